This is an optimization exercise on Yosys and OpenROAD, whose aim is small area, not a production implementation.
Only simulation tests tie the RTL to the original design; equivalence was not proved.
Runs are listed by start time; runs that overlapped did not see each other's results, and the first one shown may already differ from the original design.
Some runs may be left out. An edit can pass the tests and still lose a function that they never use. The flow treats the clock pin as an ideal source, which a real chip does not have.

===== design/flow/design.v =====
package mips_isa_pkg;
  typedef logic [31:0] word_t;
  typedef logic [4:0]  reg_addr_t;
  typedef logic [5:0]  opcode_t;
  typedef logic [5:0]  funct_t;
  typedef logic [15:0] imm_t;
  localparam opcode_t OP_RTYPE = 6'h00;
  localparam opcode_t OP_J     = 6'h02;
  localparam opcode_t OP_BEQ   = 6'h04;
  localparam opcode_t OP_BNE   = 6'h05;
  localparam opcode_t OP_ADDIU = 6'h09;
  localparam opcode_t OP_ORI   = 6'h0d;
  localparam opcode_t OP_LUI   = 6'h0f;
  localparam opcode_t OP_LW    = 6'h23;
  localparam opcode_t OP_SW    = 6'h2b;
  localparam funct_t FN_SLL  = 6'h00;
  localparam funct_t FN_SRL  = 6'h02;
  localparam funct_t FN_JR   = 6'h08;
  localparam funct_t FN_ADDU = 6'h21;
  localparam funct_t FN_SUBU = 6'h23;
  localparam funct_t FN_AND  = 6'h24;
  localparam funct_t FN_OR   = 6'h25;
  localparam funct_t FN_XOR  = 6'h26;
  localparam funct_t FN_SLTU = 6'h2b;
  localparam word_t RESET_VECTOR = 32'hbfc0_0000;
  localparam reg_addr_t REG_V0 = 5'd2;
  localparam reg_addr_t REG_RA = 5'd31;
endpackage
package mips_ctrl_pkg;
  typedef enum logic [2:0] {
    ST_HALT,
    ST_FETCH,
    ST_DECODE,
    ST_EXEC,
    ST_MEM,
    ST_WB
  } cpu_state_e;
  typedef enum logic [3:0] {
    ALU_ADD,
    ALU_SUB,
    ALU_AND,
    ALU_OR,
    ALU_XOR,
    ALU_SLTU,
    ALU_SLL,
    ALU_SRL,
    ALU_LUI
  } alu_func_e;
  typedef enum logic {
    ALU_A_PC,
    ALU_A_REG
  } alu_a_sel_e;
  typedef enum logic [2:0] {
    ALU_B_REG,
    ALU_B_FOUR,
    ALU_B_SEXT,
    ALU_B_SEXT_SH2,
    ALU_B_ZEXT
  } alu_b_sel_e;
  typedef enum logic [1:0] {
    PC_SRC_ALU,
    PC_SRC_ALU_OUT,
    PC_SRC_JUMP,
    PC_SRC_REG_A
  } pc_src_e;
  typedef enum logic {
    REG_DST_RT,
    REG_DST_RD
  } reg_dst_e;
  localparam logic [3:0] BYTE_EN_ALL = 4'b1111;
endpackage
`timescale 1ns/1ps
module mips_cpu_alu
(
  input  mips_ctrl_pkg::alu_func_e  alu_func,
  input  mips_isa_pkg::word_t      a,
  input  mips_isa_pkg::word_t      b,
  input  logic [4:0] shamt,
  output mips_isa_pkg::word_t      result,
  output logic       condition
);
  always_comb begin
    case (alu_func)
      mips_ctrl_pkg::ALU_ADD:  result = a + b;
      mips_ctrl_pkg::ALU_SUB:  result = a - b;
      mips_ctrl_pkg::ALU_AND:  result = a & b;
      mips_ctrl_pkg::ALU_OR:   result = a | b;
      mips_ctrl_pkg::ALU_XOR:  result = a ^ b;
      mips_ctrl_pkg::ALU_SLTU: result = {31'd0, (a < b)};
      mips_ctrl_pkg::ALU_SLL:  result = b << shamt;
      mips_ctrl_pkg::ALU_SRL:  result = b >> shamt;
      mips_ctrl_pkg::ALU_LUI:  result = {b[15:0], 16'h0000};
      default:  result = a + b;
    endcase
  end
  assign condition = (a == b);
endmodule
`timescale 1ns/1ps
module mips_cpu_register_file
(
  input  logic      clk,
  input  logic      reset,
  input  logic      write_enable,
  input  mips_isa_pkg::reg_addr_t read_reg_1,
  input  mips_isa_pkg::reg_addr_t read_reg_2,
  input  mips_isa_pkg::reg_addr_t write_reg,
  input  mips_isa_pkg::word_t     write_data,
  output mips_isa_pkg::word_t     read_data_1,
  output mips_isa_pkg::word_t     read_data_2,
  output mips_isa_pkg::word_t     read_data_v0
);
  mips_isa_pkg::word_t regs [32];
  always_ff @(posedge clk) begin
    if (reset) begin
      for (int i = 0; i < 32; i++) begin
        regs[i] <= '0;
      end
    end else if (write_enable && write_reg != '0) begin
      regs[write_reg] <= write_data;
    end
  end
  assign read_data_1  = regs[read_reg_1];
  assign read_data_2  = regs[read_reg_2];
  assign read_data_v0 = regs[mips_isa_pkg::REG_V0];
endmodule
`timescale 1ns/1ps
module mips_cpu_controller
(
  input  logic       clk,
  input  logic       reset,
  input  mips_isa_pkg::opcode_t    opcode,
  input  mips_isa_pkg::funct_t     funct,
  input  logic       waitrequest,
  input  logic       condition,
  input  logic       pc_is_zero,
  output logic       read,
  output logic       write,
  output logic [3:0] byteenable,
  output logic       pc_write,
  output logic       ir_write,
  output logic       iord,
  output mips_ctrl_pkg::pc_src_e    pc_src,
  output logic       branch_latch,
  output logic       branch_taken,
  output logic       reg_write,
  output mips_ctrl_pkg::reg_dst_e   reg_dst,
  output logic       mem_to_reg,
  output mips_ctrl_pkg::alu_a_sel_e alu_a_sel,
  output mips_ctrl_pkg::alu_b_sel_e alu_b_sel,
  output mips_ctrl_pkg::alu_func_e  alu_func,
  output logic       alu_out_en,
  output logic       active
);
  mips_ctrl_pkg::cpu_state_e state, state_next;
  mips_ctrl_pkg::alu_func_e  rtype_func;
  logic       instr_done;
  always_ff @(posedge clk) begin
    if (reset) begin
      state <= mips_ctrl_pkg::ST_FETCH;
    end else begin
      state <= state_next;
    end
  end
  assign active     = (state != mips_ctrl_pkg::ST_HALT);
  assign byteenable = (read || write) ? mips_ctrl_pkg::BYTE_EN_ALL : 4'b0000;
  always_comb begin
    case (funct)
      mips_isa_pkg::FN_SUBU: rtype_func = mips_ctrl_pkg::ALU_SUB;
      mips_isa_pkg::FN_AND:  rtype_func = mips_ctrl_pkg::ALU_AND;
      mips_isa_pkg::FN_OR:   rtype_func = mips_ctrl_pkg::ALU_OR;
      mips_isa_pkg::FN_XOR:  rtype_func = mips_ctrl_pkg::ALU_XOR;
      mips_isa_pkg::FN_SLTU: rtype_func = mips_ctrl_pkg::ALU_SLTU;
      mips_isa_pkg::FN_SLL:  rtype_func = mips_ctrl_pkg::ALU_SLL;
      mips_isa_pkg::FN_SRL:  rtype_func = mips_ctrl_pkg::ALU_SRL;
      default: rtype_func = mips_ctrl_pkg::ALU_ADD;
    endcase
  end
  always_comb begin
    state_next   = state;
    instr_done   = 1'b0;
    read         = 1'b0;
    write        = 1'b0;
    pc_write     = 1'b0;
    ir_write     = 1'b0;
    iord         = 1'b0;
    pc_src       = mips_ctrl_pkg::PC_SRC_ALU;
    branch_latch = 1'b0;
    branch_taken = 1'b0;
    reg_write    = 1'b0;
    reg_dst      = mips_ctrl_pkg::REG_DST_RT;
    mem_to_reg   = 1'b0;
    alu_a_sel    = mips_ctrl_pkg::ALU_A_PC;
    alu_b_sel    = mips_ctrl_pkg::ALU_B_FOUR;
    alu_func     = mips_ctrl_pkg::ALU_ADD;
    alu_out_en   = 1'b0;
    case (state)
      mips_ctrl_pkg::ST_FETCH: begin
        read = 1'b1;
        if (!waitrequest) begin
          ir_write   = 1'b1;
          pc_write   = 1'b1;
          state_next = mips_ctrl_pkg::ST_DECODE;
        end
      end
      mips_ctrl_pkg::ST_DECODE: begin
        alu_b_sel  = mips_ctrl_pkg::ALU_B_SEXT_SH2;
        alu_out_en = 1'b1;
        state_next = mips_ctrl_pkg::ST_EXEC;
      end
      mips_ctrl_pkg::ST_EXEC: begin
        alu_a_sel  = mips_ctrl_pkg::ALU_A_REG;
        alu_out_en = 1'b1;
        state_next = mips_ctrl_pkg::ST_WB;
        case (opcode)
          mips_isa_pkg::OP_RTYPE: begin
            alu_b_sel = mips_ctrl_pkg::ALU_B_REG;
            alu_func  = rtype_func;
            if (funct == mips_isa_pkg::FN_JR) begin
              alu_out_en   = 1'b0;
              pc_src       = mips_ctrl_pkg::PC_SRC_REG_A;
              branch_latch = 1'b1;
              branch_taken = 1'b1;
              instr_done   = 1'b1;
            end
          end
          mips_isa_pkg::OP_ADDIU: alu_b_sel = mips_ctrl_pkg::ALU_B_SEXT;
          mips_isa_pkg::OP_ORI: begin
            alu_b_sel = mips_ctrl_pkg::ALU_B_ZEXT;
            alu_func  = mips_ctrl_pkg::ALU_OR;
          end
          mips_isa_pkg::OP_LUI: begin
            alu_b_sel = mips_ctrl_pkg::ALU_B_ZEXT;
            alu_func  = mips_ctrl_pkg::ALU_LUI;
          end
          mips_isa_pkg::OP_LW, mips_isa_pkg::OP_SW: begin
            alu_b_sel  = mips_ctrl_pkg::ALU_B_SEXT;
            state_next = mips_ctrl_pkg::ST_MEM;
          end
          mips_isa_pkg::OP_BEQ, mips_isa_pkg::OP_BNE: begin
            alu_b_sel    = mips_ctrl_pkg::ALU_B_REG;
            alu_func     = mips_ctrl_pkg::ALU_SUB;
            alu_out_en   = 1'b0;
            pc_src       = mips_ctrl_pkg::PC_SRC_ALU_OUT;
            branch_latch = 1'b1;
            branch_taken = (opcode == mips_isa_pkg::OP_BEQ) ? condition : !condition;
            instr_done   = 1'b1;
          end
          mips_isa_pkg::OP_J: begin
            alu_out_en   = 1'b0;
            pc_src       = mips_ctrl_pkg::PC_SRC_JUMP;
            branch_latch = 1'b1;
            branch_taken = 1'b1;
            instr_done   = 1'b1;
          end
          default: begin
            alu_out_en = 1'b0;
            instr_done = 1'b1;
          end
        endcase
      end
      mips_ctrl_pkg::ST_MEM: begin
        iord = 1'b1;
        if (opcode == mips_isa_pkg::OP_SW) begin
          write = 1'b1;
          if (!waitrequest) begin
            instr_done = 1'b1;
          end
        end else begin
          read = 1'b1;
          if (!waitrequest) begin
            state_next = mips_ctrl_pkg::ST_WB;
          end
        end
      end
      mips_ctrl_pkg::ST_WB: begin
        reg_write  = 1'b1;
        reg_dst    = (opcode == mips_isa_pkg::OP_RTYPE) ? mips_ctrl_pkg::REG_DST_RD : mips_ctrl_pkg::REG_DST_RT;
        mem_to_reg = (opcode == mips_isa_pkg::OP_LW);
        instr_done = 1'b1;
      end
      default: state_next = mips_ctrl_pkg::ST_HALT;
    endcase
    if (instr_done) begin
      state_next = pc_is_zero ? mips_ctrl_pkg::ST_HALT : mips_ctrl_pkg::ST_FETCH;
    end
  end
endmodule
`timescale 1ns/1ps
module mips_cpu_bus
(
  input  logic       clk,
  input  logic       reset,
  output logic       active,
  output mips_isa_pkg::word_t      register_v0,
  output mips_isa_pkg::word_t      address,
  output logic       write,
  output logic       read,
  input  logic       waitrequest,
  output mips_isa_pkg::word_t      writedata,
  output logic [3:0] byteenable,
  input  mips_isa_pkg::word_t      readdata
);
  function automatic logic [31:0] byte_swap(input logic [31:0] w);
    byte_swap = {w[7:0], w[15:8], w[23:16], w[31:24]};
  endfunction
  mips_isa_pkg::word_t pc, ir, reg_a, reg_b, alu_out, mdr;
  mips_isa_pkg::word_t branch_target;
  logic  branch_flag;
  mips_isa_pkg::word_t readdata_swapped;
  mips_isa_pkg::word_t rf_data_1, rf_data_2, rf_write_data;
  mips_isa_pkg::word_t alu_a, alu_b, alu_result;
  mips_isa_pkg::word_t sext_imm, zext_imm, jump_target, pc_next;
  logic  condition, stall, pc_is_zero;
  mips_isa_pkg::opcode_t   opcode;
  mips_isa_pkg::funct_t    funct;
  mips_isa_pkg::reg_addr_t rs, rt, rd, write_reg;
  mips_isa_pkg::imm_t      imm;
  logic [4:0] shamt;
  logic       pc_write, ir_write, iord, branch_latch, branch_taken;
  logic       reg_write, mem_to_reg, alu_out_en;
  mips_ctrl_pkg::pc_src_e    pc_src;
  mips_ctrl_pkg::reg_dst_e   reg_dst;
  mips_ctrl_pkg::alu_a_sel_e alu_a_sel;
  mips_ctrl_pkg::alu_b_sel_e alu_b_sel;
  mips_ctrl_pkg::alu_func_e  alu_func;
  assign opcode = ir[31:26];
  assign rs     = ir[25:21];
  assign rt     = ir[20:16];
  assign rd     = ir[15:11];
  assign shamt  = ir[10:6];
  assign funct  = ir[5:0];
  assign imm    = ir[15:0];
  assign sext_imm    = {{16{imm[15]}}, imm};
  assign zext_imm    = {16'h0000, imm};
  assign jump_target = {pc[31:28], ir[25:0], 2'b00};
  assign readdata_swapped = byte_swap(readdata);
  assign writedata        = byte_swap(reg_b);
  assign address          = iord ? alu_out : pc;
  assign stall      = (read || write) && waitrequest;
  assign pc_is_zero = (pc == '0);
  assign alu_a = (alu_a_sel == mips_ctrl_pkg::ALU_A_REG) ? reg_a : pc;
  always_comb begin
    case (alu_b_sel)
      mips_ctrl_pkg::ALU_B_REG:      alu_b = reg_b;
      mips_ctrl_pkg::ALU_B_FOUR:     alu_b = 32'd4;
      mips_ctrl_pkg::ALU_B_SEXT:     alu_b = sext_imm;
      mips_ctrl_pkg::ALU_B_SEXT_SH2: alu_b = {sext_imm[29:0], 2'b00};
      mips_ctrl_pkg::ALU_B_ZEXT:     alu_b = zext_imm;
      default:        alu_b = reg_b;
    endcase
  end
  always_comb begin
    case (pc_src)
      mips_ctrl_pkg::PC_SRC_ALU:     pc_next = alu_result;
      mips_ctrl_pkg::PC_SRC_ALU_OUT: pc_next = alu_out;
      mips_ctrl_pkg::PC_SRC_JUMP:    pc_next = jump_target;
      mips_ctrl_pkg::PC_SRC_REG_A:   pc_next = reg_a;
      default:        pc_next = alu_result;
    endcase
  end
  assign write_reg     = (reg_dst == mips_ctrl_pkg::REG_DST_RD) ? rd : rt;
  assign rf_write_data = mem_to_reg ? mdr : alu_out;
  always_ff @(posedge clk) begin
    if (reset) begin
      pc          <= mips_isa_pkg::RESET_VECTOR;
      branch_flag <= 1'b0;
    end else begin
      if (pc_write) begin
        pc <= branch_flag ? branch_target : pc_next;
      end
      if (branch_latch) begin
        branch_flag <= branch_taken;
      end else if (pc_write) begin
        branch_flag <= 1'b0;
      end
    end
  end
  always_ff @(posedge clk) begin
    if (ir_write) begin
      ir <= readdata_swapped;
    end
    if (!stall) begin
      reg_a <= rf_data_1;
      reg_b <= rf_data_2;
    end
    if (alu_out_en) begin
      alu_out <= alu_result;
    end
    if (read && iord && !waitrequest) begin
      mdr <= readdata_swapped;
    end
    if (branch_latch) begin
      branch_target <= pc_next;
    end
  end
  mips_cpu_controller u_controller (
    .clk          (clk),
    .reset        (reset),
    .opcode       (opcode),
    .funct        (funct),
    .waitrequest  (waitrequest),
    .condition    (condition),
    .pc_is_zero   (pc_is_zero),
    .read         (read),
    .write        (write),
    .byteenable   (byteenable),
    .pc_write     (pc_write),
    .ir_write     (ir_write),
    .iord         (iord),
    .pc_src       (pc_src),
    .branch_latch (branch_latch),
    .branch_taken (branch_taken),
    .reg_write    (reg_write),
    .reg_dst      (reg_dst),
    .mem_to_reg   (mem_to_reg),
    .alu_a_sel    (alu_a_sel),
    .alu_b_sel    (alu_b_sel),
    .alu_func     (alu_func),
    .alu_out_en   (alu_out_en),
    .active       (active)
  );
  mips_cpu_register_file u_register_file (
    .clk          (clk),
    .reset        (reset),
    .write_enable (reg_write),
    .read_reg_1   (rs),
    .read_reg_2   (rt),
    .write_reg    (write_reg),
    .write_data   (rf_write_data),
    .read_data_1  (rf_data_1),
    .read_data_2  (rf_data_2),
    .read_data_v0 (register_v0)
  );
  mips_cpu_alu u_alu (
    .alu_func  (alu_func),
    .a         (alu_a),
    .b         (alu_b),
    .shamt     (shamt),
    .result    (alu_result),
    .condition (condition)
  );
endmodule

===== design/flow/run.sh =====
#!/bin/bash
# synth_recipe.tcl (not shown) runs the flow's synth.tcl, then flattens the netlist and writes it again
# the make line also repeats each setting of config.mk as NAME=value (left out here)
make -C /OpenROAD-flow-scripts/flow DESIGN_CONFIG=/design/flow/config.mk WORK_HOME=/design/flow/orfs CLKGATE_MAP_FILE= SYNTH_SCRIPT=/design/flow/synth_recipe.tcl finish

===== design/flow/config.mk =====
export PLATFORM = sky130hd
export DESIGN_NAME = mips_cpu_bus
export DESIGN_NICKNAME = mips_cpu_bus
export VERILOG_FILES = /design/flow/design.v
export SDC_FILE = /design/flow/constraint.sdc
export NUM_CORES = 4
export LEC_CHECK = 0
export CAP_MARGIN = 20
export CORE_MARGIN = 2
export CORE_UTILIZATION = 40
export SLEW_MARGIN = 20

===== design/flow/constraint.sdc =====
create_clock -name core_clock -period 10.0 [get_ports {clk}]
set_input_delay 2.0000 -clock core_clock [delete_from_list [all_inputs] [get_ports {clk}]]
set_output_delay 2.0000 -clock core_clock [all_outputs]
set_load 0.01 [all_outputs]

==> results.ini, run 1 <==
[clocking]
cts-htree-levels = 4
cts_root_buf = clkbuf_16
post-cts-setup-buffers = 0
clock_latency_ps = 790
cts_buffers = 133
cts_buffer_depth = 3
cts_repair_resize_count = 0
cts_tree = built
clkSlewWorstSetupHoldPaths_ps = 60
clock_sink_count = 1252
hold_buffers = 0

[setup_path]
crit_path_max_incr_delay_ps = 650
worstReg2RegStart = ir[26]$_DFFE_PP_
rr_endpoint = pc[22]$_SDFFE_PP1P_
worst_r2r_path_depth = 17
crit_family = compound AO/OA/AOI/OAI gates
path_buf_inv = 1
arrival_ps = 7010
rrSetupSlack_ps = 3600
critPathSlowestCell = o31ai_2
crit_path_cell_trace = nor2b_1 -> nor2_2 -> a32oi_1 -> nor2_1 -> ha_1 -> fa_1 -> o21ba_2 -> a2111o_1 -> a31oi_1 -> a221oi_1 -> buf_4 -> o31ai_2 -> o2bb2ai_1 -> mux2_2 -> a2111o_1 -> nor2_1 -> o2111ai_1
cp_max_fo = 14
worstSetupPathType = flip-flop to flip-flop
required_ps = 10600
start_kind = flip-flop
end_kind = flip-flop

[routing]
drcViolationCount = 0
routed_wl_um = 290000
routed_via_density = 6.70
first_iter_violations = 9439
dr.pass1.iters = 8
routedWlPerCell_um = 36.2
vias = 53500
ant_nets = 0

[flow_run]
max_cap_viol_count = 0

[synthesis]
netlist_top_cells_area = edfxtp_1 (51%), mux4_2 (21%), nor2_1 (6.1%)
synthArstFlopShare_pct = 0
synth_top_area_share_pct = 50.8
yosysTopAreaCell = edfxtp_1
synth_cells = 5623
synth-edff-count = 1216
synth_seq_cells = 1252
ys_warn_count = 4
yosysSeqAreaShare_pct = 51.8
netlist_area_mm2 = 0.0719
synthDistinctLibCells = 97
synth_ff_type = edfxtp_1
yosysMostFrequentCell = edfxtp_1
ys_top_cells_by_count = edfxtp_1 (1216), nor2_1 (1168), mux4_2 (667)
synth.avg_cell_area_um2 = 12.8

[global_route]
grt_pass1_wl_um = 401000
grt_pass1_vias = 50300
antenna_found_initial = 22
grt-ovfl-total = 0
grt_max_degree = 127
grt_use_total_pct = 31.0

[sta]
setup_viol = 0
tightest_slew_ps = 1190
post-route-min-period_ps = 6400
rsz0062_at_grt = false
max_freq_ghz = 0.156
whs_ps = 525
fin_skew_ps = 29.2
slew_headroom_pct = 18.7
setup_tns_ps = 0
finalCritPeriodShare_pct = 64.0
hold_violations = 0
finalMaxSlewViolations = 0

[finish]
nNetsFinal = 5662
final_layout_size_suffix_gt1_share_pct = 22.6
largest-register = u_register_file.regs
design_area_mm2 = 0.0803
largest_register_ffs = 1024
syn2layout_area_growth_pct = 11.8

[floorplan]
start_util_pct = 40.3
fp.dieH_um = 428
coreArea_mm2 = 0.178
die_x_um = 428
num_rows = 155
ios = 138
dieArea_mm2 = 0.183

[placement]
place_congestion = 1.08
portBuffers = 137
post_dp_cell_area_mm2 = 0.0761
hpwl_um = 199000

[status]
status = no timing/DRC/antenna violations

[hold_path]
hp-class = flip-flop to flip-flop
hold-path-endpoint = pc[9]$_SDFFE_PP0P_
hold_path_depth = 2
min-delay-start = branch_target[9]$_DFFE_PP_

-- routing by layer --
layer,part of all wire [%],track usage (%),up-vias
met2,44,46.7,3920
met4,7.0,17.7,20
met3,12,7.22,695
met1,37,41.3,27500
li1,-,-,21400
met5,0.043,0,-
-- how the worst max path moves through the flow --
| stage | cells after the start | slack (ps) | startpoint | to |
|---|---|---|---|---|
| after floorplan | 21 | 4570 | u_controller.state[2]$_SDFFE_PP0P_ | branch_target[22]$_DFFE_PP_ |
| after global placement | 17 | 3460 | ir[26]$_DFFE_PP_ | branch_target[22]$_DFFE_PP_ |
| after detailed placement | 17 | 3390 | ir[26]$_DFFE_PP_ | branch_target[22]$_DFFE_PP_ |
| after CTS | 17 | 3400 | ir[28]$_DFFE_PP_ | pc[22]$_SDFFE_PP1P_ |
| after global routing | 17 | 3140 | ir[26]$_DFFE_PP_ | branch_target[26]$_DFFE_PP_ |
| final | 17 | 3600 | ir[26]$_DFFE_PP_ | pc[22]$_SDFFE_PP1P_ |
-- cells in the final DEF (no fill, tap or decap), types with 96 or more instances in the layout --
cell type and instances:
mux2_2 119, buf_4 143, inv_1 118, nor2_1 1167, ha_1 96, clkdlybuf4s50_1 136, nand2_1 359, clkbuf_16 137
edfxtp_1 1216, a21oi_1 176, mux4_2 667, o21ai_0 127
-- tightest hold or removal path, delay by kind of cell, from the launching register on --
family / cells / cell delay [ps]
AND/OR/NAND/NOR: 1 / 90
flip-flops: 1 / 320
AO/OA/AOI/OAI: 1 / 80
-- through the flow --
stage / worst slack (ps) / cells / util [%]
2_1_floorplan: 4570 / 5654 / -
3_5_place_dp: 3390 / 7748 / 42.7
4_1_cts: 3400 / 7986 / 45.0
6_report: 3600 / 7990 / 45.0
3_3_place_gp: 3460 / 7746 / 42.6
5_1_grt: 3140 / 7987 / 45.0
-- cell families (layout without fill, tap and decap cells) --
logic type | after synthesis | after routing | share of synthesized area (%)
AOI/OAI and AO/OA | 778 | 778 | 7.56
xor gates and xnor gates | 23 | 23 | 0.280
adders and majority gates | 98 | 98 | 1.73
buffers and inverters | 673 | 651 | 3.59
DFF | 1252 | 1252 | 51.8
muxes | 860 | 860 | 23.8
other | 1 | 35 | 0.00522
and+or+nand+nor | 1938 | 1938 | 11.2
-- area by class of cell --
cell class / instances / area [um2]
antenna: 3 / 7.51
timing repair buffer: 288 / 2620
clock inverter: 65 / 583
clock buffer: 173 / 3590
fill: 16000 / 98100
inverter: 125 / 469
tap: 2355 / 2950
multi-input combinational: 3729 / 32900
sequential: 1252 / 37200
Power of run 1 is not shown: the default activity estimate is doubtful for this run.
==> run 2: changes to the inputs <==
==> design/flow/design.v (replaced) <==
package mips_isa_pkg;
  typedef logic [31:0] word_t;
  localparam word_t RESET_VECTOR = 32'hbfc0_0000;
endpackage
package mips_ctrl_pkg;
  localparam logic [3:0] ST_CLR  = 4'd0;    
  localparam logic [3:0] ST_F0   = 4'd1;    
  localparam logic [3:0] ST_F1   = 4'd2;    
  localparam logic [3:0] ST_E1   = 4'd3;    
  localparam logic [3:0] ST_E2   = 4'd4;    
  localparam logic [3:0] ST_E3   = 4'd5;    
  localparam logic [3:0] ST_SWD  = 4'd6;    
  localparam logic [3:0] ST_MR   = 4'd7;    
  localparam logic [3:0] ST_MW   = 4'd8;    
  localparam logic [3:0] ST_WB   = 4'd9;    
  localparam logic [3:0] ST_HALT = 4'd10;
endpackage
`timescale 1ns/1ps
module mips_cpu_bus
(
  input  logic       clk,
  input  logic       reset,
  output logic       active,
  output mips_isa_pkg::word_t      register_v0,
  output mips_isa_pkg::word_t      address,
  output logic       write,
  output logic       read,
  input  logic       waitrequest,
  output mips_isa_pkg::word_t      writedata,
  output logic [3:0] byteenable,
  input  mips_isa_pkg::word_t      readdata
);
  function automatic logic [31:0] byte_swap(input logic [31:0] w);
    byte_swap = {w[7:0], w[15:8], w[23:16], w[31:24]};
  endfunction
  logic [4:0]  ph;
  logic        run;
  logic [3:0]  st;
  logic        take, c, z;
  logic [31:0] a_reg, ir, v0, pc;
  logic [4:0]  rr;
  logic [31:0] rdata;
  assign rdata = byte_swap(readdata);
  logic [5:0] op, fn;
  assign op = ir[31:26];
  assign fn = ir[5:0];
  logic is_r, is_j, is_br, is_bne, is_addiu, is_ori, is_lui, is_lw, is_sw, is_mem;
  logic f_sll, f_srl, f_jr, f_sub, f_and, f_or, f_xor, f_sltu;
  logic r_sh, r_sltu, r_jr, r_alu, i_alu;
  assign is_r     = (op == 6'h00);
  assign is_j     = (op == 6'h02);
  assign is_br    = (op[5:1] == 5'b00010);
  assign is_bne   = op[0];
  assign is_addiu = (op == 6'h09);
  assign is_ori   = (op == 6'h0d);
  assign is_lui   = (op == 6'h0f);
  assign is_lw    = (op == 6'h23);
  assign is_sw    = (op == 6'h2b);
  assign is_mem   = is_lw | is_sw;
  assign f_sll  = (fn == 6'h00);
  assign f_srl  = (fn == 6'h02);
  assign f_jr   = (fn == 6'h08);
  assign f_sub  = (fn == 6'h23);
  assign f_and  = (fn == 6'h24);
  assign f_or   = (fn == 6'h25);
  assign f_xor  = (fn == 6'h26);
  assign f_sltu = (fn == 6'h2b);
  assign r_sh   = is_r & (f_sll | f_srl);
  assign r_sltu = is_r & f_sltu;
  assign r_jr   = is_r & f_jr;
  assign r_alu  = is_r & ~f_sll & ~f_srl & ~f_jr & ~f_sltu;
  assign i_alu  = is_addiu | is_ori | is_lui;
  logic s_clr, s_f0, s_f1, s_e1, s_e2, s_e3, s_swd, s_mr, s_mw, s_wb, s_halt;
  assign s_clr  = (st == mips_ctrl_pkg::ST_CLR);
  assign s_f0   = (st == mips_ctrl_pkg::ST_F0);
  assign s_f1   = (st == mips_ctrl_pkg::ST_F1);
  assign s_e1   = (st == mips_ctrl_pkg::ST_E1);
  assign s_e2   = (st == mips_ctrl_pkg::ST_E2);
  assign s_e3   = (st == mips_ctrl_pkg::ST_E3);
  assign s_swd  = (st == mips_ctrl_pkg::ST_SWD);
  assign s_mr   = (st == mips_ctrl_pkg::ST_MR);
  assign s_mw   = (st == mips_ctrl_pkg::ST_MW);
  assign s_wb   = (st == mips_ctrl_pkg::ST_WB);
  assign s_halt = (st == mips_ctrl_pkg::ST_HALT);
  logic rev, first, last, bus_done;
  assign rev      = run & (s_clr | s_f0 | s_e1 | s_e2 | s_e3 | s_swd | s_wb);
  assign first    = (ph == 5'd0);
  assign last     = (ph == 5'd31);
  assign bus_done = (s_f1 | s_mr | s_mw) & ~waitrequest;
  assign read       = s_f1 | s_mr;
  assign write      = s_mw;
  assign byteenable = {4{~s_halt}};    
  assign address    = a_reg;
  assign writedata  = byte_swap(ir);
  assign active     = ~s_halt;
  assign register_v0 = v0;
  logic [31:0] rbit;     
  logic [31:0] we;       
  logic        wen, wbit, rb, sel_rt;
  logic [4:0]  dest;
  genvar gi;
  generate
    for (gi = 0; gi < 32; gi = gi + 1) begin : g_reg
      if (gi == 0) begin : g_zero
        assign rbit[gi] = 1'b0;
      end else if (gi == 2) begin : g_v0
        assign rbit[gi] = v0[ph];
      end else begin : g_ring
        logic [31:0] ring;
        always_ff @(posedge clk) begin
          ring <= {we[gi] ? wbit : ring[0], ring[31:1]};
        end
        assign rbit[gi] = ring[0];
      end
    end
  endgenerate
  assign sel_rt = (s_e1 & (is_r | is_br)) | s_swd;
  assign rb     = rbit[sel_rt ? rr : ir[25:21]];
  always_comb begin
    for (int i = 0; i < 32; i++) begin
      we[i] = (run & s_clr) | (wen & (dest == i[4:0]));
    end
  end
  logic a, b, cinit, cin, sum, cout, res, zbit, zero;
  logic ph_ge2, ph_lt28;
  assign ph_ge2  = |ph[4:1];
  assign ph_lt28 = ~(ph[4] & ph[3] & ph[2]);
  logic [4:0] shamt;
  logic       sh_lt;
  assign shamt = ir[10:6];
  assign sh_lt = (((s_e3 & ~f_sll) ? ~ph : ph) < shamt);
  always_comb begin
    a     = 1'b0;
    b     = 1'b0;
    cinit = 1'b0;
    if (s_f0) begin
      if (!take) begin
        a = pc[0];
        b = (ph == 5'd2);
      end else if (is_j) begin
        a = ~ph_lt28 & pc[0];
        b = ph_ge2 & ph_lt28 & ir[0];
      end else if (is_r) begin
        b = rb;
      end else begin
        a = pc[0];
        b = ph_ge2 & ir[0];
      end
    end else begin
      if (is_r | is_br) begin
        a     = rb;
        b     = a_reg[0] ^ (f_sub | f_sltu);
        cinit = f_sub | f_sltu;
      end else if (is_ori) begin
        a = rb;
        b = ~ph[4] & ir[0];
      end else if (is_lui) begin
        b = ph[4] & ir[0];
      end else begin
        a = rb;
        b = ir[0];
      end
    end
  end
  assign cin  = first ? cinit : c;
  assign sum  = a ^ b ^ cin;
  assign cout = (a & b) | (cin & (a ^ b));
  always_comb begin
    if (is_r & f_and)                 res = a & b;
    else if ((is_r & f_or) | is_ori | is_lui) res = a | b;
    else if (is_r & f_xor)            res = a ^ b;
    else                              res = sum;
  end
  assign zbit = s_f0 ? pc[0] : (rb ^ a_reg[0]);
  assign zero = (first | z) & ~zbit;
  always_comb begin
    wen  = 1'b0;
    wbit = 1'b0;
    if (run) begin
      if ((s_e1 & i_alu) | (s_e2 & r_alu)) begin
        wen  = 1'b1;
        wbit = res;
      end else if (s_e3 & r_sltu) begin
        wen  = 1'b1;
        wbit = first & ~c;
      end else if (s_e3 & r_sh) begin
        wen  = 1'b1;
        wbit = ~sh_lt & a_reg[0];
      end else if (s_wb) begin
        wen  = 1'b1;
        wbit = ir[0];
      end
    end
  end
  assign dest = (s_wb | ~is_r) ? rr : ir[15:11];
  logic a_en, a_in, pc_in, ir_load, sh_full, sh_j, sh_lo;
  always_comb begin
    if (s_f0)                a_in = pc[0];
    else if (s_e1 & is_mem)  a_in = sum;
    else if (s_e1 & (is_r | is_br)) a_in = rb;
    else if (s_e2 & r_sh)    a_in = a_reg[0];
    else                     a_in = wbit;
  end
  assign a_en = rev & ~s_swd & ~(s_e2 & r_sh & ~(sh_lt ^ f_sll));
  assign pc_in = s_clr ? mips_isa_pkg::RESET_VECTOR[ph] : (s_f0 & run) ? sum : pc[0];
  assign ir_load = (s_f1 | s_mr) & ~waitrequest;
  assign sh_full = run & (s_swd | s_wb);
  assign sh_j    = run & s_f0 & take & is_j & ph_ge2;
  assign sh_lo   = run & ((s_f0 & take & is_br & ph_ge2) |
                          (s_e1 & (is_addiu | is_ori | is_mem)) |
                          (s_e1 & is_lui & ph[4]));
  always_ff @(posedge clk) begin
    pc <= {pc_in, pc[31:1]};
    c  <= cout;
    z  <= zero;
    if (a_en) a_reg <= {a_in, a_reg[31:1]};
    if (ir_load) begin
      ir <= rdata;
    end else begin
      if (sh_full)                  ir[31:26] <= {rb, ir[31:27]};
      if (sh_full | sh_j)           ir[25:15] <= ir[26:16];
      if (sh_full | sh_j | sh_lo)   ir[14:0]  <= ir[15:1];
    end
    if (s_f1 & ~waitrequest) rr <= rdata[20:16];
  end
  always_ff @(posedge clk) begin
    if (reset) begin
      v0 <= '0;
    end else if (wen & last & (dest == 5'd2)) begin
      v0 <= {wbit, a_reg[31:1]};
    end
  end
  always_ff @(posedge clk) begin
    if (reset) begin
      ph   <= '0;
      run  <= 1'b1;
      st   <= mips_ctrl_pkg::ST_CLR;
      take <= 1'b0;
    end else begin
      ph <= ph + 5'd1;
      if (last)          run <= 1'b1;
      else if (bus_done) run <= 1'b0;
      if (s_f1 & ~waitrequest) st <= mips_ctrl_pkg::ST_E1;
      if (s_mr & ~waitrequest) st <= mips_ctrl_pkg::ST_WB;
      if (s_mw & ~waitrequest) st <= mips_ctrl_pkg::ST_F0;
      if (run & last) begin
        if (s_clr) st <= mips_ctrl_pkg::ST_F0;
        if (s_f0) begin
          st   <= zero ? mips_ctrl_pkg::ST_HALT : mips_ctrl_pkg::ST_F1;
          take <= 1'b0;
        end
        if (s_e1) begin
          take <= is_j | r_jr;
          if ((is_r & ~f_jr) | is_br) st <= mips_ctrl_pkg::ST_E2;
          else if (is_sw)             st <= mips_ctrl_pkg::ST_SWD;
          else if (is_lw)             st <= mips_ctrl_pkg::ST_MR;
          else                        st <= mips_ctrl_pkg::ST_F0;
        end
        if (s_e2) begin
          take <= is_br & (zero ^ is_bne);
          st   <= (r_sh | r_sltu) ? mips_ctrl_pkg::ST_E3 : mips_ctrl_pkg::ST_F0;
        end
        if (s_e3) st <= mips_ctrl_pkg::ST_F0;
        if (s_swd) st <= mips_ctrl_pkg::ST_MW;
        if (s_wb) st <= mips_ctrl_pkg::ST_F0;
      end
    end
  end
endmodule
==> design/flow/flow/run.sh (new file) <==
#!/bin/bash
# The standard layout (standard.sh), with two changes to how it is built:
#  - port buffers use the smallest buffer cell (buf_1) instead of the tool's default pick;
#  - clock tree synthesis uses clkbuf_16 with larger sink clusters and no dummy loads.
set -euo pipefail
export BUFFER_PORTS_ARGS="-buffer_cell sky130_fd_sc_hd__buf_1"
export CTS_ARGS="-sink_clustering_enable -repair_clock_nets -dont_use_dummy_load -buf_list sky130_fd_sc_hd__clkbuf_16 -sink_clustering_size 36 -sink_clustering_max_diameter 80"
bash standard.sh > standard_flow.log 2>&1
==> design/flow/standard.sh (new file) <==
#!/bin/bash
# synth_recipe.tcl (not shown) runs the flow's synth.tcl, then flattens the netlist and writes it again
# the make line also repeats each setting of config.mk as NAME=value (left out here)
make -C /OpenROAD-flow-scripts/flow DESIGN_CONFIG=/design/flow/config.mk WORK_HOME=/design/flow/orfs CLKGATE_MAP_FILE= SYNTH_SCRIPT=/design/flow/synth_recipe.tcl "${@:-finish}"
removed: design/flow/run.sh
==> run 2 against run 1 <==
  * Still clean
  * Die area down 62%
  * Sequential share of layout area grew 32 points
  * Routed wire length down 85%
  * Via count is 78% lower
==> results.ini, run 2 <==
[status]
status = no timing/DRC/antenna violations

[sta]
slew_headroom_pct = 30.5  ; +12 points
finalCritPeriodShare_pct = 61.5  ; -2.5 points
fin_skew_ps = 58.3  ; +29.0 ps
setup_viol = 0  ; unchanged
setup_tns_ps = 0  ; unchanged
post-route-min-period_ps = 6150  ; -253 ps
rsz0062_at_grt = false
finalMaxSlewViolations = 0  ; unchanged
tightest_slew_ps = 1040  ; -151 ps
hold_violations = 0  ; unchanged
max_freq_ghz = 0.163  ; +4.1%

[setup_path]
worst_r2r_path_depth = 18  ; +1
worstSetupPathType = flip-flop to flip-flop
end_kind = flip-flop
worstReg2RegStart = st[0]$_SDFF_PP0_
crit_path_max_incr_delay_ps = 880  ; +230 ps
crit_path_cell_trace = and4bb_1 -> a31o_1 -> mux2i_4 -> a21oi_1 -> a221oi_1 -> a211oi_1 -> o32ai_2 -> nand2_1 -> a21oi_1 -> o22ai_1 -> fa_1 -> nand2_1 -> o31ai_1 -> a22o_1 -> nand2_1 -> a22oi_1 -> o21ai_4 -> o32a_1
critPathSlowestCell = dfxtp_1
rr_endpoint = a_reg[31]$_DFFE_PP_
crit_family = compound AO/OA/AOI/OAI gates
path_buf_inv = 0  ; -1
cpMostUsedCell = nand2_1
cp_max_fo = 32  ; +18
required_ps = 10430  ; -170 ps
rrSetupSlack_ps = 3850  ; +250 ps
arrival_ps = 6580  ; -430 ps
start_kind = flip-flop

[finish]
final_common_cell = dfxtp_1
final_layout_size_suffix_gt1_share_pct = 7.41  ; -15 points
syn2layout_area_growth_pct = 9.16
antenna_cells = 0  ; -3
largest_register_ffs = 960  ; -6.3%
largest-register = g.genblk1.g_ring.ring
final_cell_mix = dfxtp_1 (1037), buf_1 (136), nand2_1 (104), edfxtp_1 (69), a21oi_1 (63)
nNetsFinal = 1857  ; -67%

[synthesis]
synthArstFlopShare_pct = 0  ; unchanged
synth_cells = 1674  ; -70%
yosysMostFrequentCell = dfxtp_1
synth.avg_cell_area_um2 = 15.9  ; +24%
ys_warn_count = 1  ; -3
ys_top_cells_by_count = dfxtp_1 (1037), nand2_1 (104), edfxtp_1 (69)
yosysTopAreaCell = dfxtp_1
synth_seq_cells = 1106  ; -12%
synth_top_area_share_pct = 78.0  ; +27 points
yosysSeqAreaShare_pct = 85.7  ; +34 points
synthDistinctLibCells = 75  ; -23%
synth_ff_type = dfxtp_1
netlist_area_mm2 = 0.0266  ; -63%
netlist_top_cells_area = dfxtp_1 (78%), edfxtp_1 (7.8%), mux2_2 (2.4%)
synth-edff-count = 69  ; -94%

[placement]
place_congestion = 0.824  ; -24%
hpwl_um = 29400  ; -85%
portBuffers = 137  ; unchanged

[clocking]
clkSlewWorstSetupHoldPaths_ps = 120  ; +60 ps
clock_sink_count = 1106  ; -12%
cts_buffers = 39  ; -71%
cts_tree = built
cts-htree-levels = 2  ; -2
hold_buffers = 0  ; unchanged
clock_latency_ps = 600  ; -190 ps
post-cts-setup-buffers = 0  ; unchanged
cts_buffer_depth = 3  ; unchanged
cts_repair_resize_count = 0  ; unchanged
cts_root_buf = clkbuf_16

[routing]
routedWlPerCell_um = 16.5  ; -54%
drcViolationCount = 0  ; unchanged
ant_nets = 0  ; unchanged
vias = 11800  ; -78%
routed_wl_um = 44200  ; -85%
first_iter_violations = 630  ; -93%
dr.pass1.iters = 5  ; -3
routed_via_density = 4.40  ; -34%

[floorplan]
ios = 138  ; unchanged
num_rows = 94  ; -39%
dieArea_mm2 = 0.0686  ; -62%
fp.dieH_um = 262  ; -39%
die_x_um = 262  ; -39%
start_util_pct = 40.4  ; +0.15 points
coreArea_mm2 = 0.0659  ; -63%

[global_route]
grt_pass1_wl_um = 67300  ; -83%
grt-ovfl-total = 0  ; unchanged
grt_max_degree = 45  ; -65%
grt_use_total_pct = 12.9  ; -18 points
grt_pass1_vias = 11400  ; -77%
antenna_found_initial = 5  ; -77%

[hold_path]
min-delay-start = g_reg[18].genblk1.g_ring.ring[25]$_DFF_P_
hold_path_depth = 0  ; -2
hold-path-endpoint = g_reg[18].genblk1.g_ring.ring[24]$_DFF_P_
hp-class = flip-flop to flip-flop

[flow_run]
max_cap_viol_count = 0  ; unchanged

[run 2: changes by cell type after synthesis, sizes merged, moves of 320 or more]
| cell | before | now |
|---|---|---|
| mux4 | 667 | 8 |
| clkbuf | 445 | 33 |
| nor2 | 1171 | 21 |
| dfxtp | 36 | 1037 |
| edfxtp | 1216 | 69 |
| nand2 | 424 | 104 |
[run 2: worst max path at each step]
stage                                start                  end  cells past startpoint
after floorplan            ir[4]$_DFFE_PP_   a_reg[0]$_DFFE_PP_                     12
after global placement    st[0]$_SDFF_PP0_  a_reg[31]$_DFFE_PP_                     18
after detailed placement  st[0]$_SDFF_PP0_  a_reg[31]$_DFFE_PP_                     18
after CTS                 st[0]$_SDFF_PP0_  a_reg[31]$_DFFE_PP_                     18
after global routing      st[0]$_SDFF_PP0_  a_reg[31]$_DFFE_PP_                     18
final                     st[0]$_SDFF_PP0_  a_reg[31]$_DFFE_PP_                     18
[run 2: area by class of cell]
class	count	area [um2]
Fill cell	5850	36800
Sequential cell	1106	22800
Multi-Input combinational cell	501	3530
Tap cell	864	1080
Clock buffer	39	976
Timing Repair Buffer	146	583
Inverter	17	63.8
[run 2: cells by family after synthesis]
group	after synthesis	synth area share, %
AO/OA/AOI/OAI	171	3.91
XOR/XNOR	12	0.395
multiplexers	91	4.19
buffers and inverters	67	1.16
AND/OR/NAND/NOR	216	4.06
adder cells (fa/ha/maj)	11	0.545
flip-flops	1106	85.7
[run 2: per-layer routing]
metal / wire length (um) / up-vias / part of all wire [%] / GRT usage [%]
met3: 1450 / 58 / 3.3 / 2.01
met4: 940 / 0 / 2.1 / 3.75
met2: 18600 / 182 / 42 / 18.9
li1: - / 5773 / - / -
met5: 0 / - / 0 / 0
met1: 23200 / 5742 / 52 / 19.5
[run 2: through the flow]
| stage | std cells | setup WS [ps] | instance area [um2] | utilization, % | hold slack, ps |
|---|---|---|---|---|---|
| floorplan | 1674 | 5310 | 26600 | - | 310 |
| global placement | 2634 | 3730 | 28100 | 42.6 | 310 |
| detailed placement | 2634 | 3640 | 28100 | 42.6 | 312 |
| CTS | 2673 | 3530 | 29100 | 44.1 | 276 |
| global route | 2673 | 3330 | 29100 | 44.1 | 279 |
| finish | 2673 | 3850 | 29100 | 44.1 | 273 |
Power of run 2 is not shown: the default activity estimate is doubtful for this run.
==> run 3: changes to the inputs <==
==> design/flow/flow/run.sh (replaced) <==
#!/bin/bash
# The standard layout (standard.sh) with three changes to how it is built:
#  - synthesis maps the logic with an area-only ABC script (flow/abc_area.script) in place of
#    ORFS's delay-oriented one; everything else in synthesis is ORFS's own, so the registers,
#    their names and their cells are the standard synthesis's;
#  - port buffers use the smallest buffer cell (buf_1);
#  - clock tree synthesis uses clkbuf_16 with larger sink clusters and no dummy loads.
set -euo pipefail
here="$(cd "$(dirname "${BASH_SOURCE[0]}")" && pwd)"
work="$(cd "$here/.." && pwd)"
cd "$work"
rm -rf "$work/orfs_scripts"
cp -r "$FLOW_HOME/scripts" "$work/orfs_scripts"
cp "$here/abc_area.script" "$work/orfs_scripts/abc_speed.script"
export BUFFER_PORTS_ARGS="-buffer_cell sky130_fd_sc_hd__buf_1"
export CTS_ARGS="-sink_clustering_enable -repair_clock_nets -dont_use_dummy_load -buf_list sky130_fd_sc_hd__clkbuf_16 -sink_clustering_size 34 -sink_clustering_max_diameter 80"
bash standard.sh SCRIPTS_DIR="$work/orfs_scripts" finish > "$work/standard_flow.log" 2>&1
==> design/flow/flow/abc_area.script (new file) <==
strash
dch -f
amap
topo
==> run 3 against run 2 <==
  * Synthesized cell count fell by 3.0%
  * Highest routed layer unchanged
  * Largest cell class unchanged
  * Sequential share of layout area rose by 1.2 points
  * Cell area fell by 1.5%
  * Still clean on timing, DRC and antenna
  * First-iteration DRC count rose by 20%
  * Critical path depth rose by 3
==> results.ini, run 3 <==
[synthesis]
synth.avg_cell_area_um2 = 16.0  ; +0.30%
yosysSeqAreaShare_pct = 88.2  ; +2.4 points
netlist_top_cells_area = dfxtp_1 (80%), edfxtp_1 (8.0%), nor2_1 (1.3%)
synth_cells = 1623  ; -3.0%
yosysTopAreaCell = dfxtp_1
netlist_area_mm2 = 0.0259  ; -2.8%
yosysMostFrequentCell = dfxtp_1
ys_warn_count = 1  ; unchanged
synthArstFlopShare_pct = 0  ; unchanged
ys_top_cells_by_count = dfxtp_1 (1037), nor2_1 (93), edfxtp_1 (69)
synth-edff-count = 69  ; unchanged
synth_seq_cells = 1106  ; unchanged
synth_top_area_share_pct = 80.2  ; +2.2 points
synthDistinctLibCells = 39  ; -48%
synth_ff_type = dfxtp_1

[setup_path]
worstSetupPathType = flip-flop to flip-flop
arrival_ps = 8310  ; +1730 ps
end_kind = flip-flop
required_ps = 10440  ; about the same
start_kind = flip-flop
cp_max_fo = 31  ; -3.1%

[sta]
post-route-min-period_ps = 7870  ; +1720 ps
hold_violations = 0  ; unchanged
max_freq_ghz = 0.127  ; -22%
slew_headroom_pct = 32.5  ; +2.0 points
setup_viol = 0  ; unchanged
fin_skew_ps = 76.1  ; +17.8 ps
finalMaxSlewViolations = 0  ; unchanged
fin_ws_ps = 2130  ; -1720 ps
rsz0062_at_grt = false
tightest_slew_ps = 1000  ; -34.8 ps
setup_tns_ps = 0  ; unchanged
finalCritPeriodShare_pct = 78.7  ; +17 points

[clocking]
post-cts-setup-buffers = 0  ; unchanged
clock_sink_count = 1106  ; unchanged
cts_buffers = 42  ; +7.7%
cts_buffer_depth = 3  ; unchanged
hold_buffers = 0  ; unchanged
clock_latency_ps = 610  ; about the same
clkSlewWorstSetupHoldPaths_ps = 110  ; about the same
cts_repair_resize_count = 0  ; unchanged
cts-htree-levels = 2  ; unchanged
cts_tree = built
cts_root_buf = clkbuf_16

[floorplan]
die_x_um = 258  ; -1.4%
start_util_pct = 40.3  ; -0.11 points
dieArea_mm2 = 0.0668  ; -2.7%
ios = 138  ; unchanged
fp.dieH_um = 258  ; -1.4%
num_rows = 93  ; -1.1%
coreArea_mm2 = 0.0642  ; -2.5%

[global_route]
grt_use_total_pct = 12.6  ; -0.25 points
grt_max_degree = 47  ; +4.4%
antenna_found_initial = 1  ; -4
grt_pass1_wl_um = 66000  ; -1.9%
grt_pass1_vias = 11500  ; +1.2%
grt-ovfl-total = 0  ; unchanged

[finish]
fillers = 5731  ; -2.0%
final_layout_size_suffix_gt1_share_pct = 3.05  ; -4.4 points
final_common_cell = dfxtp_1
nNetsFinal = 1853  ; -0.22%
largest_register_ffs = 960  ; unchanged
largest-register = g.genblk1.g_ring.ring
syn2layout_area_growth_pct = 10.5
multi_input_area_mm2 = 0.00283  ; -20%
regArea_mm2 = 0.0228  ; unchanged
final_cell_mix = dfxtp_1 (1037), buf_1 (137), nor2_1 (92), edfxtp_1 (69), clkinv_1 (64)

[placement]
portBuffers = 137  ; unchanged
dp_slack_ps = 1750  ; -1890 ps
hpwl_um = 28000  ; -4.8%
place_congestion = 0.826  ; +0.34%

[routing]
routed_wl_um = 42000  ; -4.9%
dr.pass1.iters = 6  ; +1
routedWlPerCell_um = 15.8  ; -4.5%
ant_nets = 0  ; unchanged
vias = 11900  ; +1.1%
first_iter_violations = 756  ; +20%
routed_via_density = 4.47  ; +1.5%
drcViolationCount = 0  ; unchanged

[flow_run]
max_cap_viol_count = 0  ; unchanged

[hold_path]
hp-class = flip-flop to flip-flop

[status]
status = no timing/DRC/antenna violations

==> run 3: worst max-delay path: stages (launching register included) <==
cell      delay, ps
edfxtp_1        420
or3_1           400
nor4_1          770
nor2_1          250
nor2_1          260
nor2_1          150
o22ai_1         580
clkinv_1        440
a221oi_1        400
nor3_1          100
o31ai_1         720
clkinv_1        240
o32ai_1         390
clkinv_1        200
fa_1            560
nor2_1          120
a211oi_1         50
a211oi_1        200
a211oi_1         80
nor3_1          290
clkinv_1        740
o21ai_0         380
==> run 3: layer usage <==
metal | routed length, um | GRT usage, %
met2 | 17800 | 18.4
met1 | 21200 | 18.7
met5 | 0 | 0
met3 | 1780 | 2.32
met4 | 1140 | 4.43
==> run 3: final cells by class <==
cell class / instances / share of cell area (%)
Antenna cell: 1 / 0.00874
Tap cell: 855 / 3.74
Inverter: 64 / 0.839
Multi-Input combinational cell: 448 / 9.87
Clock buffer: 42 / 3.67
Timing Repair Buffer: 145 / 2.10
Sequential cell: 1106 / 79.8
==> run 3: worst paths after layout <==
kind                                               endpoint  cells past startpoint  slack (ps)                                       from
hold / removal    g_reg[16].genblk1.g_ring.ring[17]$_DFF_P_                      0         290  g_reg[16].genblk1.g_ring.ring[18]$_DFF_P_
hold reg to reg   g_reg[16].genblk1.g_ring.ring[17]$_DFF_P_                      0         290  g_reg[16].genblk1.g_ring.ring[18]$_DFF_P_
setup reg to reg  g_reg[28].genblk1.g_ring.ring[31]$_DFF_P_                     21        2130                           ir[31]$_DFFE_PP_
setup / recovery  g_reg[28].genblk1.g_ring.ring[31]$_DFF_P_                     21        2130                           ir[31]$_DFFE_PP_
==> run 3: cells by family after synthesis <==
kind of cell	count (synthesis)	share of synthesized area, %
adders and majority gates	11	0.560
and+or+nand+nor	187	3.25
AOI/OAI and AO/OA	250	6.94
DFF	1106	88.2
buffers and inverters	69	1.07
==> run 3: metrics by stage <==
step                instance area, um2  utilization [%]  hold slack (ps)  cells
detailed placement               27500             42.9              312   2617
global route                     28600             44.6              276   2660
floorplan                        25900                -              310   1623
global placement                 27500             42.8              310   2616
finish                           28600             44.6              286   2661
CTS                              28600             44.5              285   2659
Power of run 3 is not shown: the default activity estimate is doubtful for this run.
==> run 4: changes to the inputs <==
--- a/design/flow/design.v
+++ b/design/flow/design.v
@@ -6,13 +6,13 @@
   localparam logic [3:0] ST_CLR  = 4'd0;    
   localparam logic [3:0] ST_F0   = 4'd1;    
-  localparam logic [3:0] ST_F1   = 4'd2;    
-  localparam logic [3:0] ST_E1   = 4'd3;    
-  localparam logic [3:0] ST_E2   = 4'd4;    
-  localparam logic [3:0] ST_E3   = 4'd5;    
-  localparam logic [3:0] ST_SWD  = 4'd6;    
-  localparam logic [3:0] ST_MR   = 4'd7;    
-  localparam logic [3:0] ST_MW   = 4'd8;    
-  localparam logic [3:0] ST_WB   = 4'd9;    
-  localparam logic [3:0] ST_HALT = 4'd10;
+  localparam logic [3:0] ST_F1   = 4'd8;    
+  localparam logic [3:0] ST_E1   = 4'd2;    
+  localparam logic [3:0] ST_E2   = 4'd3;    
+  localparam logic [3:0] ST_E3   = 4'd4;    
+  localparam logic [3:0] ST_SWD  = 4'd5;    
+  localparam logic [3:0] ST_MR   = 4'd9;    
+  localparam logic [3:0] ST_MW   = 4'd10;    
+  localparam logic [3:0] ST_WB   = 4'd6;    
+  localparam logic [3:0] ST_HALT = 4'd12;
 endpackage
 `timescale 1ns/1ps
@@ -84,5 +84,5 @@
   assign s_halt = (st == mips_ctrl_pkg::ST_HALT);
   logic rev, first, last, bus_done;
-  assign rev      = run & (s_clr | s_f0 | s_e1 | s_e2 | s_e3 | s_swd | s_wb);
+  assign rev      = run & ~st[3];    
   assign first    = (ph == 5'd0);
   assign last     = (ph == 5'd31);
--- a/design/flow/flow/run.sh
+++ b/design/flow/flow/run.sh
@@ -5,5 +5,5 @@
 #    their names and their cells are the standard synthesis's;
 #  - port buffers use the smallest buffer cell (buf_1);
-#  - clock tree synthesis uses clkbuf_16 with larger sink clusters and no dummy loads.
+#  - clock tree synthesis uses clkbuf_8 with larger sink clusters and no dummy loads.
 set -euo pipefail
 here="$(cd "$(dirname "${BASH_SOURCE[0]}")" && pwd)"
@@ -14,4 +14,4 @@
 cp "$here/abc_area.script" "$work/orfs_scripts/abc_speed.script"
 export BUFFER_PORTS_ARGS="-buffer_cell sky130_fd_sc_hd__buf_1"
-export CTS_ARGS="-sink_clustering_enable -repair_clock_nets -dont_use_dummy_load -buf_list sky130_fd_sc_hd__clkbuf_16 -sink_clustering_size 34 -sink_clustering_max_diameter 80"
+export CTS_ARGS="-sink_clustering_enable -repair_clock_nets -dont_use_dummy_load -buf_list sky130_fd_sc_hd__clkbuf_8 -sink_clustering_size 20 -sink_clustering_max_diameter 60"
 bash standard.sh SCRIPTS_DIR="$work/orfs_scripts" finish > "$work/standard_flow.log" 2>&1
==> run 4 against run 3 <==
  * Non-clock buffer count decreased by 2
  * Synthesized cell count is 0.18% lower
  * Utilization is 0.27 points lower
  * Die area down 0.16%
  * Clock skew rose by 3.5 ps
==> results.ini, run 4 <==
[routing]
first_iter_violations = 745  ; -1.5%
drcViolationCount = 0  ; unchanged
dr.pass1.iters = 5  ; -1
routed_wl_um = 43300  ; +3.2%
vias = 12100  ; +1.7%
routedWlPerCell_um = 16.1  ; +2.3%
ant_nets = 0  ; unchanged
routed_via_density = 4.50  ; +0.84%

[floorplan]
coreArea_mm2 = 0.0642  ; unchanged
dieArea_mm2 = 0.0667  ; -0.16%
num_rows = 93  ; unchanged
fp.dieH_um = 258  ; about the same
start_util_pct = 40.3  ; -0.064 points
ios = 138  ; unchanged
die_x_um = 258  ; about the same

[sta]
post-route-min-period_ps = 8560  ; +687 ps
max_freq_ghz = 0.117  ; -8.0%
setup_viol = 0  ; unchanged
fin_skew_ps = 79.6  ; +3.50 ps
slew_headroom_pct = 26.3  ; -6.2 points
finalMaxSlewViolations = 0  ; unchanged
rsz0062_at_grt = false
tightest_slew_ps = 1110  ; +103 ps
finalCritPeriodShare_pct = 85.6  ; +6.9 points
setup_tns_ps = 0  ; unchanged
hold_violations = 0  ; unchanged

[finish]
largest_register_ffs = 960  ; unchanged
largest-register = g.genblk1.g_ring.ring
syn2layout_area_growth_pct = 10.0
final_layout_size_suffix_gt1_share_pct = 4.38  ; +1.3 points
final_cell_mix = dfxtp_1 (1037), buf_1 (137), nor2_1 (91), edfxtp_1 (69), clkbuf_8 (69)
final_common_cell = dfxtp_1
nNetsFinal = 1875  ; +1.2%

[synthesis]
synth_cells = 1620  ; -0.18%
yosysTopAreaCell = dfxtp_1
synth.avg_cell_area_um2 = 16.0  ; about the same
yosysMostFrequentCell = dfxtp_1
synth_top_area_share_pct = 80.3  ; +0.13 points
synth-edff-count = 69  ; unchanged
ys_warn_count = 1  ; unchanged
synth_seq_cells = 1106  ; unchanged
yosysSeqAreaShare_pct = 88.3  ; +0.14 points
netlist_top_cells_area = dfxtp_1 (80%), edfxtp_1 (8.0%), o221a_1 (1.4%)
synthArstFlopShare_pct = 0  ; unchanged
synth_ff_type = dfxtp_1
netlist_area_mm2 = 0.0259  ; -0.16%
synthDistinctLibCells = 42  ; +7.7%
ys_top_cells_by_count = dfxtp_1 (1037), nor2_1 (91), edfxtp_1 (69)

[clocking]
hold_buffers = 0  ; unchanged
cts_buffers = 69  ; +64%
cts-htree-levels = 3  ; +1
cts_repair_resize_count = 0  ; unchanged
clock_sink_count = 1106  ; unchanged
post-cts-setup-buffers = 0  ; unchanged
cts_buffer_depth = 3  ; unchanged
clock_latency_ps = 690  ; +80 ps
clkSlewWorstSetupHoldPaths_ps = 100  ; about the same
cts_tree = built
cts_root_buf = clkbuf_8

[hold_path]
min-delay-start = g_reg[15].genblk1.g_ring.ring[13]$_DFF_P_
hp-class = flip-flop to flip-flop
hold_path_depth = 0  ; unchanged
hold-path-endpoint = g_reg[15].genblk1.g_ring.ring[12]$_DFF_P_

[setup_path]
rr_endpoint = g_reg[12].genblk1.g_ring.ring[31]$_DFF_P_
worstReg2RegStart = ir[31]$_DFFE_PP_
rrSetupSlack_ps = 1440  ; -690 ps
start_kind = flip-flop
arrival_ps = 9070  ; +760 ps
worst_r2r_path_depth = 25  ; +19%
cp_max_fo = 31  ; unchanged
end_kind = flip-flop
required_ps = 10520  ; +80 ps
worstSetupPathType = flip-flop to flip-flop

[global_route]
grt_pass1_wl_um = 67700  ; +2.5%
grt_use_total_pct = 13.1  ; +0.49 points
grt_pass1_vias = 11900  ; +3.4%
grt-ovfl-total = 0  ; unchanged
grt_max_degree = 48  ; +2.1%
antenna_found_initial = 1  ; unchanged

[flow_run]
max_cap_viol_count = 0  ; unchanged

[status]
status = no timing/DRC/antenna violations

[placement]
place_congestion = 0.832  ; +0.69%
portBuffers = 137  ; unchanged
hpwl_um = 28800  ; +3.1%

-- run 4: cell count changes in the layout (fill, tap and decap cells not counted), sizes merged, moves of 3 or more --
| cell | change |
|---|---|
| a211oi | -3 |
| o21ai | +8 |
| or3 | -3 |
| a31oi | +3 |
| o22a | -6 |
| o21a | +3 |
| nand2 | +4 |
| clkinv | -4 |
| clkbuf | +27 |
-- run 4: cell families after synthesis --
group                      share of synthesized area, %
AOI/OAI and AO/OA                                  6.98
DFF                                                88.3
and+or+nand+nor                                    3.12
buffers and inverters                              1.03
adders and majority gates                         0.561
-- run 4: worst max-delay path by stage --
stage / startpoint / end / slack, ps / cells past startpoint
after detailed placement: ir[31]$_DFFE_PP_ / g_reg[12].genblk1.g_ring.ring[31]$_DFF_P_ / 1660 / 25
after CTS: ir[31]$_DFFE_PP_ / g_reg[12].genblk1.g_ring.ring[31]$_DFF_P_ / 1580 / 25
final: ir[31]$_DFFE_PP_ / g_reg[12].genblk1.g_ring.ring[31]$_DFF_P_ / 1440 / 25
after global placement: ir[31]$_DFFE_PP_ / g_reg[8].genblk1.g_ring.ring[31]$_DFF_P_ / 2060 / 25
after floorplan: ir[31]$_DFFE_PP_ / v0[0]$_SDFFE_PP0P_ / 2540 / 12
after global routing: ir[31]$_DFFE_PP_ / g_reg[12].genblk1.g_ring.ring[31]$_DFF_P_ / 720 / 25
-- run 4: through the flow --
stage / hold WS [ps] / setup WS [ps] / std cells / utilization (%) / instance area, um2
global placement: 310 / 2060 / 2611 / 42.8 / 27500
finish: 251 / 1440 / 2684 / 44.3 / 28400
floorplan: 310 / 2540 / 1620 / - / 25900
CTS: 250 / 1580 / 2681 / 44.3 / 28400
detailed placement: 312 / 1660 / 2612 / 42.8 / 27500
global route: 262 / 725 / 2683 / 44.3 / 28400
-- run 4: final cells by class --
class / instances / area (um2)
Antenna cell: 2 / 5.00
Timing Repair Buffer: 143 / 577
Sequential cell: 1106 / 22800
Multi-Input combinational cell: 448 / 2790
Tap cell: 855 / 1070
Clock buffer: 69 / 950
Fill cell: 5764 / 35800
Inverter: 61 / 229
-- run 4: critical path, cell delays in order (launching register included) --
cell and delay (ps):
edfxtp_1 420, or2_0 300, nor3_1 360, clkinv_1 160, nor2_1 440, nor2_1 210, nor2_1 300, nor2_1 160
o22ai_1 870, clkinv_1 660, a221oi_1 440, a21oi_1 90, o22ai_1 160, o21ai_0 90, o21ai_0 530, nand2_1 110
a311o_1 360, o21ai_0 200, fa_1 560, nor2_1 160, a211oi_1 60, a211oi_1 250, a211oi_1 80, nor3_1 300
clkinv_1 710, o21ai_0 430
-- run 4: per-layer routing --
layer | vias to the layer above | wire length (um) | GRT usage [%]
met1 | 5794 | 21400 | 18.7
li1 | 5860 | - | -
met4 | 0 | 1770 | 5.80
met2 | 306 | 18100 | 19.0
met5 | - | 0 | 0
met3 | 125 | 2000 | 3.08
Power of run 4 is not shown: the default activity estimate is doubtful for this run.
==> run 5: changes to the inputs <==
--- a/design/flow/design.v
+++ b/design/flow/design.v
@@ -34,5 +34,7 @@
     byte_swap = {w[7:0], w[15:8], w[23:16], w[31:24]};
   endfunction
-  logic [4:0]  ph;
+  logic [5:0]  ph;
+  logic [4:0]  bp;       
+  assign bp = ph[4:0];
   logic        run;
   logic [3:0]  st;
@@ -85,6 +87,6 @@
   logic rev, first, last, bus_done;
   assign rev      = run & ~st[3];    
-  assign first    = (ph == 5'd0);
-  assign last     = (ph == 5'd31);
+  assign first    = (bp == 5'd0);
+  assign last     = (bp == 5'd31);
   assign bus_done = (s_f1 | s_mr | s_mw) & ~waitrequest;
   assign read       = s_f1 | s_mr;
@@ -95,39 +97,46 @@
   assign active     = ~s_halt;
   assign register_v0 = v0;
-  logic [31:0] rbit;     
-  logic [31:0] we;       
+  logic [15:0] head;     
+  logic [15:0] we;       
   logic        wen, wbit, rb, sel_rt;
-  logic [4:0]  dest;
+  logic [4:0]  dest, sel;
   genvar gi;
   generate
-    for (gi = 0; gi < 32; gi = gi + 1) begin : g_reg
-      if (gi == 0) begin : g_zero
-        assign rbit[gi] = 1'b0;
-      end else if (gi == 2) begin : g_v0
-        assign rbit[gi] = v0[ph];
-      end else begin : g_ring
+    for (gi = 0; gi < 16; gi = gi + 1) begin : g_reg
+      if (gi == 0 || gi == 2) begin : g_single
         logic [31:0] ring;
         always_ff @(posedge clk) begin
           ring <= {we[gi] ? wbit : ring[0], ring[31:1]};
         end
-        assign rbit[gi] = ring[0];
+        assign head[gi] = ring[0];
+      end else begin : g_pair
+        logic [63:0] ring;
+        always_ff @(posedge clk) begin
+          ring <= {we[gi] ? wbit : ring[0], ring[63:1]};
+        end
+        assign head[gi] = ring[0];
       end
     end
   endgenerate
   assign sel_rt = (s_e1 & (is_r | is_br)) | s_swd;
-  assign rb     = rbit[sel_rt ? rr : ir[25:21]];
-  always_comb begin
-    for (int i = 0; i < 32; i++) begin
-      we[i] = (run & s_clr) | (wen & (dest == i[4:0]));
+  assign sel    = sel_rt ? rr : ir[25:21];
+  always_comb begin
+    if (sel[3:0] == 4'd0)      rb = sel[4] & head[0];
+    else if (sel[3:0] == 4'd2) rb = sel[4] ? head[2] : v0[bp];
+    else                       rb = head[sel[3:0]];
+  end
+  always_comb begin
+    for (int i = 0; i < 16; i++) begin
+      we[i] = (run & s_clr) | (wen & (dest[3:0] == i[3:0]) & ((i != 0 && i != 2) || dest[4]));
     end
   end
   logic a, b, cinit, cin, sum, cout, res, zbit, zero;
   logic ph_ge2, ph_lt28;
-  assign ph_ge2  = |ph[4:1];
-  assign ph_lt28 = ~(ph[4] & ph[3] & ph[2]);
+  assign ph_ge2  = |bp[4:1];
+  assign ph_lt28 = ~(bp[4] & bp[3] & bp[2]);
   logic [4:0] shamt;
   logic       sh_lt;
   assign shamt = ir[10:6];
-  assign sh_lt = (((s_e3 & ~f_sll) ? ~ph : ph) < shamt);
+  assign sh_lt = (((s_e3 & ~f_sll) ? ~bp : bp) < shamt);
   always_comb begin
     a     = 1'b0;
@@ -137,5 +146,5 @@
       if (!take) begin
         a = pc[0];
-        b = (ph == 5'd2);
+        b = (bp == 5'd2);
       end else if (is_j) begin
         a = ~ph_lt28 & pc[0];
@@ -154,7 +163,7 @@
       end else if (is_ori) begin
         a = rb;
-        b = ~ph[4] & ir[0];
+        b = ~bp[4] & ir[0];
       end else if (is_lui) begin
-        b = ph[4] & ir[0];
+        b = bp[4] & ir[0];
       end else begin
         a = rb;
@@ -178,13 +187,9 @@
     wbit = 1'b0;
     if (run) begin
-      if ((s_e1 & i_alu) | (s_e2 & r_alu)) begin
+      if (s_e3) begin
         wen  = 1'b1;
-        wbit = res;
-      end else if (s_e3 & r_sltu) begin
-        wen  = 1'b1;
-        wbit = first & ~c;
-      end else if (s_e3 & r_sh) begin
-        wen  = 1'b1;
-        wbit = ~sh_lt & a_reg[0];
+        if (r_sh)        wbit = ~sh_lt & a_reg[0];
+        else if (r_sltu) wbit = first & ~c;
+        else             wbit = a_reg[0];
       end else if (s_wb) begin
         wen  = 1'b1;
@@ -196,12 +201,12 @@
   logic a_en, a_in, pc_in, ir_load, sh_full, sh_j, sh_lo;
   always_comb begin
-    if (s_f0)                a_in = pc[0];
-    else if (s_e1 & is_mem)  a_in = sum;
+    if (s_f0)                       a_in = pc[0];
     else if (s_e1 & (is_r | is_br)) a_in = rb;
-    else if (s_e2 & r_sh)    a_in = a_reg[0];
-    else                     a_in = wbit;
+    else if (s_e2 & r_sh)           a_in = a_reg[0];
+    else if (s_e1 | s_e2)           a_in = res;
+    else                            a_in = wbit;
   end
   assign a_en = rev & ~s_swd & ~(s_e2 & r_sh & ~(sh_lt ^ f_sll));
-  assign pc_in = s_clr ? mips_isa_pkg::RESET_VECTOR[ph] : (s_f0 & run) ? sum : pc[0];
+  assign pc_in = s_clr ? mips_isa_pkg::RESET_VECTOR[bp] : (s_f0 & run) ? sum : pc[0];
   assign ir_load = (s_f1 | s_mr) & ~waitrequest;
   assign sh_full = run & (s_swd | s_wb);
@@ -209,8 +214,8 @@
   assign sh_lo   = run & ((s_f0 & take & is_br & ph_ge2) |
                           (s_e1 & (is_addiu | is_ori | is_mem)) |
-                          (s_e1 & is_lui & ph[4]));
+                          (s_e1 & is_lui & bp[4]));
   always_ff @(posedge clk) begin
     pc <= {pc_in, pc[31:1]};
-    c  <= cout;
+    if (rev) c <= cout;    
     z  <= zero;
     if (a_en) a_reg <= {a_in, a_reg[31:1]};
@@ -231,4 +236,40 @@
     end
   end
+  logic [3:0] st_n;
+  logic       take_n, go;
+  always_comb begin
+    st_n   = st;
+    take_n = take;
+    if (s_f1 & ~waitrequest) st_n = mips_ctrl_pkg::ST_E1;
+    if (s_mr & ~waitrequest) st_n = mips_ctrl_pkg::ST_WB;
+    if (s_mw & ~waitrequest) st_n = mips_ctrl_pkg::ST_F0;
+    if (run & last) begin
+      if (s_clr & ph[5]) st_n = mips_ctrl_pkg::ST_F0;
+      if (s_f0) begin
+        st_n   = zero ? mips_ctrl_pkg::ST_HALT : mips_ctrl_pkg::ST_F1;
+        take_n = 1'b0;
+      end
+      if (s_e1) begin
+        take_n = is_j | r_jr;
+        if ((is_r & ~f_jr) | is_br) st_n = mips_ctrl_pkg::ST_E2;
+        else if (i_alu)             st_n = mips_ctrl_pkg::ST_E3;
+        else if (is_sw)             st_n = mips_ctrl_pkg::ST_SWD;
+        else if (is_lw)             st_n = mips_ctrl_pkg::ST_MR;
+        else                        st_n = mips_ctrl_pkg::ST_F0;
+      end
+      if (s_e2) begin
+        take_n = is_br & (zero ^ is_bne);
+        st_n   = is_br ? mips_ctrl_pkg::ST_F0 : mips_ctrl_pkg::ST_E3;
+      end
+      if (s_e3)  st_n = mips_ctrl_pkg::ST_F0;
+      if (s_swd) st_n = mips_ctrl_pkg::ST_MW;
+      if (s_wb)  st_n = mips_ctrl_pkg::ST_F0;
+    end
+  end
+  logic [4:0] nreg;
+  logic       nany;
+  assign nreg = (s_e3 | s_wb) ? dest : sel;
+  assign nany = s_clr | (s_f0 & ~(take & r_jr));
+  assign go   = nany | (nreg[3:0] == 4'd0) | (nreg[3:0] == 4'd2) | (nreg[4] == ~ph[5]);
   always_ff @(posedge clk) begin
     if (reset) begin
@@ -238,31 +279,9 @@
       take <= 1'b0;
     end else begin
-      ph <= ph + 5'd1;
-      if (last)          run <= 1'b1;
+      ph   <= ph + 6'd1;
+      st   <= st_n;
+      take <= take_n;
+      if (last)          run <= (run ? (s_clr & ~ph[5]) : go) & ~bus_done;
       else if (bus_done) run <= 1'b0;
-      if (s_f1 & ~waitrequest) st <= mips_ctrl_pkg::ST_E1;
-      if (s_mr & ~waitrequest) st <= mips_ctrl_pkg::ST_WB;
-      if (s_mw & ~waitrequest) st <= mips_ctrl_pkg::ST_F0;
-      if (run & last) begin
-        if (s_clr) st <= mips_ctrl_pkg::ST_F0;
-        if (s_f0) begin
-          st   <= zero ? mips_ctrl_pkg::ST_HALT : mips_ctrl_pkg::ST_F1;
-          take <= 1'b0;
-        end
-        if (s_e1) begin
-          take <= is_j | r_jr;
-          if ((is_r & ~f_jr) | is_br) st <= mips_ctrl_pkg::ST_E2;
-          else if (is_sw)             st <= mips_ctrl_pkg::ST_SWD;
-          else if (is_lw)             st <= mips_ctrl_pkg::ST_MR;
-          else                        st <= mips_ctrl_pkg::ST_F0;
-        end
-        if (s_e2) begin
-          take <= is_br & (zero ^ is_bne);
-          st   <= (r_sh | r_sltu) ? mips_ctrl_pkg::ST_E3 : mips_ctrl_pkg::ST_F0;
-        end
-        if (s_e3) st <= mips_ctrl_pkg::ST_F0;
-        if (s_swd) st <= mips_ctrl_pkg::ST_MW;
-        if (s_wb) st <= mips_ctrl_pkg::ST_F0;
-      end
     end
   end
==> run 5 against run 4 <==
  * Non-clock buffer count rose by 1
  * Flip-flop and latch count increased by 1
  * Die area down 0.94%
  * Via count shrank 4.6%
  * Critical path type unchanged
  * Fmax grew 19%
  * Cell area fell by 1.0%
  * Final cell count shrank 2.4%
  * Worst setup slack better by 1300 ps
  * Clock-buffer cell count fell by 2
  * Largest cell class unchanged
==> results.ini, run 5 <==
[status]
status = no timing/DRC/antenna violations

[setup_path]
cp_num_cells = 25  ; unchanged
required_ps = 10350  ; -170 ps
start_kind = flip-flop
critPathSlowestCell = o22ai_1
path_buf_inv = 1  ; -2
rrSetupSlack_ps = 2790  ; +1350 ps
end_kind = flip-flop
crit_family = compound AO/OA/AOI/OAI gates
rr_endpoint = a_reg[31]$_DFFE_PP_
arrival_ps = 7560  ; -1510 ps
cpMostUsedCell = nor2_1
worstSetupPathType = flip-flop to flip-flop
worst_r2r_path_depth = 25  ; unchanged
cp-startpoint = ir[31]$_DFFE_PP_
crit_end = a_reg[31]$_DFFE_PP_
cp_max_fo = 11  ; -65%
worstReg2RegStart = ir[31]$_DFFE_PP_
crit_path_max_incr_delay_ps = 600  ; -270 ps

[routing]
routedWlPerCell_um = 15.1  ; -6.4%
routed_wl_um = 39600  ; -8.7%
first_iter_violations = 641  ; -14%
routed_via_density = 4.40  ; -2.3%
drcViolationCount = 0  ; unchanged
ant_nets = 0  ; unchanged
vias = 11500  ; -4.6%
dr.pass1.iters = 4  ; -1

[global_route]
grt_pass1_wl_um = 62900  ; -7.1%
grt_pass1_vias = 11100  ; -6.6%
grt_max_degree = 44  ; -8.3%
antenna_found_initial = 0  ; -1
grt_use_total_pct = 12.0  ; -1.1 points
grt-ovfl-total = 0  ; unchanged

[sta]
rsz0062_at_grt = false
tightest_slew_ps = 1110  ; +9.74 ps
whs_ps = 267  ; +16.0 ps
hold_violations = 0  ; unchanged
slew_headroom_pct = 24.9  ; -1.4 points
finalCritPeriodShare_pct = 72.1  ; -13 points
setup_viol = 0  ; unchanged
max_freq_ghz = 0.139  ; +19%
fin_skew_ps = 69.7  ; -9.81 ps
setup_tns_ps = 0  ; unchanged
finalMaxSlewViolations = 0  ; unchanged
post-route-min-period_ps = 7210  ; -1350 ps

[finish]
regArea_mm2 = 0.0229  ; +0.13%
final_cell_mix = dfxtp_1 (1037), buf_1 (137), nor2_1 (79), edfxtp_1 (70), clkbuf_8 (67)
largest-register = g.g_pair.ring
final_common_cell = dfxtp_1
syn2layout_area_growth_pct = 9.94  ; about the same
nNetsFinal = 1821  ; -2.9%
fillers = 5558  ; -3.6%
largest_register_ffs = 896  ; -6.7%
multi_input_area_mm2 = 0.00249  ; -10%
final_layout_size_suffix_gt1_share_pct = 4.34  ; -0.036 points
antenna_cells = 0  ; -2
reg_top3 = g.g_pair.ring x896, g.g_single.ring x64

[clocking]
cts_tree = built
cts_buffers = 67  ; -2.9%
cts_repair_resize_count = 0  ; unchanged
hold_buffers = 0  ; unchanged
post-cts-setup-buffers = 0  ; unchanged
cts_root_buf = clkbuf_8
clkSlewWorstSetupHoldPaths_ps = 100  ; about the same
clock_latency_ps = 650  ; -40 ps
cts-htree-levels = 3  ; unchanged
cts_buffer_depth = 3  ; unchanged
clock_sink_count = 1107  ; +0.090%

[floorplan]
die_x_um = 257  ; -0.47%
fp.dieH_um = 257  ; -0.47%
dieArea_mm2 = 0.0661  ; -0.94%
num_rows = 92  ; -1.1%
coreArea_mm2 = 0.0632  ; -1.6%
start_util_pct = 40.5  ; +0.27 points
ios = 138  ; unchanged

[synthesis]
synth_cells = 1567  ; -3.3%
netlist_top_cells_area = dfxtp_1 (81%), edfxtp_1 (8.2%), o221a_1 (1.5%)
synthDistinctLibCells = 37  ; -12%
yosysSeqAreaShare_pct = 89.3  ; +0.97 points
ys_warn_count = 1  ; unchanged
synth_seq_cells = 1107  ; +0.090%
netlist_area_mm2 = 0.0256  ; -0.95%
synth-edff-count = 70  ; +1.4%
yosysTopAreaCell = dfxtp_1
synth.avg_cell_area_um2 = 16.3  ; +2.4%
yosysMostFrequentCell = dfxtp_1
ys_top_cells_by_count = dfxtp_1 (1037), nor2_1 (79), edfxtp_1 (70)
synth_top_area_share_pct = 81.1  ; +0.77 points
synthArstFlopShare_pct = 0  ; unchanged
synth_ff_type = dfxtp_1

[placement]
portBuffers = 137  ; unchanged
place_congestion = 0.837  ; +0.58%
hpwl_um = 24800  ; -14%

[hold_path]
hp-class = flip-flop to flip-flop

[flow_run]
max_cap_viol_count = 0  ; unchanged

run 5: per-layer routing:
layer	vias to the layer above	GRT usage, %	part of all wire (%)
li1	5645	-	-
met1	5571	18.3	53
met2	226	16.5	40
met3	85	2.84	4.5
met4	0	4.05	2.7
met5	-	0	0
run 5: kinds of logic after synthesis:
logic type      after synthesis  share of synthesized area, %
compound gates              224                          6.40
flops                      1107                          89.3
simple gates                159                          2.72
fa+ha+maj                    11                         0.567
buf+inv                      66                          1.04
run 5: worst reg2reg max path: stages, from the launching register on:
cell and delay (ps):
edfxtp_1 430, or2_0 270, or3_1 370, nor3_1 540, nor2_1 250, nor2_1 270
nor2_1 150, o22ai_1 600, clkinv_1 480, a221oi_1 390, a21oi_1 70, a221oi_1 290
a21oi_1 80, o22ai_1 150, o21ai_0 270, a221oi_1 350, nor3_1 70, o32ai_1 530
ha_1 350, o21ai_0 170, a21oi_1 60, o32ai_1 230, nor2_1 70, nor2_1 100
a221oi_1 80, a211o_1 310
run 5: layout make-up:
type                       count  share of cell area (%)
multi-input combinational    394                    8.86
tap                          846                    3.76
inverter                      61                   0.813
clock buffer                  67                    3.28
sequential                  1107                    81.2
timing repair buffer         144                    2.08
run 5: worst min path at each step:
stage	startpoint	to	slack, ps	cells after the start
final	pc[30]$_DFF_P_	pc[29]$_DFF_P_	270	0
after global routing	pc[30]$_DFF_P_	pc[29]$_DFF_P_	240	0
after CTS	pc[30]$_DFF_P_	pc[29]$_DFF_P_	260	0
after detailed placement	g_reg[10].g_pair.ring[6]$_DFF_P_	g_reg[10].g_pair.ring[5]$_DFF_P_	310	0
after global placement	g_reg[14].g_pair.ring[51]$_DFF_P_	g_reg[14].g_pair.ring[50]$_DFF_P_	310	0
after floorplan	g_reg[0].g_single.ring[1]$_DFF_P_	g_reg[0].g_single.ring[0]$_DFF_P_	310	0
run 5: stage by stage:
step           setup slack [ps]  instance area, um2  std cells  util (%)
2_1_floorplan              1900               25600       1567         -
3_3_place_gp               3070               27200       2551      43.0
3_5_place_dp               2880               27200       2552      43.1
4_1_cts                    2790               28200       2619      44.5
5_1_grt                    2020               28200       2619      44.5
6_report                   2790               28200       2619      44.5
Power of run 5 is not shown: the default activity estimate is doubtful for this run.

## re-timing with driven ports
Ports are ideal in the flow. The routed layouts listed here were re-timed in OpenROAD. Step 1, drivers: a clkbuf_16 drives clk and a buf_2 each remaining input, both assumed. Step 2 times the ports against the registers' clock, not the clock port: input delays grow and output delays shrink by t, the midpoint of the rising clock arrivals with the driver on. Slacks: no drivers / after step 1 / after step 2; pairs: no drivers / after step 1.
| run | t (ns) | slack for setup (ns) | clock arrival spread, ns |
|---|---|---|---|
| run 1 | 0.852 | 3.599 / 3.599 / 3.599 | 0.037 / 0.036 |
| run 2 | 0.631 | 3.852 / 3.852 / 3.852 | 0.060 / 0.060 |
| run 3 | 0.630 | 2.130 / 2.130 / 2.130 | 0.076 / 0.076 |
| run 4 | 0.692 | 1.443 / 1.443 / 1.443 | 0.110 / 0.110 |
| run 5 | 0.672 | 2.791 / 2.791 / 2.791 | 0.072 / 0.072 |
After both steps setup and hold are still met in every run listed.
